From an optimization exercise on the open Yosys and OpenROAD flow, aimed at small area and a short achievable clock period; shortcuts taken in it are not production practice.
Where RTL was checked, it was by simulation tests only, not by an equivalence proof against the original.
Order is by start time. A run may have started before the one above it ended, and the first run may already hold edits.
Not every run is shown, and edits may drop behaviour that the tests do not exercise.
Only the layout flow was run in run 3; the RTL was not checked for function there.
Power and IR drop assume default switching activity.

## flow/config.mk

```make
export PLATFORM = sky130hd
export DESIGN_NAME = tetris_top
export DESIGN_NICKNAME = tetris_top
export VERILOG_FILES = /design/flow/design.v
export SDC_FILE = /design/flow/constraint.sdc
export NUM_CORES = 4
export LEC_CHECK = 0
export CAP_MARGIN = 20
export CORE_MARGIN = 2
export CORE_UTILIZATION = 40
export SLEW_MARGIN = 20
```

## flow/constraint.sdc

```tcl
create_clock -name core_clock -period 7.0 [get_ports {clk}]
set_input_delay 1.4000 -clock core_clock [delete_from_list [all_inputs] [get_ports {clk}]]
set_output_delay 1.4000 -clock core_clock [all_outputs]
set_load 0.01 [all_outputs]
```

## flow/design.v

```verilog
package tetris_pkg;
	localparam int WELL_COLS = 10;
	localparam int WELL_ROWS = 20;  
	localparam int ROW_W = $clog2(WELL_ROWS);
	localparam int COL_W = $clog2(WELL_COLS);
	localparam int CELL_SHIFT = 4;  
	localparam int COORD_W = 12;
	localparam int CELL_W = COORD_W - CELL_SHIFT;
	localparam int NUM_SHAPES = 7;
	localparam int SHAPE_W = 3;
	localparam int GRAVITY_FRAMES = 8;
	localparam int GRAV_W = $clog2(GRAVITY_FRAMES);
	localparam int FLICK_STEPS = 4;  
	localparam int FLICK_W = $clog2(FLICK_STEPS);
	localparam int ACT_W = 3;  
	localparam logic [NUM_SHAPES*WELL_COLS*WELL_ROWS-1:0] SPAWN_SHAPES = {
		{20'h0, 20'h0, 20'h0, 20'h1, 20'h1, 20'h1, 20'h1, 20'h0, 20'h0, 20'h0},  
		{20'h0, 20'h0, 20'h0, 20'h2, 20'h3, 20'h2, 20'h0, 20'h0, 20'h0, 20'h0},
		{20'h0, 20'h0, 20'h0, 20'h1, 20'h3, 20'h2, 20'h0, 20'h0, 20'h0, 20'h0},
		{20'h0, 20'h0, 20'h0, 20'h2, 20'h3, 20'h1, 20'h0, 20'h0, 20'h0, 20'h0},
		{20'h0, 20'h0, 20'h0, 20'h2, 20'h2, 20'h3, 20'h0, 20'h0, 20'h0, 20'h0},
		{20'h0, 20'h0, 20'h0, 20'h3, 20'h2, 20'h2, 20'h0, 20'h0, 20'h0, 20'h0},
		{20'h0, 20'h0, 20'h0, 20'h0, 20'h3, 20'h3, 20'h0, 20'h0, 20'h0, 20'h0}   
	};
endpackage
`timescale 1ns/1ps
module piece_unit (
	input logic clk,
	input logic rst,
	input logic frame,
	input logic [tetris_pkg::ACT_W-1:0] action,
	input logic land,
	input logic merged,
	output logic [tetris_pkg::WELL_COLS-1:0][tetris_pkg::WELL_ROWS-1:0] piece_cells,
	output logic piece_valid
);
	logic [tetris_pkg::GRAV_W-1:0] frame_cnt;
	logic [tetris_pkg::SHAPE_W-1:0] shape;
	logic credit;  
	logic valid;
	logic [tetris_pkg::WELL_COLS-1:0][tetris_pkg::WELL_ROWS-1:0] cells;
	logic [tetris_pkg::WELL_COLS-1:0][tetris_pkg::WELL_ROWS-1:0] side;
	logic [tetris_pkg::WELL_COLS-1:0][tetris_pkg::WELL_ROWS-1:0] moved;
	logic tick;
	logic go_left;
	logic go_right;
	logic go_drop;
	logic go_down;
	assign tick = frame && (frame_cnt == '0);
	assign go_left = action[2] && (cells[0] == '0);
	assign go_right = !action[2] && action[1] && (cells[tetris_pkg::WELL_COLS-1] == '0);
	assign go_drop = !action[2] && !action[1] && action[0];
	assign go_down = tick || go_drop;  
	always_comb begin
		if (go_left)
			side = cells >> tetris_pkg::WELL_ROWS;
		else if (go_right)
			side = cells << tetris_pkg::WELL_ROWS;
		else
			side = cells;
		for (int c = 0; c < tetris_pkg::WELL_COLS; c++) begin
			moved[c] = go_down ? (side[c] << 1) : side[c];
		end
	end
	always_ff @(posedge clk or posedge rst) begin
		if (rst) begin
			frame_cnt <= '0;
		end else if (frame) begin
			if (frame_cnt == tetris_pkg::GRAV_W'(tetris_pkg::GRAVITY_FRAMES - 1))
				frame_cnt <= '0;
			else
				frame_cnt <= frame_cnt + 1'b1;
		end
	end
	always_ff @(posedge clk or posedge rst) begin
		if (rst) begin
			credit <= 1'b1;
			valid <= 1'b0;
			shape <= '0;
			cells <= '0;
		end else if (merged) begin
			credit <= 1'b1;  
			valid <= 1'b0;
			cells <= '0;
		end else if (frame) begin
			if (tick && credit) begin
				cells <= tetris_pkg::SPAWN_SHAPES[shape*(tetris_pkg::WELL_COLS*tetris_pkg::WELL_ROWS) +: tetris_pkg::WELL_COLS*tetris_pkg::WELL_ROWS];
				valid <= 1'b1;
				credit <= 1'b0;
				if (shape == tetris_pkg::SHAPE_W'(tetris_pkg::NUM_SHAPES - 1))
					shape <= '0;
				else
					shape <= shape + 1'b1;
			end else if (valid && !land) begin
				cells <= moved;  
			end
		end
	end
	assign piece_cells = cells;
	assign piece_valid = valid;
endmodule
`timescale 1ns/1ps
module board_unit (
	input logic clk,
	input logic rst,
	input logic [tetris_pkg::WELL_COLS-1:0][tetris_pkg::WELL_ROWS-1:0] piece_cells,
	input logic piece_valid,
	output logic land,
	output logic merged,
	input logic [tetris_pkg::WELL_COLS-1:0][tetris_pkg::WELL_ROWS-1:0] clear_well,
	input logic clear_we,
	output logic [tetris_pkg::WELL_COLS-1:0][tetris_pkg::WELL_ROWS-1:0] well
);
	logic [tetris_pkg::WELL_COLS-1:0] col_hit;
	always_comb begin
		for (int c = 0; c < tetris_pkg::WELL_COLS; c++) begin
			col_hit[c] = piece_cells[c][tetris_pkg::WELL_ROWS-1] ||
				((piece_cells[c] << 1) & well[c]) != '0;
		end
	end
	assign land = |col_hit;
	assign merged = piece_valid && land;
	always_ff @(posedge clk or posedge rst) begin
		if (rst) begin
			well <= '0;
		end else if (merged) begin
			well <= well | piece_cells;  
		end else if (clear_we) begin
			well <= clear_well;
		end
	end
endmodule
`timescale 1ns/1ps
module line_clear (
	input logic clk,
	input logic rst,
	input logic frame,
	input logic [tetris_pkg::WELL_COLS-1:0][tetris_pkg::WELL_ROWS-1:0] well,
	output logic [tetris_pkg::WELL_COLS-1:0][tetris_pkg::WELL_ROWS-1:0] clear_well,
	output logic clear_we
);
	logic [tetris_pkg::WELL_ROWS-1:0] flick_mask;  
	logic [tetris_pkg::FLICK_W-1:0] step;
	logic [tetris_pkg::WELL_ROWS-1:0] full;
	logic [tetris_pkg::WELL_ROWS-1:0] keep;
	logic [tetris_pkg::ROW_W-1:0] sel;
	logic found;
	logic last_step;
	always_comb begin
		full = '1;
		for (int c = 0; c < tetris_pkg::WELL_COLS; c++) begin
			full = full & well[c];  
		end
		full = full | flick_mask;
		found = 1'b0;
		sel = '0;
		for (int r = 0; r < tetris_pkg::WELL_ROWS; r++) begin
			if (full[r]) begin
				found = 1'b1;
				sel = tetris_pkg::ROW_W'(r);  
			end
		end
		for (int r = 0; r < tetris_pkg::WELL_ROWS; r++) begin
			keep[r] = (r > sel);  
		end
	end
	assign last_step = (step == tetris_pkg::FLICK_W'(tetris_pkg::FLICK_STEPS - 1));
	always_comb begin
		for (int c = 0; c < tetris_pkg::WELL_COLS; c++) begin
			if (last_step)
				clear_well[c] = (well[c] & keep) | ((well[c] << 1) & ~keep);
			else
				clear_well[c] = well[c] ^ (tetris_pkg::WELL_ROWS'(1) << sel);
		end
	end
	assign clear_we = frame && found;
	always_ff @(posedge clk or posedge rst) begin
		if (rst) begin
			step <= '0;
			flick_mask <= '0;
		end else if (clear_we) begin
			if (last_step) begin
				step <= '0;
				flick_mask <= '0;
			end else begin
				step <= step + 1'b1;
				flick_mask <= tetris_pkg::WELL_ROWS'(1) << sel;
			end
		end
	end
endmodule
`timescale 1ns/1ps
module cell_scan (
	input logic clk,
	input logic rst,
	input logic [tetris_pkg::WELL_COLS-1:0][tetris_pkg::WELL_ROWS-1:0] well,
	input logic [tetris_pkg::WELL_COLS-1:0][tetris_pkg::WELL_ROWS-1:0] piece,
	input logic [tetris_pkg::COORD_W-1:0] x,
	input logic [tetris_pkg::COORD_W-1:0] y,
	input logic line_start,
	output logic lit
);
	logic [tetris_pkg::CELL_W-1:0] x_cell;
	logic [tetris_pkg::CELL_W-1:0] y_cell;
	logic [tetris_pkg::COL_W-1:0] col_sel;
	logic [tetris_pkg::ROW_W-1:0] row_sel;
	logic [tetris_pkg::WELL_ROWS-1:0] row_buf;  
	assign x_cell = x[tetris_pkg::COORD_W-1:tetris_pkg::CELL_SHIFT];
	assign y_cell = y[tetris_pkg::COORD_W-1:tetris_pkg::CELL_SHIFT];
	assign col_sel = tetris_pkg::COL_W'(y_cell - 1'b1);  
	assign row_sel = tetris_pkg::ROW_W'(tetris_pkg::WELL_ROWS - 1) - tetris_pkg::ROW_W'(x_cell);  
	always_ff @(posedge clk or posedge rst) begin
		if (rst) begin
			row_buf <= '0;
			lit <= 1'b0;
		end else begin
			if (line_start) begin
				if (y_cell >= tetris_pkg::CELL_W'(1) && y_cell <= tetris_pkg::CELL_W'(tetris_pkg::WELL_COLS))
					row_buf <= well[col_sel] | piece[col_sel];
				else
					row_buf <= '0;
			end
			lit <= (x_cell < tetris_pkg::CELL_W'(tetris_pkg::WELL_ROWS)) && row_buf[row_sel];
		end
	end
endmodule
`timescale 1ns/1ps
module tetris_top (
	input logic clk,
	input logic rst,
	input logic frame,
	input logic [tetris_pkg::ACT_W-1:0] action,
	input logic [tetris_pkg::COORD_W-1:0] x,
	input logic [tetris_pkg::COORD_W-1:0] y,
	input logic line_start,
	output logic lit
);
	logic [tetris_pkg::WELL_COLS-1:0][tetris_pkg::WELL_ROWS-1:0] well;
	logic [tetris_pkg::WELL_COLS-1:0][tetris_pkg::WELL_ROWS-1:0] clear_well;
	logic clear_we;
	logic [tetris_pkg::WELL_COLS-1:0][tetris_pkg::WELL_ROWS-1:0] piece_cells;
	logic piece_valid;
	logic land;
	logic merged;
	piece_unit piece_unit_i (
		.clk(clk),
		.rst(rst),
		.frame(frame),
		.action(action),
		.land(land),
		.merged(merged),
		.piece_cells(piece_cells),
		.piece_valid(piece_valid)
	);
	board_unit board_unit_i (
		.clk(clk),
		.rst(rst),
		.piece_cells(piece_cells),
		.piece_valid(piece_valid),
		.land(land),
		.merged(merged),
		.clear_well(clear_well),
		.clear_we(clear_we),
		.well(well)
	);
	line_clear line_clear_i (
		.clk(clk),
		.rst(rst),
		.frame(frame),
		.well(well),
		.clear_well(clear_well),
		.clear_we(clear_we)
	);
	cell_scan cell_scan_i (
		.clk(clk),
		.rst(rst),
		.well(well),
		.piece(piece_cells),
		.x(x),
		.y(y),
		.line_start(line_start),
		.lit(lit)
	);
endmodule
```

## flow/run.sh

```bash
#!/bin/bash
# synth_recipe.tcl (not shown) runs the flow's synth.tcl, then flattens the netlist and writes it again
# the make line also repeats each setting of config.mk as NAME=value (left out here)
make -C /OpenROAD-flow-scripts/flow DESIGN_CONFIG=/design/flow/config.mk WORK_HOME=/design/flow/orfs CLKGATE_MAP_FILE= SYNTH_SCRIPT=/design/flow/synth_recipe.tcl finish
```

==> results.toml, run 1 <==
[outcome]
status = "complete, no violations"

[timing]
setup_slack_ns = 2.20
tightest_slew_ns = 1.15
rsz0062_at_grt = "false"
fin_skew_ns = 0.0234
setup_viol = 0
hold_viol_final = 0
slew-limit-headroom_pct = 23.1
fin_tns_setup_ns = 0
hold_ws_ns = 0.483
layout_min_cycle_time_ns = 4.80
maxSlewViolCount = 0
max_freq_ghz = 0.208
timing.final.crit_share_pct = 68.6

[worst_hold_path]
hp-start = "line_clear_i.flick_mask[19]"
hp-class = "flip-flop to flip-flop"

[placed_design]
dp_hpwl_um = 96300
globalplace.congestion = 1.03
place_ws_ns = 1.96
placedCellCount = 4593
portBuffers = 23

[logic_synthesis]
synth_top_area_share_pct = 35.6
synth-edff-count = 0
yosys_most_used_dff = "dfrtp_1"
synth-seq-cells = 451
async_flop_share_pct = 100
syn_inst = 3847
synth_commonest_cells = "dfrtp_1, nand2_1, a21oi_1"
yosysWarnings = 4
synth.largest_area_cell = "dfrtp_1"
synth.distinct_cells = 88
syn_area_mm2 = 0.0316
synth_area_leaders = "dfrtp_1, a21oi_1, nand2_1, a22oi_1, nand3_1"
seq_area_frac_synth_pct = 35.7
synth_most_common_cell = "dfrtp_1"
syn_area_per_cell_um2 = 8.23

[clock_network]
post_cts_buffers = 0
clock_tree.root_cell = "clkbuf_16"
post_cts_resized = 0
cts.hold.buffers_added = 0
cts_tree = "built"
cts_sinks = 451
cts_buffers = 55
clock_latency_ns = 0.64
clock_path_buffers = 3
clk_pin_slew_ns = 0.06
cts_max_level = 2

[worst_setup_path]
rrSetupSlack_ns = 2.20
crit_chain = "a22o_1, a221oi_1, nand3_1, nor4_2, a41oi_4, buf_4, buf_4, nor2_4, buf_4, buf_4, nand2_1, o31ai_1"
setup.worst_path.start = "piece_unit_i.cells[184]"
cpMaxStageDelayCell = "buf_4"
r2r-end = "piece_unit_i.cells[190]"
crit_path_end_kind = "flip-flop"
cp_max_fo = 80
crit_top_cell = "buf_4"
r2r-start = "piece_unit_i.cells[184]"
setup.worst_path.end = "piece_unit_i.cells[190]"
cpPeakStageDelay_ns = 0.78
crit_buf_inv = 4
critPathTopFamily = "buffers and inverters"
path_class = "flip-flop to flip-flop"
start_kind = "flip-flop"
crit_cells = 12
r2r_cells = 12
cp.required_ns = 7.53
critical_path_arrival_ns = 5.33

[power_and_ir_drop]
ir_worst_vdd_mv = 0.670
leakagePower_nw = 13.1
power_density_mw_per_mm2 = 595

[floorplan]
num_rows = 103
core_area_mm2 = 0.0786
die_w_um = 285
initial_utilization_pct = 40.3
die_area_mm2 = 0.0814
die_h_um = 285
num_io_pins = 32

[final_layout]
stdcell_count = 4696
final_core_util_pct = 43.6
nets = 3644
drive_gt1_share_pct = 7.60
area_delta_synth_final_pct = 8.23

[global_route]
antenna_found_initial = 2
grt_max_degree = 196
grt_pass1_vias = 30566
grt_pass1_wl_um = 212000
grt_use_total_pct = 34.3
grt_overflow = 0

[routing]
drtAntennaViolNets = 0
drt_iter0_drc = 4972
vias_per_cell = 7.11
totalWireLength_um = 143000
drc_errors = 0
wl_per_cell_um = 30.5
firstDrtPassIters = 7
via_count = 33410

[run]
cap_viol_max_count = 0
## cells by family after synthesis
family	after synthesis	synth area share (%)
AO/OA/AOI/OAI	1491	34.2
AND/OR/NAND/NOR	1266	18.6
buffers and inverters	467	6.06
flip-flops	451	35.7
XOR/XNOR	102	2.82
multiplexers	58	2.13
adder cells (fa/ha/maj)	12	0.474
## power breakdown
part,leakage (nW),internal (W),switching (W)
sequential,5.60,0.00350,0.00248
clock,0.912,0.00175,0.00128
combinational,6.61,0.00394,0.00743
total,13.1,0.00919,0.0112
## cells in the final DEF, fill, tap and decap left out, drive strengths merged, types with 63 or more instances in the layout
master / instances
clkbuf: 88
nor3: 114
nand2b: 66
a211oi: 174
a32o: 119
o21ai: 133
a22oi: 206
nor2: 245
nand2: 448
a21oi: 370
a221oi: 134
nand3: 267
dfrtp: 450
inv: 63
buf: 79
a22o: 71
## metrics by stage
stage,power (W),area (um2)
floorplan,0.0130,31700
global placement,0.0168,32400
detailed placement,0.0169,32400
CTS,0.0199,34200
global route,0.0213,34300
finish,0.0204,34300
## per-layer routing
layer,vias up,part of all wire [%],global-route usage [%],wire (um)
met1,16559,40,48.1,57500
met2,2212,43,49.5,61200
met3,438,11,7.33,16300
met4,4,5.8,17.4,8300
met5,-,0.026,0,38
li1,14197,-,-,-
## worst min path at each step
stage | end | depth (start not counted)
2_1_floorplan | line_clear_i.flick_mask[17] | 2
3_3_place_gp | line_clear_i.flick_mask[11] | 2
3_5_place_dp | line_clear_i.flick_mask[17] | 2
4_1_cts | line_clear_i.flick_mask[17] | 2
5_1_grt | line_clear_i.flick_mask[14] | 2
6_report | line_clear_i.flick_mask[19] | 2
## worst register-to-register path, cell delays in order, from the launching register on
cell and delay, ns:
dfrtp_1 0.53, a22o_1 0.35, a221oi_1 0.42, nand3_1 0.24, nor4_2 0.61, a41oi_4 0.19
buf_4 0.26, buf_4 0.32, nor2_4 0.16, buf_4 0.43, buf_4 0.80, nand2_1 0.27
o31ai_1 0.11
## area by class of cell
cell class	instances	area, um2
fillers	7928	44400
multi-input cells	2929	18600
flip-flops and latches	451	11300
clock buffers	88	1720
well taps	1050	1310
repair buffers	100	917
inverters	64	245
clock inverters	13	124
diodes	1	2.50
==> run 2, diff against run 1 <==
==> flow/design.v (replaced) <==
package tetris_pkg;
	localparam int WELL_COLS = 10;
	localparam int WELL_ROWS = 20;  
	localparam int ROW_W = $clog2(WELL_ROWS);
	localparam int COL_W = $clog2(WELL_COLS);
	localparam int CELL_SHIFT = 4;  
	localparam int COORD_W = 12;
	localparam int CELL_W = COORD_W - CELL_SHIFT;
	localparam int NUM_SHAPES = 7;
	localparam int SHAPE_W = 3;
	localparam int GRAVITY_FRAMES = 8;
	localparam int GRAV_W = $clog2(GRAVITY_FRAMES);
	localparam int FLICK_STEPS = 4;  
	localparam int FLICK_W = $clog2(FLICK_STEPS);
	localparam int ACT_W = 3;  
	localparam logic [NUM_SHAPES*WELL_COLS*WELL_ROWS-1:0] SPAWN_SHAPES = {
		{20'h0, 20'h0, 20'h0, 20'h1, 20'h1, 20'h1, 20'h1, 20'h0, 20'h0, 20'h0},  
		{20'h0, 20'h0, 20'h0, 20'h2, 20'h3, 20'h2, 20'h0, 20'h0, 20'h0, 20'h0},
		{20'h0, 20'h0, 20'h0, 20'h1, 20'h3, 20'h2, 20'h0, 20'h0, 20'h0, 20'h0},
		{20'h0, 20'h0, 20'h0, 20'h2, 20'h3, 20'h1, 20'h0, 20'h0, 20'h0, 20'h0},
		{20'h0, 20'h0, 20'h0, 20'h2, 20'h2, 20'h3, 20'h0, 20'h0, 20'h0, 20'h0},
		{20'h0, 20'h0, 20'h0, 20'h3, 20'h2, 20'h2, 20'h0, 20'h0, 20'h0, 20'h0},
		{20'h0, 20'h0, 20'h0, 20'h0, 20'h3, 20'h3, 20'h0, 20'h0, 20'h0, 20'h0}   
	};
endpackage
`timescale 1ns/1ps
module tetris_top (
	input logic clk,
	input logic rst,
	input logic frame,
	input logic [2:0] action,
	input logic [11:0] x,
	input logic [11:0] y,
	input logic line_start,
	output logic lit
);
	logic [9:0][19:0] well;
	logic init;  
	logic valid;
	logic [2:0] nxt;
	logic [2:0] cnt;
	logic [3:0] lo;
	logic [4:0] rb;
	logic tick;
	logic [3:0] pb;  
	logic [3:0] pt;  
	logic [3:0] rlim;  
	logic [9:0] bc;
	logic [9:0] tc;
	logic [19:0] rsel;  
	logic land;
	logic merged;
	always_comb begin
		case (nxt)  
			3'd1: begin pb = 4'b0011; pt = 4'b0011; rlim = 4'd8; end  
			3'd2: begin pb = 4'b0111; pt = 4'b0100; rlim = 4'd7; end
			3'd3: begin pb = 4'b0111; pt = 4'b0001; rlim = 4'd7; end
			3'd4: begin pb = 4'b0110; pt = 4'b0011; rlim = 4'd7; end
			3'd5: begin pb = 4'b0011; pt = 4'b0110; rlim = 4'd7; end
			3'd6: begin pb = 4'b0111; pt = 4'b0010; rlim = 4'd7; end
			default: begin pb = 4'b1111; pt = 4'b0000; rlim = 4'd6; end  
		endcase
		bc = 10'(14'(pb) << lo);
		tc = 10'(14'(pt) << lo);
		for (int r = 0; r < 20; r++)
			rsel[r] = (rb == 5'(r));
	end
	always_comb begin
		land = (rb == 5'd19);
		for (int r = 0; r < 20; r++) begin
			for (int c = 0; c < 10; c++) begin
				if (r > 0)
					land = land | (rsel[r-1] & bc[c] & well[c][r]);
				land = land | (rsel[r] & tc[c] & well[c][r]);
			end
		end
	end
	assign merged = valid & land;
	assign tick = frame & (cnt == 3'd0);
	logic go_left, go_right, go_down;
	assign go_left = action[2] & (lo != 4'd0);
	assign go_right = !action[2] & action[1] & (lo != rlim);
	assign go_down = tick | (action == 3'b001);
	always_ff @(posedge clk or posedge rst) begin
		if (rst) begin
			valid <= 1'b0;
			nxt <= 3'd0;
			cnt <= 3'd0;
		end else begin
			if (frame)
				cnt <= cnt + 3'd1;
			if (merged)
				valid <= 1'b0;
			else if (tick & !valid) begin
				valid <= 1'b1;
				nxt <= (nxt == 3'd6) ? 3'd0 : nxt + 3'd1;
			end
		end
	end
	always_ff @(posedge clk) begin
		if (frame) begin
			if (tick & !valid) begin
				lo <= (nxt == 3'd6) ? 4'd3 : 4'd4;
				rb <= (nxt == 3'd6) ? 5'd0 : 5'd1;
			end else begin
				if (go_left)
					lo <= lo - 4'd1;
				else if (go_right)
					lo <= lo + 4'd1;
				if (go_down)
					rb <= rb + 5'd1;
			end
		end
	end
	logic [19:0] fmask;
	logic [1:0] step;
	logic [19:0] full;
	logic [19:0] keep;  
	logic [19:0] onehot;
	logic found;
	logic last;
	always_comb begin
		for (int r = 0; r < 20; r++) begin
			full[r] = fmask[r];
			begin
				logic a;
				a = 1'b1;
				for (int c = 0; c < 10; c++)
					a = a & well[c][r];
				full[r] = full[r] | a;
			end
		end
		keep[19] = !full[19];
		for (int r = 18; r >= 0; r--)
			keep[r] = keep[r+1] & !full[r];
		onehot[19] = full[19];
		for (int r = 0; r < 19; r++)
			onehot[r] = full[r] & keep[r+1];
		found = !keep[0];
	end
	assign last = (step == 2'd3);
	always_ff @(posedge clk or posedge rst) begin
		if (rst) begin
			step <= 2'd0;
			fmask <= '0;
			init <= 1'b1;
		end else begin
			init <= 1'b0;
			if (frame & found & !init) begin
				step <= step + 2'd1;
				fmask <= last ? 20'd0 : onehot;
			end
		end
	end
	logic [19:0] rd;  
	logic [19:0] re;  
	logic [19:0] rt;  
	logic [19:0] mb;  
	logic [19:0] mt;  
	always_comb begin
		for (int r = 0; r < 20; r++) begin
			rd[r] = frame & last & !keep[r] & !merged & !init;
			re[r] = !rd[r] & !init;
			rt[r] = frame & !last & onehot[r] & !merged;
			mb[r] = merged & rsel[r];
			mt[r] = (r < 19) ? (merged & rsel[r+1]) : 1'b0;
		end
	end
	always_ff @(posedge clk) begin
		for (int c = 0; c < 10; c++) begin
			for (int r = 0; r < 20; r++) begin
				well[c][r] <= ((r > 0) ? (rd[r] & well[c][r > 0 ? r-1 : 0]) : 1'b0) |
					(re[r] & ((well[c][r] | (mb[r] & bc[c]) | (mt[r] & tc[c])) ^ rt[r]));
			end
		end
	end
	logic [19:0] row_buf;
	logic [7:0] ycell;
	logic [7:0] xcell;
	logic [9:0] colsel;
	logic [19:0] wcol;
	logic pbsel, ptsel;
	logic [19:0] pcol;
	assign ycell = y[11:4];
	assign xcell = x[11:4];
	always_comb begin
		for (int c = 0; c < 10; c++)
			colsel[c] = (ycell == 8'(c + 1)) & !init;
		wcol = '0;
		pbsel = 1'b0;
		ptsel = 1'b0;
		for (int c = 0; c < 10; c++) begin
			wcol = wcol | ({20{colsel[c]}} & well[c]);
			pbsel = pbsel | (colsel[c] & bc[c]);
			ptsel = ptsel | (colsel[c] & tc[c]);
		end
		for (int r = 0; r < 20; r++)
			pcol[r] = valid & ((pbsel & rsel[r]) | ((r < 19) ? (ptsel & rsel[r < 19 ? r+1 : 0]) : 1'b0));
	end
	always_ff @(posedge clk or posedge rst) begin
		if (rst) begin
			row_buf <= '0;
			lit <= 1'b0;
		end else begin
			if (line_start)
				row_buf <= wcol | pcol;
			lit <= (xcell < 8'd20) & row_buf[5'd19 - xcell[4:0]];
		end
	end
endmodule
==> results.toml, run 2 <==
[placed_design]
portBuffers = 23
globalplace.congestion = 1.09
place_ws_ns = 0.993
dp_hpwl_um = 101000

[logic_synthesis]
synthMuxAreaShare_pct = 3.47
yosysWarnings = 1
synth_comb_area_leader = "compound AO/OA/AOI/OAI gates"
synth.largest_area_cell = "dfxtp_1"
synth.distinct_cells = 113
yosys.area_share.simple_pct = 20.4
syn_area_mm2 = 0.0208
synth_adder_area_share_pct = 0.865
async_flop_share_pct = 19.6
synth-edff-count = 9
synth-seq-cells = 260
synth_commonest_cells = "nand2_1, dfxtp_1, o22ai_1"
synth_compound_area_share_pct = 39.8
synth-xor-area-share_pct = 2.27
synth_top_area_share_pct = 19.2
syn_inst = 2570
synth_most_common_cell = "nand2_1"
seq_area_frac_synth_pct = 26.7
syn_area_per_cell_um2 = 8.10
synth_area_leaders = "dfxtp_1, a32o_1, dfrtp_1, o22ai_1, nand2_1"
yosys_most_used_dff = "dfxtp_1"

[worst_setup_path]
crit_buf_inv = 3
critPathTopFamily = "compound AO/OA/AOI/OAI gates"
crit_path_end_kind = "flip-flop"
path_class = "flip-flop to flip-flop"
r2r_cells = 17
cp.required_ns = 7.55
cpMaxStageDelayCell = "o31ai_4"
crit_chain = "nand2_1, inv_1, ha_1, nand2_1, a41oi_4, o31ai_4, buf_4, a21oi_1, a311o_1, a2111oi_0, o211ai_1, nor4_2, a21oi_4, or4b_1, buf_12, a21oi_4, o2bb2ai_1"
cpPeakStageDelay_ns = 0.82
critical_path_arrival_ns = 6.87
crit_cells = 17
start_kind = "flip-flop"
cp_max_fo = 32

[global_route]
grt_use_total_pct = 52.0
grt_pass1_wl_um = 196000
grt_pass1_vias = 24212
grt_max_degree = 52
antenna_found_initial = 12
grt_overflow = 0

[timing]
maxSlewViolCount = 0
tightest_slew_ns = 1.29
setup_viol = 0
fin_skew_ns = 0.0121
setup_slack_ns = 0.680
slew-limit-headroom_pct = 13.6
timing.final.crit_share_pct = 90.3
rsz0062_at_grt = "false"
fin_tns_setup_ns = 0
max_freq_ghz = 0.158
hold_viol_final = 0
layout_min_cycle_time_ns = 6.32

[routing]
drt_iter0_drc = 5349
totalWireLength_um = 145000
wl_per_cell_um = 44.3
drc_errors = 0
vias_per_cell = 8.13
via_count = 26572
firstDrtPassIters = 10
drtAntennaViolNets = 0

[outcome]
status = "complete, no violations"

[clock_network]
cts_max_level = 1
post_cts_resized = 0
clock_latency_ns = 0.63
cts_tree = "built"
clk_pin_slew_ns = 0.06
cts.hold.buffers_added = 0
cts_sinks = 260
clock_path_buffers = 3
post_cts_buffers = 0
clock_tree.root_cell = "clkbuf_16"
cts_buffers = 31

[power_and_ir_drop]
ir_worst_vdd_mv = 0.212
leakagePower_nw = 8.37
power_density_mw_per_mm2 = 249

[final_layout]
regMostFlops = "well"
largest_reg_flops = 200
nets = 2603
regArea_mm2 = 0.00555
layout_common_cells = "nand2_1, dfxtp_1, o22ai_1, buf_4, a21oi_1"
multi_input_area_mm2 = 0.0142
reg_top3 = "well x200, fmask x20, row_buf x20"
drive_gt1_share_pct = 15.6
layout_commonest_cell = "nand2_1"
area_delta_synth_final_pct = 13.9
fillerInstances = 5104

[floorplan]
num_rows = 83
die_area_mm2 = 0.0539
die_h_um = 232
die_w_um = 232
initial_utilization_pct = 40.5
core_area_mm2 = 0.0514
num_io_pins = 32

[worst_hold_path]
whs_path_depth = 1
hp-class = "flip-flop to flip-flop"

[run]
cap_viol_max_count = 0
==> run 2: per-stage QoR <==
stage	std cells	cell area, um2	hold slack [ns]	util (%)	total power [W]
finish	3268	23700	0.465	46.1	0.00589
global route	3264	23700	0.506	46.1	0.00588
global placement	3205	22700	0.453	44.1	0.00400
floorplan	2570	20800	0.437	-	0.00288
detailed placement	3206	22700	0.457	44.1	0.00402
CTS	3264	23700	0.468	46.1	0.00567
==> run 2: path summary, 6_finish.rpt <==
path / start / endpoint / slack, ns
min in group asynchronous: rst / step[0] / 1.38
max in group asynchronous: rst / nxt[1] / 4.96
max reg2reg: nxt[1] / well[166] / 0.68
max: nxt[1] / well[166] / 0.68
min: cnt[2] / cnt[2] / 0.47
min reg2reg: cnt[2] / cnt[2] / 0.47
==> run 2: logic make-up after synthesis <==
group / count (synthesis)
DFF: 260
muxes: 54
buffers and inverters: 297
AOI/OAI and AO/OA: 1080
xor gates and xnor gates: 54
and+or+nand+nor: 810
adders and majority gates: 14
other: 1
==> run 2: layer usage <==
metal | routed length [um] | GRT usage (%) | up-vias
li1 | - | - | 10259
met1 | 51300 | 64.8 | 12803
met2 | 54500 | 69.1 | 2688
met3 | 24300 | 23.5 | 808
met4 | 14300 | 39.3 | 14
met5 | 215 | 1.29 | -
==> run 2: area by class of cell <==
cell class              count  area share, %
repair buffers            228           8.36
clock inverters            10          0.406
inverters                  25          0.396
diodes                      4         0.0422
flip-flops and latches    260           23.4
well taps                 680           3.59
multi-input cells        2013           59.9
clock buffers              48           3.92
==> run 2: power breakdown <==
part	switching, W	internal, W	leakage, nW
logic	0.00182	0.000598	5.50
registers	0.000215	0.00157	2.36
clock network	0.000738	0.000950	0.514
total	0.00278	0.00312	8.37
==> run 3, diff against run 2 <==
--- a/flow/design.v
+++ b/flow/design.v
@@ -39,47 +39,49 @@
 	logic valid;
 	logic [2:0] nxt;
 	logic [2:0] cnt;
-	logic [3:0] lo;
-	logic [4:0] rb;
-	logic tick;
-	logic [3:0] pb;  
-	logic [3:0] pt;  
-	logic [3:0] rlim;  
 	logic [9:0] bc;
 	logic [9:0] tc;
-	logic [19:0] rsel;  
+	logic [19:0] rsel;
+	logic tick;
 	logic land;
 	logic merged;
-	always_comb begin
-		case (nxt)  
-			3'd1: begin pb = 4'b0011; pt = 4'b0011; rlim = 4'd8; end  
-			3'd2: begin pb = 4'b0111; pt = 4'b0100; rlim = 4'd7; end
-			3'd3: begin pb = 4'b0111; pt = 4'b0001; rlim = 4'd7; end
-			3'd4: begin pb = 4'b0110; pt = 4'b0011; rlim = 4'd7; end
-			3'd5: begin pb = 4'b0011; pt = 4'b0110; rlim = 4'd7; end
-			3'd6: begin pb = 4'b0111; pt = 4'b0010; rlim = 4'd7; end
-			default: begin pb = 4'b1111; pt = 4'b0000; rlim = 4'd6; end  
+	logic [9:0] sb, st;  
+	logic sfirst;  
+	always_comb begin
+		sfirst = 1'b0;
+		case (nxt)
+			3'd0: begin sb = 10'b0000110000; st = 10'b0000110000; end  
+			3'd1: begin sb = 10'b0001110000; st = 10'b0001000000; end
+			3'd2: begin sb = 10'b0001110000; st = 10'b0000010000; end
+			3'd3: begin sb = 10'b0001100000; st = 10'b0000110000; end
+			3'd4: begin sb = 10'b0000110000; st = 10'b0001100000; end
+			3'd5: begin sb = 10'b0001110000; st = 10'b0000100000; end
+			default: begin sb = 10'b0001111000; st = 10'b0000000000; sfirst = 1'b1; end  
 		endcase
-		bc = 10'(14'(pb) << lo);
-		tc = 10'(14'(pt) << lo);
-		for (int r = 0; r < 20; r++)
-			rsel[r] = (rb == 5'(r));
-	end
-	always_comb begin
-		land = (rb == 5'd19);
-		for (int r = 0; r < 20; r++) begin
+	end
+	logic [19:0] bw;  
+	logic [19:0] tw;  
+	always_comb begin
+		for (int r = 0; r < 20; r++) begin
+			bw[r] = 1'b0;
+			tw[r] = 1'b0;
 			for (int c = 0; c < 10; c++) begin
-				if (r > 0)
-					land = land | (rsel[r-1] & bc[c] & well[c][r]);
-				land = land | (rsel[r] & tc[c] & well[c][r]);
-			end
+				bw[r] = bw[r] | (bc[c] & well[c][r]);
+				tw[r] = tw[r] | (tc[c] & well[c][r]);
+			end
+		end
+		land = rsel[19];
+		for (int r = 0; r < 20; r++) begin
+			if (r > 0)
+				land = land | (rsel[r-1] & bw[r]);
+			land = land | (rsel[r] & tw[r]);
 		end
 	end
 	assign merged = valid & land;
 	assign tick = frame & (cnt == 3'd0);
 	logic go_left, go_right, go_down;
-	assign go_left = action[2] & (lo != 4'd0);
-	assign go_right = !action[2] & action[1] & (lo != rlim);
+	assign go_left = action[2] & !bc[0] & !tc[0];
+	assign go_right = !action[2] & action[1] & !bc[9] & !tc[9];
 	assign go_down = tick | (action == 3'b001);
 	always_ff @(posedge clk or posedge rst) begin
 		if (rst) begin
@@ -100,15 +102,19 @@
 	always_ff @(posedge clk) begin
 		if (frame) begin
 			if (tick & !valid) begin
-				lo <= (nxt == 3'd6) ? 4'd3 : 4'd4;
-				rb <= (nxt == 3'd6) ? 5'd0 : 5'd1;
+				bc <= sb;
+				tc <= st;
+				rsel <= sfirst ? 20'd1 : 20'd2;
 			end else begin
-				if (go_left)
-					lo <= lo - 4'd1;
-				else if (go_right)
-					lo <= lo + 4'd1;
+				if (go_left) begin
+					bc <= bc >> 1;
+					tc <= tc >> 1;
+				end else if (go_right) begin
+					bc <= bc << 1;
+					tc <= tc << 1;
+				end
 				if (go_down)
-					rb <= rb + 5'd1;
+					rsel <= rsel << 1;
 			end
 		end
 	end
@@ -121,14 +127,11 @@
 	logic last;
 	always_comb begin
 		for (int r = 0; r < 20; r++) begin
-			full[r] = fmask[r];
-			begin
-				logic a;
-				a = 1'b1;
-				for (int c = 0; c < 10; c++)
-					a = a & well[c][r];
-				full[r] = full[r] | a;
-			end
+			logic a;
+			a = 1'b1;
+			for (int c = 0; c < 10; c++)
+				a = a & well[c][r];
+			full[r] = fmask[r] | a;
 		end
 		keep[19] = !full[19];
 		for (int r = 18; r >= 0; r--)
@@ -163,7 +166,7 @@
 			re[r] = !rd[r] & !init;
 			rt[r] = frame & !last & onehot[r] & !merged;
 			mb[r] = merged & rsel[r];
-			mt[r] = (r < 19) ? (merged & rsel[r+1]) : 1'b0;
+			mt[r] = (r < 19) ? (merged & rsel[r < 19 ? r+1 : 0]) : 1'b0;
 		end
 	end
 	always_ff @(posedge clk) begin
@@ -194,8 +197,10 @@
 			pbsel = pbsel | (colsel[c] & bc[c]);
 			ptsel = ptsel | (colsel[c] & tc[c]);
 		end
+		pbsel = pbsel & valid;
+		ptsel = ptsel & valid;
 		for (int r = 0; r < 20; r++)
-			pcol[r] = valid & ((pbsel & rsel[r]) | ((r < 19) ? (ptsel & rsel[r < 19 ? r+1 : 0]) : 1'b0));
+			pcol[r] = (pbsel & rsel[r]) | ((r < 19) ? (ptsel & rsel[r < 19 ? r+1 : 0]) : 1'b0);
 	end
 	always_ff @(posedge clk or posedge rst) begin
 		if (rst) begin
--- a/flow/config.mk
+++ b/flow/config.mk
@@ -8,4 +8,5 @@
 export CAP_MARGIN = 20
 export CORE_MARGIN = 2
 export CORE_UTILIZATION = 40
+export SETUP_SLACK_MARGIN = 4.2
 export SLEW_MARGIN = 20
==> results.toml, run 3 <==
[power_and_ir_drop]
netSwitchingPower_w = 0.00407
clkPwrFrac_pct = 21.5
power_density_mw_per_mm2 = 329
switching_share_pct = 45.5
leakagePower_nw = 9.84
comb_power_share_pct = 48.2
seqPwrFrac_pct = 30.4
ir_worst_vdd_mv = 0.184
p_int_w = 0.00487

[logic_synthesis]
synth.distinct_cells = 75
synth_most_common_cell = "a221oi_1"
yosysWarnings = 1
synth_area_leaders = "dfxtp_1, a221oi_1, a22o_1, dfrtp_1, edfxtp_1"
seq_area_frac_synth_pct = 32.9
synth_commonest_cells = "a221oi_1, dfxtp_1, a22o_1"
syn_area_mm2 = 0.0197
synth_top_area_share_pct = 20.3
synth-seq-cells = 291
yosys_most_used_dff = "dfxtp_1"
synth-edff-count = 40
syn_area_per_cell_um2 = 9.04
async_flop_share_pct = 17.5
syn_inst = 2179
synth.largest_area_cell = "dfxtp_1"

[floorplan]
initial_utilization_pct = 40.4
die_area_mm2 = 0.0511
die_w_um = 226
die_h_um = 226
core_area_mm2 = 0.0487
num_io_pins = 32
num_rows = 81

[global_route]
grt_use_total_pct = 40.5
grt_pass1_wl_um = 152000
antenna_found_initial = 6
grt_max_degree = 52
grt_pass1_vias = 21651
grt_overflow = 0

[run]
cap_viol_max_count = 0

[clock_network]
cts_buffers = 35
cts_max_level = 2
cts.hold.buffers_added = 0
cts_tree = "built"
clock_path_buffers = 3
clock_latency_ns = 0.59
clock_tree.root_cell = "clkbuf_16"
clk_pin_slew_ns = 0.07
cts_sinks = 291

[final_layout]
area_delta_synth_final_pct = 37.6
drive_gt1_share_pct = 34.3
largest_reg_flops = 200
regMostFlops = "well"
layout_commonest_cell = "dfxtp_1"
layout_common_cells = "dfxtp_1, a22o_1, buf_4, a221oi_2, a22oi_1"
fillerInstances = 4051
multi_input_area_mm2 = 0.0151
regArea_mm2 = 0.00649
nets = 2345
stdcell_count = 3004

[placed_design]
globalplace.congestion = 1.01
portBuffers = 23
placedCellCount = 2694
dp_hpwl_um = 58800

[timing]
fin_tns_setup_ns = 0
timing.final.crit_share_pct = 56.3
rsz0062_at_grt = "true"
hold_ws_ns = 0.477
fin_skew_ns = 0.0314
max_freq_ghz = 0.254
maxSlewViolCount = 0
hold_viol_final = 0
slew-limit-headroom_pct = 20.8
layout_min_cycle_time_ns = 3.94
tightest_slew_ns = 1.19
setup_viol = 0

[routing]
totalWireLength_um = 110000
drtAntennaViolNets = 0
wl_per_cell_um = 36.7
firstDrtPassIters = 17
vias_per_cell = 7.92
drc_errors = 0
drt_iter0_drc = 5013
via_count = 23786

[worst_hold_path]
hp-start = "fmask[1]"
whs_path_depth = 2
hp-class = "flip-flop to flip-flop"
hold-path-endpoint = "fmask[1]"

[worst_setup_path]
r2r-start = "bc[4]"
crit_path_end_kind = "flip-flop"
critical_path_arrival_ns = 4.41
start_kind = "flip-flop"
r2r-end = "well[159]"
crit_chain = "buf_6, buf_12, a22o_1, a221oi_2, nand3_1, o21ai_2, nand4_1, nor4b_4, buf_4, buf_12, a21oi_4, buf_12, buf_4, nor3_4, buf_6, o21ai_0, a221oi_1"
cpMaxStageDelayCell = "edfxtp_1"
rrSetupSlack_ns = 3.06
cp.required_ns = 7.46
crit_top_cell = "buf_12"
cp_max_fo = 6
path_class = "flip-flop to flip-flop"
cpPeakStageDelay_ns = 0.43
r2r_cells = 17

[outcome]
status = "complete, no violations"
run 3: cell types whose count changed after synthesis, sizes merged, moves of 59 or more:
cell,delta
o22ai,-196
a22o,+121
nand2,-238
a221oi,+236
a21oi,-59
a211o,-121
xor2,+61
a32o,-128
run 3: cells by family after synthesis:
group | after synthesis | share of synthesized area (%)
AOI/OAI and AO/OA | 859 | 35.3
and+or+nand+nor | 504 | 13.7
buffers and inverters | 295 | 6.47
DFF | 291 | 32.9
xor gates and xnor gates | 115 | 5.11
muxes | 108 | 6.10
adders and majority gates | 6 | 0.381
other | 1 | 0.0190
run 3: timing repair:
item                                    in CTS  in global routing
gates resized for setup                    343                179
gates cloned                                32                 29
pin swaps                                  155                118
setup buffers                              132                 48
hold endpoints to repair                     0                  0
endpoints found under the setup margin     323                327
run 3: worst max-delay path by stage:
stage,startpoint,to,slack (ns),depth (start not counted)
finish,bc[4],well[159],3.06,17
global route,tc[2],well[199],3.11,16
CTS,bc[4],well[170],3.43,13
detailed placement,y[8],row_buf[0],1.36,10
global placement,y[8],row_buf[0],1.45,10
floorplan,y[8],row_buf[16],3.57,9
run 3: power by group through the flow:
| stage | registers, W | logic [W] | clock network, W |
|---|---|---|---|
| after CTS | 0.00262 | 0.00358 | 0.00190 |
| final | 0.00271 | 0.00430 | 0.00192 |
| after global routing | 0.00269 | 0.00439 | 0.00197 |
| after global placement | 0.00266 | 0.00258 | 0 |
| after detailed placement | 0.00266 | 0.00263 | 0 |
| after floorplan | 0.00233 | 0.00205 | 0 |
run 3: routing by layer:
metal  vias up  global-route usage, %  wire length, um
li1       9115                      -                -
met1     11198                   50.0            38200
met2      2546                   55.7            42600
met3       919                   20.0            18900
met4         8                   25.6            10300
met5         -                      0              239
run 3: layout make-up:
class,count,area share (%)
diodes,5,0.0462
repair buffers,303,12.3
multi-input cells,1625,55.7
clock inverters,13,0.494
clock buffers,51,3.76
inverters,52,0.748
well taps,664,3.06
flip-flops and latches,291,23.9
run 3: worst max-delay path: cells and delay by family, from the launching register on:
family                 cells  cell delay [ns]
DFF                        1             0.43
buffers and inverters      7             1.08
and+or+nand+nor            4             1.14
AOI/OAI and AO/OA          6             1.18
run 3: through the flow:
| stage | setup slack, ns | power [W] | utilization, % | cell area [um2] |
|---|---|---|---|---|
| after floorplan | 3.57 | 0.00437 | - | 20500 |
| after global placement | 1.45 | 0.00524 | 42.7 | 20800 |
| after detailed placement | 1.36 | 0.00529 | 42.8 | 20800 |
| after CTS | 3.43 | 0.00810 | 51.9 | 25300 |
| after global routing | 3.11 | 0.00905 | 55.6 | 27100 |
| final | 3.06 | 0.00893 | 55.6 | 27100 |
==> run 4, diff against run 3 <==
==> flow/design.v (replaced) <==
package tetris_pkg;
	localparam int WELL_COLS = 10;
	localparam int WELL_ROWS = 20;  
	localparam int ROW_W = $clog2(WELL_ROWS);
	localparam int COL_W = $clog2(WELL_COLS);
	localparam int CELL_SHIFT = 4;  
	localparam int COORD_W = 12;
	localparam int CELL_W = COORD_W - CELL_SHIFT;
	localparam int NUM_SHAPES = 7;
	localparam int SHAPE_W = 3;
	localparam int GRAVITY_FRAMES = 8;
	localparam int GRAV_W = $clog2(GRAVITY_FRAMES);
	localparam int FLICK_STEPS = 4;  
	localparam int FLICK_W = $clog2(FLICK_STEPS);
	localparam int ACT_W = 3;  
	localparam logic [NUM_SHAPES*WELL_COLS*WELL_ROWS-1:0] SPAWN_SHAPES = {
		{20'h0, 20'h0, 20'h0, 20'h1, 20'h1, 20'h1, 20'h1, 20'h0, 20'h0, 20'h0},  
		{20'h0, 20'h0, 20'h0, 20'h2, 20'h3, 20'h2, 20'h0, 20'h0, 20'h0, 20'h0},
		{20'h0, 20'h0, 20'h0, 20'h1, 20'h3, 20'h2, 20'h0, 20'h0, 20'h0, 20'h0},
		{20'h0, 20'h0, 20'h0, 20'h2, 20'h3, 20'h1, 20'h0, 20'h0, 20'h0, 20'h0},
		{20'h0, 20'h0, 20'h0, 20'h2, 20'h2, 20'h3, 20'h0, 20'h0, 20'h0, 20'h0},
		{20'h0, 20'h0, 20'h0, 20'h3, 20'h2, 20'h2, 20'h0, 20'h0, 20'h0, 20'h0},
		{20'h0, 20'h0, 20'h0, 20'h0, 20'h3, 20'h3, 20'h0, 20'h0, 20'h0, 20'h0}   
	};
endpackage
`timescale 1ns/1ps
module piece_unit (
	input logic [9:0][19:0] well,
	input logic [9:0] bc,  
	input logic [9:0] tc,  
	input logic [19:0] rsel,  
	input logic floor,  
	output logic land
);
	logic [19:0] bw;
	logic [19:0] tw;
	always_comb begin
		for (int r = 0; r < 20; r++) begin
			bw[r] = 1'b0;
			tw[r] = 1'b0;
			for (int c = 0; c < 10; c++) begin
				bw[r] = bw[r] | (bc[c] & well[c][r]);
				tw[r] = tw[r] | (tc[c] & well[c][r]);
			end
		end
		land = floor;
		for (int r = 0; r < 20; r++) begin
			if (r > 0)
				land = land | (rsel[r-1] & bw[r]);
			land = land | (rsel[r] & tw[r]);
		end
	end
endmodule
`timescale 1ns/1ps
module board_unit (
	input logic [9:0][19:0] well,
	input logic [19:0] rd,  
	input logic [19:0] rk,  
	input logic [19:0] rt,  
	input logic [19:0] mb,  
	input logic [19:0] mt,  
	input logic [9:0] bc,
	input logic [9:0] tc,
	output logic [9:0][19:0] nxt
);
	always_comb begin
		for (int c = 0; c < 10; c++) begin
			for (int r = 0; r < 20; r++) begin
				nxt[c][r] = ((r > 0) ? (rd[r] & well[c][r > 0 ? r-1 : 0]) : 1'b0) |
					(well[c][r] ? rk[r] : rt[r]) | (mb[r] & bc[c]) | (mt[r] & tc[c]);
			end
		end
	end
endmodule
`timescale 1ns/1ps
module line_clear (
	input logic merged,
	input logic init,
	input logic [19:0] d0,  
	input logic [19:0] t0,  
	input logic [19:0] rsel,  
	output logic [19:0] rd,  
	output logic [19:0] rk,  
	output logic [19:0] rt,  
	output logic [19:0] mb,  
	output logic [19:0] mt  
);
	always_comb begin
		for (int r = 0; r < 20; r++) begin
			rd[r] = d0[r] & !merged;
			rt[r] = t0[r] & !merged;
			rk[r] = !init & (merged | !(d0[r] | t0[r]));
			mb[r] = merged & rsel[r];
			mt[r] = (r < 19) ? (merged & rsel[r < 19 ? r+1 : 0]) : 1'b0;
		end
	end
endmodule
`timescale 1ns/1ps
module cell_scan (
	input logic [9:0][19:0] well,
	input logic [9:0] colsel,  
	output logic [19:0] wcol
);
	always_comb begin
		wcol = '0;
		for (int c = 0; c < 10; c++)
			wcol = wcol | ({20{colsel[c]}} & well[c]);
	end
endmodule
`timescale 1ns/1ps
module tetris_top (
	input logic clk,
	input logic rst,
	input logic frame,
	input logic [2:0] action,
	input logic [11:0] x,
	input logic [11:0] y,
	input logic line_start,
	output logic lit
);
	logic [9:0][19:0] well;
	logic init;  
	logic valid;
	logic [2:0] nxt;
	logic [2:0] cnt;
	logic [9:0] bc;
	logic [9:0] tc;
	logic [4:0] rb;
	logic [19:0] rsel;  
	logic tick;
	logic land;
	logic merged;
	logic [9:0] sb, st;  
	logic sfirst;  
	always_comb begin
		sfirst = 1'b0;
		case (nxt)
			3'd0: begin sb = 10'b0000110000; st = 10'b0000110000; end  
			3'd1: begin sb = 10'b0001110000; st = 10'b0001000000; end
			3'd2: begin sb = 10'b0001110000; st = 10'b0000010000; end
			3'd3: begin sb = 10'b0001100000; st = 10'b0000110000; end
			3'd4: begin sb = 10'b0000110000; st = 10'b0001100000; end
			3'd5: begin sb = 10'b0001110000; st = 10'b0000100000; end
			default: begin sb = 10'b0001111000; st = 10'b0000000000; sfirst = 1'b1; end  
		endcase
	end
	always_comb
		for (int r = 0; r < 20; r++)
			rsel[r] = valid & (rb == 5'(r));
	piece_unit land_i (
		.well(well),
		.bc(bc),
		.tc(tc),
		.rsel(rsel),
		.floor(valid & (rb == 5'd19)),
		.land(land)
	);
	assign merged = land;  
	assign tick = frame & (cnt == 3'd0);
	logic go_left, go_right, go_down;
	assign go_left = action[2] & !bc[0] & !tc[0];
	assign go_right = !action[2] & action[1] & !bc[9] & !tc[9];
	assign go_down = tick | (action == 3'b001);
	always_ff @(posedge clk or posedge rst) begin
		if (rst) begin
			valid <= 1'b0;
			nxt <= 3'd0;
			cnt <= 3'd0;
		end else begin
			if (frame)
				cnt <= cnt + 3'd1;
			if (merged)
				valid <= 1'b0;
			else if (tick & !valid) begin
				valid <= 1'b1;
				nxt <= (nxt == 3'd6) ? 3'd0 : nxt + 3'd1;
			end
		end
	end
	logic spawn, ml, mr, hold;
	assign spawn = tick & !valid;
	assign ml = frame & !spawn & go_left;
	assign mr = frame & !spawn & go_right;
	assign hold = !spawn & !ml & !mr;
	always_ff @(posedge clk) begin
		bc <= ({10{spawn}} & sb) | ({10{ml}} & (bc >> 1)) | ({10{mr}} & (bc << 1)) | ({10{hold}} & bc);
		tc <= ({10{spawn}} & st) | ({10{ml}} & (tc >> 1)) | ({10{mr}} & (tc << 1)) | ({10{hold}} & tc);
		if (frame) begin
			if (spawn)
				rb <= sfirst ? 5'd0 : 5'd1;
			else if (go_down)
				rb <= rb + 5'd1;
		end
	end
	logic [4:0] frow;  
	logic [1:0] step;
	logic [19:0] full;
	logic [19:0] keep;  
	logic [19:0] onehot;
	logic [4:0] sel;
	logic found;
	logic last;  
	always_comb begin
		for (int r = 0; r < 20; r++) begin
			logic a;
			a = 1'b1;
			for (int c = 0; c < 10; c++)
				a = a & well[c][r];
			full[r] = a | ((step != 2'd0) & (frow == 5'(r)));
		end
		keep[19] = !full[19];
		for (int r = 18; r >= 0; r--)
			keep[r] = keep[r+1] & !full[r];
		onehot[19] = full[19];
		for (int r = 0; r < 19; r++)
			onehot[r] = full[r] & keep[r+1];
		found = !keep[0];
		sel = '0;
		for (int r = 0; r < 20; r++)
			sel = sel | ({5{onehot[r]}} & 5'(r));
	end
	always_ff @(posedge clk or posedge rst) begin
		if (rst) begin
			step <= 2'd0;
			last <= 1'b0;
			init <= 1'b1;
		end else begin
			init <= 1'b0;
			if (frame & found & !init) begin
				step <= step + 2'd1;
				last <= (step == 2'd2);
			end
		end
	end
	always_ff @(posedge clk)
		if (frame & found & !init & !last)
			frow <= sel;
	logic [19:0] rd;  
	logic [19:0] rk;  
	logic [19:0] rt;  
	logic [19:0] mb;  
	logic [19:0] mt;  
	logic shf, tog;
	assign shf = frame & last & !init;
	assign tog = frame & !last & !init;
	logic [19:0] d0, t0;
	always_comb begin
		for (int r = 0; r < 20; r++) begin
			d0[r] = shf & !keep[r];
			t0[r] = tog & onehot[r];
		end
	end
	line_clear ctrl_i (
		.merged(merged),
		.init(init),
		.d0(d0),
		.t0(t0),
		.rsel(rsel),
		.rd(rd),
		.rk(rk),
		.rt(rt),
		.mb(mb),
		.mt(mt)
	);
	logic [9:0][19:0] well_nxt;
	board_unit cells_i (
		.well(well),
		.rd(rd),
		.rk(rk),
		.rt(rt),
		.mb(mb),
		.mt(mt),
		.bc(bc),
		.tc(tc),
		.nxt(well_nxt)
	);
	always_ff @(posedge clk)
		well <= well_nxt;
	logic [19:0] row_buf;
	logic [19:0] col;
	logic [7:0] xcell;
	logic [9:0] colsel;
	logic [19:0] wcol;
	logic pb, pt, ok;
	assign xcell = x[11:4];
	assign ok = (y[11:8] == 4'd0) & !init;
	always_comb
		for (int c = 0; c < 10; c++)
			colsel[c] = (y[7:4] == 4'(c + 1));
	cell_scan col_i (
		.well(well),
		.colsel(colsel),
		.wcol(wcol)
	);
	always_comb begin
		pb = 1'b0;
		pt = 1'b0;
		for (int c = 0; c < 10; c++) begin
			pb = pb | (colsel[c] & bc[c]);
			pt = pt | (colsel[c] & tc[c]);
		end
		for (int r = 0; r < 20; r++)
			col[r] = ok & (wcol[r] | (pb & rsel[r]) | ((r < 19) ? (pt & rsel[r < 19 ? r+1 : 0]) : 1'b0));
	end
	logic rbv;  
	always_ff @(posedge clk)
		if (line_start)
			row_buf <= col;
	always_ff @(posedge clk or posedge rst) begin
		if (rst) begin
			rbv <= 1'b0;
			lit <= 1'b0;
		end else begin
			if (line_start)
				rbv <= 1'b1;
			lit <= rbv & (xcell < 8'd20) & row_buf[5'd19 - xcell[4:0]];
		end
	end
endmodule
--- a/flow/config.mk
+++ b/flow/config.mk
@@ -8,5 +8,6 @@
 export CAP_MARGIN = 20
 export CORE_MARGIN = 2
 export CORE_UTILIZATION = 40
-export SETUP_SLACK_MARGIN = 4.2
+export SETUP_SLACK_MARGIN = 3.8
 export SLEW_MARGIN = 20
+export SYNTH_HIERARCHICAL = 1
==> results.toml, run 4 <==
[outcome]
status = "complete, no violations"

[global_route]
grt_max_degree = 30
grt_pass1_vias = 18723
antenna_found_initial = 0
grt_overflow = 0
grt_pass1_wl_um = 122000
grt_use_total_pct = 33.5

[logic_synthesis]
yosysWarnings = 11
syn_inst = 2042
syn_area_per_cell_um2 = 9.03
syn_area_mm2 = 0.0184

[final_layout]
largest_reg_flops = 200
layout_common_cells = "nand2_1, mux2i_1, dfxtp_1, a222oi_1, a22oi_1"
reg_top3 = "well x200, row_buf x20"
layout_commonest_cell = "nand2_1"
final_core_util_pct = 49.8
regMostFlops = "well"
fin_area_mm2 = 0.0226
drive_gt1_share_pct = 26.0
area_delta_synth_final_pct = 22.7
fillerInstances = 4159
nets = 2119

[power_and_ir_drop]
power_density_mw_per_mm2 = 267
ir_worst_vdd_mv = 0.229
p_total_w = 0.00604
leakagePower_nw = 8.29

[placed_design]
placed_area_mm2 = 0.0184
portBuffers = 23
globalplace.congestion = 0.931
dp_hpwl_um = 46100

[timing]
timing.final.crit_share_pct = 46.6
hold_viol_final = 0
tightest_slew_ns = 0.801
maxSlewViolCount = 0
fin_skew_ns = 0.0153
layout_min_cycle_time_ns = 3.26
fin_tns_setup_ns = 0
rsz0062_at_grt = "true"
slew-limit-headroom_pct = 46.6
max_freq_ghz = 0.307
setup_viol = 0

[routing]
drt_iter0_drc = 5946
drc_errors = 0
met1_length_um = 31000
drtAntennaViolNets = 0
vias_per_cell = 7.90
wl_met2_um = 36000
totalWireLength_um = 91700
wl_per_cell_um = 34.0
via_count = 21318
firstDrtPassIters = 19
highest_layer = "met5"
wl_met3_um = 15600

[floorplan]
num_rows = 78
num_io_pins = 32
die_area_mm2 = 0.0478
die_h_um = 219
initial_utilization_pct = 40.5
die_w_um = 219
core_area_mm2 = 0.0455

[clock_network]
cts_max_level = 1
clock_latency_ns = 0.62
clock_path_buffers = 3
cts_buffers = 31
clk_pin_slew_ns = 0.07
cts_tree = "built"
cts_sinks = 263
clock_tree.root_cell = "clkbuf_16"

[worst_setup_path]
path_class = "flip-flop to flip-flop"
r2r_cells = 12
start_kind = "flip-flop"
cp_max_fo = 10
critical_path_arrival_ns = 3.75
crit_path_end_kind = "flip-flop"
cp.required_ns = 7.49

[run]
cap_viol_max_count = 0

[worst_hold_path]
hp-class = "flip-flop to flip-flop"
whs_path_depth = 1
-- run 4: what timing repair did --
item / CTS / global route
gates resized for setup: 221 / 182
hold buffers: 0 / 0
gates cloned: 14 / 50
pin swaps: 29 / 136
endpoints found under the setup margin: 242 / 235
setup buffers: 52 / 74
endpoints found under the hold margin: 0 / 0
-- run 4: critical path, stage by stage (launching register included) --
cell and delay [ns]:
edfxtp_1 0.56, nor2_4 0.33, buf_4 0.21, nor2b_1 0.07, nor4_4 0.36, nand4_1 0.29
nor4_4 0.32, nand2_1 0.17, nor3b_2 0.28, o21ba_1 0.20, nor2_4 0.08, mux2i_1 0.18
nand2_1 0.07
-- run 4: final timing paths --
path                         start        to  slack, ns
setup / recovery           frow[1]  well[80]       3.74
min in group asynchronous      rst    cnt[0]       1.24
hold / removal                 rbv       rbv       0.47
hold reg to reg                rbv       rbv       0.47
max in group asynchronous      rst       rbv       5.25
setup reg to reg           frow[1]  well[80]       3.74
-- run 4: layout make-up --
class | count | area, um2 | share of cell area [%]
clock inverters | 6 | 36.3 | 0.160
multi-input cells | 1548 | 12700 | 56.0
flip-flops and latches | 263 | 5700 | 25.2
clock buffers | 48 | 950 | 4.20
diodes | 1 | 2.50 | 0.0111
inverters | 25 | 93.8 | 0.415
repair buffers | 207 | 2430 | 10.7
well taps | 600 | 751 | 3.32
-- run 4: power breakdown --
part | internal (W) | switching, W | leakage (nW)
registers | 0.00168 | 0.000295 | 2.25
logic | 0.000837 | 0.00161 | 5.56
clock network | 0.000919 | 0.000697 | 0.489
total | 0.00344 | 0.00261 | 8.29
-- run 4: per-layer routing --
layer  GRT usage [%]  up-vias
li1                -     8334
met1            42.6     9835
met2            49.1     2368
met3            9.97      779
met4            21.4        2
met5               0        -
-- run 4: per-stage QoR --
step / hold WS, ns / worst slack (ns) / cells
after floorplan: 0.430 / 3.83 / 2042
after global placement: 0.446 / 2.25 / 2453
after detailed placement: 0.452 / 2.17 / 2453
after CTS: 0.469 / 3.80 / 2573
after global routing: 0.484 / 3.65 / 2697
final: 0.475 / 3.74 / 2698
==> run 5, diff against run 4 <==
--- a/flow/design.v
+++ b/flow/design.v
@@ -82,8 +82,7 @@
 	output logic [19:0] rd,  
 	output logic [19:0] rk,  
 	output logic [19:0] rt,  
-	output logic [19:0] mb,  
-	output logic [19:0] mt  
+	output logic [19:0] mb  
 );
 	always_comb begin
 		for (int r = 0; r < 20; r++) begin
@@ -91,7 +90,6 @@
 			rt[r] = t0[r] & !merged;
 			rk[r] = !init & (merged | !(d0[r] | t0[r]));
 			mb[r] = merged & rsel[r];
-			mt[r] = (r < 19) ? (merged & rsel[r < 19 ? r+1 : 0]) : 1'b0;
 		end
 	end
 endmodule
@@ -259,9 +257,9 @@
 		.rd(rd),
 		.rk(rk),
 		.rt(rt),
-		.mb(mb),
-		.mt(mt)
+		.mb(mb)
 	);
+	assign mt = {1'b0, mb[19:1]};  
 	logic [9:0][19:0] well_nxt;
 	board_unit cells_i (
 		.well(well),
--- a/flow/config.mk
+++ b/flow/config.mk
@@ -8,6 +8,7 @@
 export CAP_MARGIN = 20
 export CORE_MARGIN = 2
 export CORE_UTILIZATION = 40
+export CTS_BUF_LIST = sky130_fd_sc_hd__clkbuf_8
 export SETUP_SLACK_MARGIN = 3.8
 export SLEW_MARGIN = 20
 export SYNTH_HIERARCHICAL = 1
==> results.toml, run 5 <==
[routing]
drtAntennaViolNets = 0
vias_per_cell = 7.71
drt_iter0_drc = 4777
drc_errors = 0
via_count = 20651
wl_per_cell_um = 31.4
firstDrtPassIters = 17
totalWireLength_um = 84000

[worst_setup_path]
cp.required_ns = 7.52
cpMaxStageDelayCell = "dfrtp_1"
start_kind = "flip-flop"
cp_max_fo = 10
critical_path_arrival_ns = 3.75
crit_path_end_kind = "flip-flop"
crit_buf_inv = 2
critPathTopFamily = "simple AND/OR/NAND/NOR gates"
cpPeakStageDelay_ns = 0.58
r2r_cells = 12
crit_chain = "nand2_1, nor3b_2, and2_1, o21ai_2, nand4_1, nor2_4, buf_12, buf_12, nand2_4, nor2b_2, a222oi_1, nand2_1"
path_class = "flip-flop to flip-flop"
crit_cells = 12

[placed_design]
dp_hpwl_um = 46100
portBuffers = 23
placedCellCount = 2469
globalplace.congestion = 0.947

[global_route]
grt_overflow = 0
grt_use_total_pct = 32.2
antenna_found_initial = 1
grt_pass1_wl_um = 118000
grt_pass1_vias = 18719
grt_max_degree = 31

[timing]
max_freq_ghz = 0.310
maxSlewViolCount = 0
fin_tns_setup_ns = 0
rsz0062_at_grt = "true"
timing.final.crit_share_pct = 46.1
fin_skew_ns = 0.0354
layout_min_cycle_time_ns = 3.23
slew-limit-headroom_pct = 29.7
setup_viol = 0
hold_viol_final = 0
tightest_slew_ns = 1.05

[clock_network]
cts_buffers = 49
clk_pin_slew_ns = 0.07
cts_sinks = 263
cts.hold.buffers_added = 0
cts_max_level = 2
clock_tree.root_cell = "clkbuf_8"
cts_tree = "built"
clock_latency_ns = 0.67
clock_path_buffers = 3

[final_layout]
regMostFlops = "well"
layout_commonest_cell = "nand2_1"
nets = 2081
fillerInstances = 4246
drive_gt1_share_pct = 22.7
area_delta_synth_final_pct = 17.1
reg_top3 = "well x200, row_buf x20"
largest_reg_flops = 200
stdcell_count = 2677
layout_common_cells = "nand2_1, mux2i_1, dfxtp_1, a222oi_1, a22oi_1"

[floorplan]
die_area_mm2 = 0.0477
num_rows = 78
initial_utilization_pct = 40.6
core_area_mm2 = 0.0454
die_h_um = 218
num_io_pins = 32
die_w_um = 218

[power_and_ir_drop]
clkPwrFrac_pct = 27.2
p_int_w = 0.00328
switching_share_pct = 43.9
leakagePower_nw = 7.86
seqPwrFrac_pct = 35.7
netSwitchingPower_w = 0.00257
power_density_mw_per_mm2 = 272
ir_worst_vdd_mv = 0.199
comb_power_share_pct = 37.1

[outcome]
status = "complete, no violations"

[logic_synthesis]
syn_inst = 2039
yosysWarnings = 11
syn_area_per_cell_um2 = 9.03
syn_area_mm2 = 0.0184

[worst_hold_path]
hp-class = "flip-flop to flip-flop"
whs_path_depth = 1

[run]
cap_viol_max_count = 0
run 5: per-stage QoR:
stage	instance area [um2]	hold WS (ns)	total power [W]	setup WS [ns]	utilization, %
6_report	21500	0.462	0.00585	3.77	47.5
3_5_place_dp	18500	0.457	0.00349	2.14	40.8
2_1_floorplan	18400	0.430	0.00292	3.88	-
5_1_grt	21500	0.481	0.00593	3.70	47.5
4_1_cts	20400	0.472	0.00535	3.78	44.9
3_3_place_gp	18500	0.449	0.00348	2.20	40.8
run 5: path summary, 6_finish.rpt:
check / startpoint / to / slack, ns
min in group asynchronous: rst / last / 1.23
hold / removal: rbv / rbv / 0.46
setup reg to reg: valid / well[6] / 3.77
hold reg to reg: rbv / rbv / 0.46
max in group asynchronous: rst / nxt[2] / 5.22
setup / recovery: valid / well[6] / 3.77
run 5: routing by layer:
metal,vias to the layer above,routed length (um),track usage [%]
met5,-,10,0
met4,2,5910,18.9
met1,9770,30700,42.3
met2,2086,34600,46.7
met3,532,12800,9.30
li1,8261,-,-
run 5: area by class of cell:
type | count | area, um2 | share of cell area [%]
Tap cell | 600 | 751 | 3.48
Sequential cell | 263 | 5700 | 26.5
Antenna cell | 2 | 5.00 | 0.0232
Clock buffer | 70 | 963 | 4.47
Clock inverter | 18 | 72.6 | 0.337
Inverter | 18 | 67.6 | 0.314
Multi-Input combinational cell | 1547 | 12400 | 57.3
Timing Repair Buffer | 159 | 1630 | 7.57
run 5: power by group through the flow:
stage / clock [W] / combinational [W] / sequential (W)
detailed placement: 0 / 0.00119 / 0.00230
finish: 0.00159 / 0.00217 / 0.00209
floorplan: 0 / 0.00106 / 0.00186
global placement: 0 / 0.00119 / 0.00230
CTS: 0.00160 / 0.00159 / 0.00216
global route: 0.00167 / 0.00218 / 0.00208
run 5: repair_timing:
item | 4_1_cts | 5_1_grt
pin swaps | 16 | 36
setup buffers | 35 | 59
endpoints found under the setup margin | 230 | 230
gates resized for setup | 153 | 100
cloned | 5 | 19
==> run 6, diff against run 5 <==
--- a/flow/config.mk
+++ b/flow/config.mk
@@ -9,6 +9,6 @@
 export CORE_MARGIN = 2
 export CORE_UTILIZATION = 40
 export CTS_BUF_LIST = sky130_fd_sc_hd__clkbuf_8
-export SETUP_SLACK_MARGIN = 3.8
+export SETUP_SLACK_MARGIN = 4.0
 export SLEW_MARGIN = 20
 export SYNTH_HIERARCHICAL = 1
==> results.toml, run 6 <==
[outcome]
status = "complete, no violations"

[floorplan]
die_h_um = 218
die_w_um = 218
die_area_mm2 = 0.0477
initial_utilization_pct = 40.6
num_io_pins = 32
num_rows = 78
core_area_mm2 = 0.0454

[logic_synthesis]
syn_area_per_cell_um2 = 9.03
yosysWarnings = 11
syn_inst = 2039
syn_area_mm2 = 0.0184

[routing]
vias_per_cell = 7.74
wl_met2_um = 35300
via_count = 20952
wl_met3_um = 13500
met1_length_um = 31100
drtAntennaViolNets = 0
drc_errors = 0
drt_iter0_drc = 5531
wl_per_cell_um = 32.0
highest_layer = "met5"
firstDrtPassIters = 15
totalWireLength_um = 86800

[placed_design]
dp_hpwl_um = 45200
portBuffers = 23
globalplace.congestion = 0.938
placed_area_mm2 = 0.0184
place_ws_ns = 2.16

[run]
cap_viol_max_count = 0

[global_route]
grt_use_total_pct = 33.8
antenna_found_initial = 0
grt_pass1_vias = 19002
grt_pass1_wl_um = 123000
grt_max_degree = 44
grt_overflow = 0

[worst_setup_path]
critical_path_arrival_ns = 3.69
cpPeakStageDelay_ns = 0.45
crit_chain = "buf_6, a22o_1, a221oi_2, nand4_1, o21ai_2, nand4_1, nor2_2, nand2_4, clkbuf_16, and2_4, a222oi_1, nand2_1"
crit_top_cell = "nand4_1"
cp_max_fo = 22
path_class = "flip-flop to flip-flop"
cpMaxStageDelayCell = "dfxtp_4"
crit_path_end_kind = "flip-flop"
cp.required_ns = 7.54
start_kind = "flip-flop"

[timing]
maxSlewViolCount = 0
rsz0062_at_grt = "true"
setup_slack_ns = 3.84
hold_ws_ns = 0.464
max_freq_ghz = 0.317
fin_skew_ns = 0.0391
timing.final.crit_share_pct = 45.1
tightest_slew_ns = 0.902
layout_min_cycle_time_ns = 3.16
setup_viol = 0
fin_tns_setup_ns = 0
slew-limit-headroom_pct = 39.7
hold_viol_final = 0

[clock_network]
cts_max_level = 2
cts_sinks = 263
cts_buffers = 51
cts_tree = "built"
clock_tree.root_cell = "clkbuf_8"
clock_latency_ns = 0.68
clock_path_buffers = 3
clk_pin_slew_ns = 0.06

[final_layout]
fin_area_mm2 = 0.0222
fillerInstances = 4170
largest_reg_flops = 200
regMostFlops = "well"
nets = 2109
layout_common_cells = "nand2_1, mux2i_1, dfxtp_1, a222oi_1, a22oi_1"
layout_commonest_cell = "nand2_1"
reg_top3 = "well x200, row_buf x20"
drive_gt1_share_pct = 25.2
area_delta_synth_final_pct = 20.7

[power_and_ir_drop]
p_total_w = 0.00610
leakagePower_nw = 8.08
ir_worst_vdd_mv = 0.208
power_density_mw_per_mm2 = 275

[worst_hold_path]
hp-class = "flip-flop to flip-flop"
## run 6: per-stage QoR
step / cells / util [%]
4_1_cts: 2654 / 47.0
3_3_place_gp: 2464 / 40.6
2_1_floorplan: 2040 / -
6_report: 2707 / 48.9
3_5_place_dp: 2464 / 40.6
5_1_grt: 2705 / 48.9
## run 6: per-layer routing
| layer | vias to the layer above | global-route usage (%) |
|---|---|---|
| li1 | 8338 | - |
| met1 | 9868 | 43.3 |
| met2 | 2126 | 48.8 |
| met3 | 616 | 12.2 |
| met4 | 4 | 19.1 |
| met5 | - | 0 |
## run 6: timing repair
item                                    4_1_cts  5_1_grt
resized for setup                           248      108
pin swaps                                    28       55
cloned                                       11       24
endpoints found under the setup margin      240      229
hold buffers                                  0        0
setup buffers                                87       27
## run 6: where the power goes
part	switching (W)	total (W)	internal [W]
clock	0.000740	0.00157	0.000831
combinational	0.00164	0.00250	0.000860
sequential	0.000337	0.00203	0.00170
## run 6: layout make-up
cell class                      count  area (um2)  share of cell area, %
Antenna cell                        2        5.00                 0.0225
Clock inverter                     27         124                  0.558
Multi-Input combinational cell   1551       12600                   56.6
Sequential cell                   263        5710                   25.7
Inverter                           18        67.6                  0.304
Clock buffer                       65         895                   4.03
Timing Repair Buffer              181        2080                   9.35
Tap cell                          600         751                   3.38
## run 6: worst paths after layout
kind                       start   endpoint  slack (ns)  depth (start not counted)
max                        bc[2]  well[105]        3.84                         12
min                          rbv        rbv        0.46                          1
max reg2reg                bc[2]  well[105]        3.84                         12
min reg2reg                  rbv        rbv        0.46                          1
max in group asynchronous    rst      valid        5.19                          2
min in group asynchronous    rst    step[0]        1.21                          2
## run 6: worst max-delay path: cells and delay by family, from the launching register on
| kind | cells | cell delay [ns] |
|---|---|---|
| buf+inv | 2 | 0.48 |
| compound gates | 4 | 1.01 |
| flops | 1 | 0.45 |
| simple gates | 6 | 1.07 |
==> run 7, diff against run 6 <==
--- a/flow/design.v
+++ b/flow/design.v
@@ -82,7 +82,8 @@
 	output logic [19:0] rd,  
 	output logic [19:0] rk,  
 	output logic [19:0] rt,  
-	output logic [19:0] mb  
+	output logic [19:0] mb,  
+	output logic [19:0] mt  
 );
 	always_comb begin
 		for (int r = 0; r < 20; r++) begin
@@ -90,6 +91,7 @@
 			rt[r] = t0[r] & !merged;
 			rk[r] = !init & (merged | !(d0[r] | t0[r]));
 			mb[r] = merged & rsel[r];
+			mt[r] = (r < 19) ? (merged & rsel[r < 19 ? r+1 : 0]) : 1'b0;
 		end
 	end
 endmodule
@@ -257,9 +259,9 @@
 		.rd(rd),
 		.rk(rk),
 		.rt(rt),
-		.mb(mb)
+		.mb(mb),
+		.mt(mt)
 	);
-	assign mt = {1'b0, mb[19:1]};  
 	logic [9:0][19:0] well_nxt;
 	board_unit cells_i (
 		.well(well),
--- a/flow/config.mk
+++ b/flow/config.mk
@@ -9,6 +9,6 @@
 export CORE_MARGIN = 2
 export CORE_UTILIZATION = 40
 export CTS_BUF_LIST = sky130_fd_sc_hd__clkbuf_8
-export SETUP_SLACK_MARGIN = 4.0
+export SETUP_SLACK_MARGIN = 3.8
 export SLEW_MARGIN = 20
 export SYNTH_HIERARCHICAL = 1
==> results.toml, run 7 <==
[outcome]
status = "complete, no violations"

[final_layout]
fillerInstances = 4251
nets = 2095
largest_reg_flops = 200
drive_gt1_share_pct = 24.6
layout_commonest_cell = "nand2_1"
area_delta_synth_final_pct = 19.6
regMostFlops = "well"
layout_common_cells = "nand2_1, mux2i_1, dfxtp_1, a222oi_1, a22oi_1"
fin_area_mm2 = 0.0221
reg_top3 = "well x200, row_buf x20"

[run]
cap_viol_max_count = 0

[worst_setup_path]
cp_max_fo = 21
critical_path_arrival_ns = 3.90
start_kind = "flip-flop"
r2r-end = "well[174]"
crit_path_end_kind = "flip-flop"
path_class = "flip-flop to flip-flop"
rrSetupSlack_ns = 3.64
r2r-start = "bc[1]"
r2r_cells = 14
cp.required_ns = 7.54

[clock_network]
clock_path_buffers = 3
clock_latency_ns = 0.67
cts_sinks = 263
cts_max_level = 2
clk_pin_slew_ns = 0.06
clock_tree.root_cell = "clkbuf_8"
cts_tree = "built"
cts_buffers = 48

[timing]
slew-limit-headroom_pct = 43.0
hold_viol_final = 0
rsz0062_at_grt = "true"
timing.final.crit_share_pct = 48.0
setup_viol = 0
fin_skew_ns = 0.0299
layout_min_cycle_time_ns = 3.36
max_freq_ghz = 0.298
tightest_slew_ns = 0.847
fin_tns_setup_ns = 0
hold_ws_ns = 0.475
maxSlewViolCount = 0

[routing]
via_count = 20767
drc_errors = 0
vias_per_cell = 7.71
wl_per_cell_um = 32.8
totalWireLength_um = 88300
drtAntennaViolNets = 0
drt_iter0_drc = 5357
firstDrtPassIters = 13

[placed_design]
dp_hpwl_um = 46100
placed_area_mm2 = 0.0184
portBuffers = 23
globalplace.congestion = 0.931

[floorplan]
core_area_mm2 = 0.0455
num_rows = 78
die_area_mm2 = 0.0478
initial_utilization_pct = 40.5
die_h_um = 219
die_w_um = 219
num_io_pins = 32

[worst_hold_path]
hp-start = "cnt[2]"
hp-class = "flip-flop to flip-flop"
hold-path-endpoint = "cnt[2]"
whs_path_depth = 1

[global_route]
grt_overflow = 0
grt_pass1_vias = 18598
grt_pass1_wl_um = 119000
antenna_found_initial = 1
grt_use_total_pct = 32.8
grt_max_degree = 30

[power_and_ir_drop]
power_density_mw_per_mm2 = 261
ir_worst_vdd_mv = 0.224
leakagePower_nw = 8.10
p_total_w = 0.00575

[logic_synthesis]
syn_area_per_cell_um2 = 9.03
syn_inst = 2042
yosysWarnings = 11
syn_area_mm2 = 0.0184
-- run 7: changes by cell type in the layout (fill, tap and decap cells not counted), moves of 7 or more --
cell / previous run / this run
o21ba_4: 5 / 12
a21oi_1: 45 / 26
a221oi_1: 39 / 49
inv_1: 32 / 46
nor2b_4: 43 / 26
nor2b_2: 12 / 20
a222oi_1: 190 / 199
nor2_4: 15 / 24
o21ba_1: 12 / 5
buf_4: 90 / 79
buf_6: 20 / 27
and2_1: 19 / 4
and2_4: 31 / 40
a221oi_2: 54 / 47
-- run 7: worst max path at each step --
stage / startpoint / end / slack [ns] / cells after the start
final: bc[1] / well[174] / 3.64 / 14
after global placement: y[5] / row_buf[15] / 2.25 / 9
after detailed placement: y[6] / row_buf[16] / 2.17 / 9
after CTS: bc[5] / well[6] / 3.81 / 12
after floorplan: frame / well[108] / 3.83 / 10
after global routing: tc[4] / well[88] / 3.64 / 15
-- run 7: critical path, stage by stage, from the launching register on --
cell	delay, ns
dfxtp_4	0.41
buf_8	0.19
a22o_1	0.22
a221oi_2	0.17
nand4_1	0.16
o21ai_2	0.23
nand4_1	0.26
nor3_4	0.31
buf_12	0.16
nand2_8	0.12
buf_12	0.18
buf_6	0.11
and2_2	0.21
a222oi_1	0.35
nand2_1	0.11
-- run 7: metal layers --
layer  track usage [%]  up-vias  share of wire (%)
li1                  -     8287                  -
met1              41.8     9667                 35
met2              47.7     2177                 40
met3              9.84      636                 16
met4              21.5        0                8.4
met5                 0        -                  0
-- run 7: layout make-up --
cell class / count / area, um2 / share of cell area (%)
Sequential cell: 263 / 5710 / 25.9
Inverter: 25 / 93.8 / 0.425
Tap cell: 600 / 751 / 3.40
Antenna cell: 2 / 5.00 / 0.0227
Timing Repair Buffer: 177 / 2050 / 9.29
Clock buffer: 59 / 812 / 3.68
Clock inverter: 29 / 174 / 0.788
Multi-Input combinational cell: 1537 / 12500 / 56.5
-- run 7: per-stage QoR --
step,instances,worst slack (ns),util [%]
finish,2692,3.64,48.5
CTS,2587,3.81,44.8
global route,2690,3.64,48.5
global placement,2453,2.25,40.4
floorplan,2042,3.83,-
detailed placement,2453,2.17,40.4
-- run 7: power by group --
part           total, W  internal, W  switching [W]
Sequential      0.00199      0.00168       0.000304
Clock           0.00156     0.000831       0.000728
Combinational   0.00221     0.000730        0.00147
-- run 7: repair_timing --
item,CTS,global route
hold endpoints to repair,0,0
hold buffers,0,0
gates cloned,7,40
setup endpoints to repair,242,230
pin swaps,16,80
setup buffers,39,63
gates resized for setup,189,175

[static timing again, ports no longer ideal]
In the flow no input, the clock included, has a driving cell. The finished layouts below were timed again as built, in two steps.
Step 1 (the two cells are an assumption about what drives the block):
set clk [get_ports {clk}]
set_driving_cell -lib_cell sky130_fd_sc_hd__clkbuf_16 $clk
set_driving_cell -lib_cell sky130_fd_sc_hd__buf_2 [delete_from_list [all_inputs] $clk]
Step 2 also shifts input and output timing later by t, the mid clock arrival at the registers, as if the neighbouring blocks saw the same clock.
Slacks: ideal ports / drivers / drivers and shift; pairs: ideal ports / drivers.
run | shift t [ns] | setup WS [ns] | clock arrival spread, ns | worst slew at a driven data input, ns
run 1 | 0.706 | 2.199 / 2.199 / 1.897 | 0.024 / 0.023 | 0.04
run 2 | 0.686 | 0.680 / 0.680 / 0.680 | 0.013 / 0.012 | 0.05
run 3 | 0.639 | 3.056 / 3.056 / 3.014 | 0.032 / 0.031 | 0.07
run 4 | 0.669 | 3.741 / 3.741 / 3.320 | 0.015 / 0.015 | 0.04
run 5 | 0.703 | 3.773 / 3.773 / 3.247 | 0.035 / 0.035 | 0.04
run 6 | 0.720 | 3.843 / 3.843 / 3.295 | 0.039 / 0.039 | 0.04
run 7 | 0.706 | 3.642 / 3.642 / 3.153 | 0.030 / 0.030 | 0.04
After both steps every run listed still meets setup and hold. The setup slack of run 6, which loses most, moves by 0.000 ns with the drivers and by -0.548 ns with both steps.
